Background: an optimization exercise with open tools, aiming at small area, a short achievable clock period and few clock cycles per item. Do not read the settings as production practice.
In this exercise RTL edits were held to simulation tests only and were not proved equivalent to the original.
Runs are listed by start time; runs that overlapped did not see each other's results, and the first one shown may already differ from the original design.
Not every run is shown, and edits may drop behaviour that the tests do not exercise.

--- design/flow/config.mk ---
export PLATFORM = sky130hd
export DESIGN_NAME = cg_step_top
export DESIGN_NICKNAME = cg_step_top
export VERILOG_FILES = /design/flow/design.v
export SDC_FILE = /design/flow/constraint.sdc
export NUM_CORES = 4
export LEC_CHECK = 0
export CAP_MARGIN = 20
export CORE_MARGIN = 2
export CORE_UTILIZATION = 40
export SLEW_MARGIN = 20
--- design/flow/run.sh ---
#!/bin/bash
# synth_recipe.tcl (not shown) runs the flow's synth.tcl, then flattens the netlist and writes it again
# the make line also repeats each setting of config.mk as NAME=value (left out here)
make -C /OpenROAD-flow-scripts/flow DESIGN_CONFIG=/design/flow/config.mk WORK_HOME=/design/flow/orfs CLKGATE_MAP_FILE= SYNTH_SCRIPT=/design/flow/synth_recipe.tcl finish
--- design/flow/design.v ---
`default_nettype none
package cg_pkg;
	typedef logic signed [32-1:0] fix_t;
	typedef logic signed [63:0] acc_t;
	typedef struct packed {
		fix_t x;
		fix_t r;
		fix_t p;
		fix_t ap;
	} cg_elem_t;
	typedef struct packed {
		fix_t rr;
		fix_t pap;
	} cg_pair_t;
	typedef struct packed {
		fix_t x_new;
		fix_t r_new;
	} cg_out_t;
endpackage
`default_nettype wire
`default_nettype none
module cg_fifo
#(
	parameter int W = 128,
	parameter int DEPTH = (2 * 8)
)
(
	input wire clk,
	input wire reset,
	input wire push,
	input wire [W-1:0] push_data,
	input wire pop,
	output logic [W-1:0] pop_data,
	output logic empty,
	output logic [$clog2(DEPTH + 1)-1:0] free_count
);
	localparam int PW = (DEPTH > 1) ? $clog2(DEPTH) : 1;
	localparam int CW = $clog2(DEPTH + 1);
	logic [W-1:0] mem [DEPTH];
	logic [PW-1:0] wr_ptr;
	logic [PW-1:0] rd_ptr;
	logic [CW-1:0] count;
	logic do_push;
	logic do_pop;
	assign do_push = push && (count != CW'(DEPTH));
	assign do_pop = pop && (count != '0);
	assign pop_data = mem[rd_ptr];
	assign empty = (count == '0);
	assign free_count = CW'(DEPTH) - count;
	always_ff @(posedge clk)
	begin
		if (do_push)
			mem[wr_ptr] <= push_data;
	end
	always_ff @(posedge clk)
	begin
		if (reset)
		begin
			wr_ptr <= '0;
			rd_ptr <= '0;
			count <= '0;
		end
		else
		begin
			if (do_push)
				wr_ptr <= (wr_ptr == PW'(DEPTH - 1)) ? '0 : wr_ptr + 1'b1;
			if (do_pop)
				rd_ptr <= (rd_ptr == PW'(DEPTH - 1)) ? '0 : rd_ptr + 1'b1;
			if (do_push && !do_pop)
				count <= count + 1'b1;
			else if (do_pop && !do_push)
				count <= count - 1'b1;
		end
	end
endmodule
`default_nettype wire
`default_nettype none
module cg_dot_producer
(
	input wire clk,
	input wire reset,
	input wire in_valid,
	input wire cg_pkg::cg_elem_t in_elem,
	input wire [$clog2((2 * 8) + 1)-1:0] elem_free,
	output logic busy,
	output logic elem_push,
	output cg_pkg::cg_elem_t elem_data,
	output logic pair_push,
	output cg_pkg::cg_pair_t pair_data
);
	localparam int FW = $clog2((2 * 8) + 1);
	localparam int BW = $clog2(8);
	logic [BW-1:0] beat_cnt;
	logic last_beat;
	logic prod_valid;
	logic prod_first;
	logic prod_last;
	cg_pkg::acc_t prod_rr;
	cg_pkg::acc_t prod_pap;
	logic sum_last;
	cg_pkg::acc_t acc_rr;
	cg_pkg::acc_t acc_pap;
	cg_pkg::acc_t rr_shift;
	cg_pkg::acc_t pap_shift;
	assign last_beat = (beat_cnt == BW'(8 - 1));
	assign busy = (beat_cnt == '0) && (elem_free < FW'(8));
	assign elem_push = in_valid;
	assign elem_data = in_elem;
	always_ff @(posedge clk)
	begin
		if (reset)
		begin
			beat_cnt <= '0;
			prod_valid <= 1'b0;
			prod_first <= 1'b0;
			prod_last <= 1'b0;
			sum_last <= 1'b0;
		end
		else
		begin
			if (in_valid)
				beat_cnt <= last_beat ? '0 : beat_cnt + 1'b1;
			prod_valid <= in_valid;
			prod_first <= in_valid && (beat_cnt == '0);
			prod_last <= in_valid && last_beat;
			sum_last <= prod_valid && prod_last;
		end
	end
	always_ff @(posedge clk)
	begin
		if (in_valid)
		begin
			prod_rr <= cg_pkg::acc_t'(in_elem.r) * cg_pkg::acc_t'(in_elem.r);
			prod_pap <= cg_pkg::acc_t'(in_elem.p) * cg_pkg::acc_t'(in_elem.ap);
		end
	end
	always_ff @(posedge clk)
	begin
		if (prod_valid)
		begin
			if (prod_first)
			begin
				acc_rr <= prod_rr;
				acc_pap <= prod_pap;
			end
			else
			begin
				acc_rr <= acc_rr + prod_rr;
				acc_pap <= acc_pap + prod_pap;
			end
		end
	end
	assign rr_shift = acc_rr >>> 16;
	assign pap_shift = acc_pap >>> 16;
	assign pair_push = sum_last;
	assign pair_data.rr = rr_shift[32-1:0];
	assign pair_data.pap = pap_shift[32-1:0];
endmodule
`default_nettype wire
`default_nettype none
module cg_alpha_divider
(
	input wire clk,
	input wire reset,
	input wire start,
	input wire cg_pkg::acc_t dividend,
	input wire cg_pkg::fix_t divisor,
	output cg_pkg::fix_t quotient,
	output logic zero_div,
	output logic done
);
	localparam int QB = 32 + 16;
	localparam int CNTW = $clog2(QB + 1);
	logic running;
	logic [CNTW-1:0] step;
	logic negative;
	logic [QB-1:0] work;
	logic [32-1:0] rem;
	logic [32-1:0] mag_d;
	cg_pkg::acc_t abs_n;
	logic [32-1:0] abs_d;
	logic [32:0] trial;
	logic [32:0] diff;
	logic fits;
	logic [QB-1:0] q_signed;
	always_comb
	begin
		abs_n = dividend[63] ? -dividend : dividend;
		abs_d = divisor[32-1] ? -divisor : divisor;
		trial = {rem, work[QB-1]};
		diff = trial - {1'b0, mag_d};
		fits = (trial >= {1'b0, mag_d});
		q_signed = negative ? -work : work;
	end
	always_ff @(posedge clk)
	begin
		if (reset)
		begin
			running <= 1'b0;
			step <= '0;
			zero_div <= 1'b0;
			done <= 1'b0;
		end
		else
		begin
			done <= 1'b0;
			if (start)
			begin
				running <= 1'b1;
				step <= '0;
				zero_div <= (divisor == '0);
			end
			else if (running)
			begin
				if (step == CNTW'(QB))
				begin
					running <= 1'b0;
					done <= 1'b1;
				end
				else
					step <= step + 1'b1;
			end
		end
	end
	always_ff @(posedge clk)
	begin
		if (start)
		begin
			work <= abs_n[QB-1:0];
			rem <= '0;
			mag_d <= abs_d;
			negative <= dividend[63] ^ divisor[32-1];
		end
		else if (running)
		begin
			if (step == CNTW'(QB))
				quotient <= zero_div ? '0 : q_signed[32-1:0];
			else
			begin
				work <= {work[QB-2:0], fits};
				rem <= fits ? diff[32-1:0] : trial[32-1:0];
			end
		end
	end
endmodule
`default_nettype wire
`default_nettype none
module cg_update_consumer
(
	input wire clk,
	input wire reset,
	input wire pair_empty,
	output logic pair_pop,
	input wire cg_pkg::cg_pair_t pair_data,
	output logic elem_pop,
	input wire cg_pkg::cg_elem_t elem_data,
	output logic out_valid,
	output cg_pkg::cg_out_t out_elem,
	output logic out_last,
	output logic zero_div
);
	localparam int BW = $clog2(8);
	typedef enum logic [1:0] {
		ST_IDLE,
		ST_DIVIDE,
		ST_UPDATE
	} state_t;
	state_t state;
	logic [BW-1:0] beat_cnt;
	cg_pkg::fix_t alpha;
	cg_pkg::acc_t div_dividend;
	cg_pkg::fix_t div_quotient;
	logic div_zero;
	logic div_done;
	cg_pkg::acc_t prod_p;
	cg_pkg::acc_t prod_ap;
	cg_pkg::acc_t step_x;
	cg_pkg::acc_t step_r;
	assign pair_pop = (state == ST_IDLE) && !pair_empty;
	assign elem_pop = (state == ST_UPDATE);
	assign div_dividend = cg_pkg::acc_t'(pair_data.rr) <<< 16;
	cg_alpha_divider u_divider (
		.clk(clk),
		.reset(reset),
		.start(pair_pop),
		.dividend(div_dividend),
		.divisor(pair_data.pap),
		.quotient(div_quotient),
		.zero_div(div_zero),
		.done(div_done)
	);
	always_comb
	begin
		prod_p = cg_pkg::acc_t'(alpha) * cg_pkg::acc_t'(elem_data.p);
		prod_ap = cg_pkg::acc_t'(alpha) * cg_pkg::acc_t'(elem_data.ap);
		step_x = prod_p >>> 16;
		step_r = prod_ap >>> 16;
	end
	always_ff @(posedge clk)
	begin
		if (reset)
		begin
			state <= ST_IDLE;
			beat_cnt <= '0;
			out_valid <= 1'b0;
			out_last <= 1'b0;
			zero_div <= 1'b0;
		end
		else
		begin
			out_valid <= elem_pop;
			out_last <= elem_pop && (beat_cnt == BW'(8 - 1));
			zero_div <= elem_pop && div_zero;
			case (state)
				ST_IDLE:
					if (pair_pop)
						state <= ST_DIVIDE;
				ST_DIVIDE:
					if (div_done)
					begin
						state <= ST_UPDATE;
						beat_cnt <= '0;
					end
				ST_UPDATE:
				begin
					beat_cnt <= beat_cnt + 1'b1;
					if (beat_cnt == BW'(8 - 1))
						state <= ST_IDLE;
				end
				default:
					state <= ST_IDLE;
			endcase
		end
	end
	always_ff @(posedge clk)
	begin
		if (div_done)
			alpha <= div_quotient;
		if (elem_pop)
		begin
			out_elem.x_new <= elem_data.x + step_x[32-1:0];
			out_elem.r_new <= elem_data.r - step_r[32-1:0];
		end
	end
endmodule
`default_nettype wire
`default_nettype none
module cg_step_top
(
	input wire clk,
	input wire reset,
	input wire in_valid,
	input wire [127:0] in_elem,
	output logic busy,
	output logic out_valid,
	output logic [63:0] out_elem,
	output logic out_last,
	output logic zero_div
);
	logic elem_push;
	cg_pkg::cg_elem_t elem_wdata;
	logic elem_pop;
	cg_pkg::cg_elem_t elem_rdata;
	logic [$clog2((2 * 8) + 1)-1:0] elem_free;
	logic pair_push;
	cg_pkg::cg_pair_t pair_wdata;
	logic pair_pop;
	cg_pkg::cg_pair_t pair_rdata;
	logic pair_empty;
	cg_dot_producer u_producer (
		.clk(clk),
		.reset(reset),
		.in_valid(in_valid),
		.in_elem(in_elem),
		.elem_free(elem_free),
		.busy(busy),
		.elem_push(elem_push),
		.elem_data(elem_wdata),
		.pair_push(pair_push),
		.pair_data(pair_wdata)
	);
	cg_fifo #(
		.W(128),
		.DEPTH((2 * 8))
	) u_elem_fifo (
		.clk(clk),
		.reset(reset),
		.push(elem_push),
		.push_data(elem_wdata),
		.pop(elem_pop),
		.pop_data(elem_rdata),
		.empty(),
		.free_count(elem_free)
	);
	cg_fifo #(
		.W(64),
		.DEPTH(2)
	) u_pair_fifo (
		.clk(clk),
		.reset(reset),
		.push(pair_push),
		.push_data(pair_wdata),
		.pop(pair_pop),
		.pop_data(pair_rdata),
		.empty(pair_empty),
		.free_count()
	);
	cg_update_consumer u_consumer (
		.clk(clk),
		.reset(reset),
		.pair_empty(pair_empty),
		.pair_pop(pair_pop),
		.pair_data(pair_rdata),
		.elem_pop(elem_pop),
		.elem_data(elem_rdata),
		.out_valid(out_valid),
		.out_elem(out_elem),
		.out_last(out_last),
		.zero_div(zero_div)
	);
endmodule
`default_nettype wire
--- design/flow/constraint.sdc ---
create_clock -name core_clock -period 12.0 [get_ports {clk}]
set_input_delay 2.4000 -clock core_clock [delete_from_list [all_inputs] [get_ports {clk}]]
set_output_delay 2.4000 -clock core_clock [all_outputs]
set_load 0.01 [all_outputs]
==> out/results.txt, run 1 <==
Post-synth EDFFs -> 2576
Share of the synthesized area in the top cell type -> 0.351
Synthesis warning total -> 5
Die height -> 747 um
CP delay by family, top -> adder cells
Iteration-0 DRC Markers -> 10900
Vias in the first global route -> 144000
Setup CP Type -> flop to flop
Post-route ant nets -> 0
Final setup viols -> 0
Number of port buffers -> 198
Final setup skew -> 0.0658 ns
Hold Crit Class -> flop to flop
Mapped Area -> 0.221 mm2
Slew @ Worst Pin -> 1.21 ns
Final period util -> 0.962
Layout Utilization -> 0.443
Clock root buffer master -> clkbuf_16
H-tree depth -> 5
Critical Path Fanout Max -> 20
Std cell rows -> 272
Synth Flop Type -> edfxtp_1
Worst stage delay on the critical path -> 0.78 ns
Syn_nets -> 22300
# DRC -> 0
Final Max Tran Viols -> 0
Final WL -> 598 mm
Core area -> 0.549 mm2
Fillers -> 50100
Unrepaired setup endpoints after global routing -> true
Yosys reg bits -> 2654
WL per Instance -> 23.2 um
Cts bufs inserted -> 294
CP arrival -> 12.21 ns
Total GRT Usage -> 0.213
Clock Tree Buf Depth -> 4
Clock latency on the worst-skew pair -> 0.94 ns
Top cell type by total area after synthesis -> edfxtp_1
Area Overhead vs Synth -> 10.1%
CP most frequent cell -> fa_1
Hold Fails Final Rpt -> 0
Grt total ovfl -> 0
Setup crit start kind -> flop
Final net count -> 22500
Crit path time final -> 11.54 ns
Share of post-route cells with drive strength above 1 -> 0.0963
CTS Sinks -> 2654
Commonest non-fill, non-tap cell in the layout -> inv_1
Die width -> 747 um
IO Count -> 199
Antenna violations before repair -> 49
Most frequent cells in the layout -> inv_1, fa_1, edfxtp_1
Asr flop ratio synth -> 0
Initial core utilization -> 0.402
Vias per inst -> 5.20
DP HPWL -> 433 mm
Max-Cap Viols -> 0
Seq/Total Area, Yosys -> 0.358
Clock-pin slew on the worst setup and hold paths -> 0.07 ns
Gpl congestion -> 0.924
Via Count -> 134000
Global-route wire length before repair -> 902 mm
Mapped Cells -> 18000
Hold Slack -> 0.416 ns
Status -> complete, no violations
Average size of a mapped cell -> 12.2 um2
Post-route setup TNS -> 0 ns
Largest net degree at the start of global routing -> 89
TritonCTS clock tree -> built
Setup crit end kind -> flop
Pre-Repair DR Iteration Count -> 7
Crit path buf inv count -> 11
Worst EP required -> 12.67 ns
Dominant cells by area after synthesis -> edfxtp_1, fa_1, inv_1, mux4_2, ha_1
Unique masters post-synth -> 104
Rel. slew slack -> 0.196
Max Clk Rate -> 86.7 MHz
CP max stage cell -> mux4_2
Die area -> 0.557 mm2
==> synth_stat cells (78+ instances only) <==
| cell type | n |
|---|---|
| edfxtp_1 | 2576 |
| nor2_1 | 350 |
| o21ai_0 | 288 |
| xor2_1 | 181 |
| a21o_1 | 164 |
| clkbuf_1 | 699 |
| ha_1 | 867 |
| nand2_1 | 2066 |
| nor3_1 | 82 |
| fa_1 | 3295 |
| and2_1 | 1353 |
| xnor2_1 | 373 |
| a21oi_1 | 312 |
| mux4_2 | 609 |
| inv_1 | 3714 |
| mux2i_1 | 95 |
| dfxtp_1 | 78 |
==> per-layer routing <==
| layer | vias to the layer above | share of wire | GRT usage |
|---|---|---|---|
| met3 | 774 | 0.072 | 0.0312 |
| met4 | 20 | 0.029 | 0.0550 |
| li1 | 57800 | - | - |
| met2 | 4527 | 0.48 | 0.353 |
| met1 | 70700 | 0.42 | 0.295 |
| met5 | - | 0.00021 | 0 |
==> worst register-to-register path, delay by kind of cell, from the launching register on <==
kind                     cells  cell delay [ns]
adder cells (fa/ha/maj)     10             4.62
AO/OA/AOI/OAI               10             1.92
buffers and inverters       11             1.54
multiplexers                 2             1.42
AND/OR/NAND/NOR              5             0.99
flip-flops                   1             0.41
XOR/XNOR                     2             0.37
==> state kept, by name (all words and copies together) (netlist names), 2 cells and up, named ones only <==
| name | count |
|---|---|
| u_consumer.state | 2 |
| u_consumer.out_elem | 64 |
| u_producer.acc_pap | 48 |
| u_consumer.alpha | 32 |
| u_consumer.u_divider.step | 6 |
| u_pair_fifo.count | 2 |
| u_producer.prod_rr | 47 |
| u_elem_fifo.wr_ptr | 4 |
| u_consumer.u_divider.work | 48 |
| u_elem_fifo.mem | 2048 |
| u_consumer.u_divider.rem | 32 |
| u_pair_fifo.mem | 128 |
| u_producer.prod_pap | 48 |
| u_producer.beat_cnt | 3 |
| u_consumer.beat_cnt | 3 |
| u_elem_fifo.rd_ptr | 4 |
| u_producer.acc_rr | 48 |
| u_consumer.u_divider.mag_d | 32 |
| u_consumer.u_divider.quotient | 32 |
| u_elem_fifo.count | 5 |
==> final cells by class <==
type	count	area, um2	share of cell area
Tap cell	7261	9080	0.0374
Sequential cell	2654	78900	0.325
Clock buffer	350	7610	0.0313
Antenna cell	31	77.6	0.000319
Multi-Input combinational cell	10800	125000	0.514
Timing Repair Buffer	720	6350	0.0261
Inverter	3717	14000	0.0575
Clock inverter	185	2040	0.00841
==> worst paths after layout <==
| check | to | start | cells after the start | slack, ns |
|---|---|---|---|---|
| worst min-delay path | u_consumer.alpha[22] | u_consumer.u_divider.quotient[22] | 0 | 0.42 |
| worst min register to register | u_consumer.alpha[22] | u_consumer.u_divider.quotient[22] | 0 | 0.42 |
| worst max-delay path | u_consumer.out_elem[29] | flop | 40 | 0.46 |
| worst max register to register | u_consumer.out_elem[29] | flop | 40 | 0.46 |
==> cell families after synthesis <==
kind of cell | synth area share
buffers and inverters | 0.0791
AND/OR/NAND/NOR | 0.0918
adder cells (fa/ha/maj) | 0.348
flip-flops | 0.358
AO/OA/AOI/OAI | 0.0330
multiplexers | 0.0678
XOR/XNOR | 0.0223
==> repair_timing <==
| item | 4_1_cts | 5_1_grt |
|---|---|---|
| setup buffers | 0 | 56 |
| hold buffers | 0 | 0 |
| resized for setup | 0 | 45 |
| endpoints found under the setup margin | 0 | 10 |
==> per-stage QoR <==
stage / worst slack [ns] / instances / cell area (um2)
global placement: 0.0239 / 25100 / 232000
CTS: 0.0885 / 25600 / 242000
detailed placement: 0.120 / 25100 / 232000
global route: -0.0864 / 25700 / 243000
finish: 0.462 / 25700 / 243000
floorplan: 0.00482 / 18000 / 221000
Testbench counts, summed over its fixed seeds: cycles 7,632, items 128.
Power of run 1 is not shown: default switching activity piles up to over one toggle a cycle in this logic, so the estimate is an artifact.
==> run 2: changes to the inputs <==
==> design/flow/design.v (replaced) <==
`default_nettype none
package cg_pkg;
	typedef logic signed [32-1:0] fix_t;
	typedef logic signed [63:0] acc_t;
	typedef struct packed {
		fix_t x;
		fix_t r;
		fix_t p;
		fix_t ap;
	} cg_elem_t;
	typedef struct packed {
		fix_t rr;
		fix_t pap;
	} cg_pair_t;
	typedef struct packed {
		fix_t x_new;
		fix_t r_new;
	} cg_out_t;
endpackage
`default_nettype wire
`default_nettype none
module cg_alpha_divider
#(
	parameter int S = 2
)
(
	input wire clk,
	input wire reset,
	input wire push,
	input wire [31:0] mag_n,
	input wire [31:0] mag_d,
	input wire [5:0] lz_n,
	input wire [5:0] lz_d,
	input wire negative,
	input wire zero,
	input wire take,
	output logic ready,
	output logic [31:0] alpha,
	output logic alpha_zero
);
	localparam int K = 2 * S;
	localparam int IW = 32 + 48 + 32 + 34 + 6 + 2;
	logic signed [7:0] m;
	logic [5:0] mm;
	logic [47:0] num;
	logic [47:0] rem0;
	logic [47:0] work0;
	logic [IW-1:0] init;
	always_comb
	begin
		m = 8'd17 + {2'b0, lz_d} - {2'b0, lz_n};
		if (m <= 0)
			mm = 6'd0;
		else if (m >= 48)
			mm = 6'd48;
		else
			mm = 6'(((m + K - 1) / K) * K);
		num = {mag_n, 16'b0};
		rem0 = num >> mm;
		work0 = num << (6'd48 - mm);
		init = {negative, zero, 6'(mm / K), {2'b0, mag_d} + {1'b0, mag_d, 1'b0}, mag_d,
			work0, rem0[31:0]};
	end
	logic pend_v;
	logic [IW-1:0] pend;
	logic running;
	logic [5:0] left;
	logic [47:0] work;
	logic [31:0] rem;
	logic [31:0] dvs;
	logic [33:0] dvs3;
	logic neg_r;
	logic zero_r;
	logic free;
	logic start;
	logic [IW-1:0] load;
	assign ready = running && (left == 6'd0);
	assign free = !running || (ready && take);
	assign start = free && (pend_v || push);
	assign load = pend_v ? pend : init;
	logic [31:0] rem_n;
	logic [47:0] work_n;
	always_comb
	begin
		logic [33:0] trial;
		logic [34:0] d1;
		logic [34:0] d2;
		logic [34:0] d3;
		rem_n = rem;
		work_n = work;
		for (int i = 0; i < S; i++)
		begin
			trial = {rem_n, work_n[47:46]};
			d1 = {1'b0, trial} - {3'b0, dvs};
			d2 = {1'b0, trial} - {2'b0, dvs, 1'b0};
			d3 = {1'b0, trial} - {1'b0, dvs3};
			if (!d3[34])
			begin
				work_n = {work_n[45:0], 2'd3};
				rem_n = d3[31:0];
			end
			else if (!d2[34])
			begin
				work_n = {work_n[45:0], 2'd2};
				rem_n = d2[31:0];
			end
			else if (!d1[34])
			begin
				work_n = {work_n[45:0], 2'd1};
				rem_n = d1[31:0];
			end
			else
			begin
				work_n = {work_n[45:0], 2'd0};
				rem_n = trial[31:0];
			end
		end
	end
	assign alpha = zero_r ? 32'd0 : (neg_r ? -work[31:0] : work[31:0]);
	assign alpha_zero = zero_r;
	always_ff @(posedge clk)
	begin
		if (reset)
		begin
			running <= 1'b0;
			pend_v <= 1'b0;
		end
		else
		begin
			if (start)
				pend_v <= pend_v && push;
			else if (push)
				pend_v <= 1'b1;
			if (start)
			begin
				running <= 1'b1;
				left <= load[IW-3 -: 6];
			end
			else if (ready && take)
				running <= 1'b0;
			else if (running && (left != 6'd0))
				left <= left - 6'd1;
		end
	end
	always_ff @(posedge clk)
	begin
		if (push && !(start && !pend_v))
			pend <= init;
		if (start)
		begin
			rem <= load[31:0];
			work <= load[79:32];
			dvs <= load[111:80];
			dvs3 <= load[145:112];
			zero_r <= load[IW-2];
			neg_r <= load[IW-1];
		end
		else if (running && (left != 6'd0))
		begin
			rem <= rem_n;
			work <= work_n;
		end
	end
endmodule
`default_nettype wire
`default_nettype none
module cg_step_top
(
	input wire clk,
	input wire reset,
	input wire in_valid,
	input wire [127:0] in_elem,
	output logic busy,
	output logic out_valid,
	output logic [63:0] out_elem,
	output logic out_last,
	output logic zero_div
);
	localparam int M = 16;
	localparam int AW = 4;
	logic [127:0] mem [M];
	logic [AW-1:0] wr_ptr;
	logic [AW-1:0] rd_ptr;
	logic [AW:0] count;
	logic rd_go;
	always_ff @(posedge clk)
	begin
		if (in_valid)
			mem[wr_ptr] <= in_elem;
	end
	logic [2:0] in_cnt;
	logic s0_v;
	logic s0_first;
	logic s0_last;
	logic signed [31:0] s0_r;
	logic signed [31:0] s0_p;
	logic signed [31:0] s0_ap;
	always_ff @(posedge clk)
	begin
		if (reset)
		begin
			in_cnt <= '0;
			s0_v <= 1'b0;
			s0_first <= 1'b0;
			s0_last <= 1'b0;
		end
		else
		begin
			if (in_valid)
				in_cnt <= in_cnt + 3'd1;
			s0_v <= in_valid;
			s0_first <= in_valid && (in_cnt == 3'd0);
			s0_last <= in_valid && (in_cnt == 3'd7);
		end
	end
	always_ff @(posedge clk)
	begin
		if (in_valid)
		begin
			s0_r <= in_elem[95:64];
			s0_p <= in_elem[63:32];
			s0_ap <= in_elem[31:0];
		end
	end
	logic [47:0] acc_rr;
	logic [47:0] acc_pap;
	logic dot_done;
	logic signed [63:0] sq_rr;
	logic signed [63:0] pr_pap;
	assign sq_rr = s0_r * s0_r;
	assign pr_pap = s0_p * s0_ap;
	always_ff @(posedge clk)
	begin
		if (s0_v)
		begin
			acc_rr <= (s0_first ? 48'd0 : acc_rr) + sq_rr[47:0];
			acc_pap <= (s0_first ? 48'd0 : acc_pap) + pr_pap[47:0];
		end
	end
	always_ff @(posedge clk)
	begin
		if (reset)
			dot_done <= 1'b0;
		else
			dot_done <= s0_v && s0_last;
	end
	function automatic logic [5:0] lzc32(input logic [31:0] v);
		lzc32 = 6'd32;
		for (int i = 0; i < 32; i++)
			if (v[i])
				lzc32 = 6'(31 - i);
	endfunction
	logic [31:0] rr;
	logic [31:0] pap;
	logic [31:0] mag_n;
	logic [31:0] mag_d;
	always_comb
	begin
		rr = acc_rr[47:16];
		pap = acc_pap[47:16];
		mag_n = rr[31] ? -rr : rr;
		mag_d = pap[31] ? -pap : pap;
	end
	logic div_ready;
	logic div_take;
	logic [31:0] div_alpha;
	logic div_zero;
	cg_alpha_divider #(.S(2)) u_div (
		.clk(clk),
		.reset(reset),
		.push(dot_done),
		.mag_n(mag_n),
		.mag_d(mag_d),
		.lz_n(lzc32(mag_n)),
		.lz_d(lzc32(mag_d)),
		.negative(rr[31] ^ pap[31]),
		.zero(pap == 32'd0),
		.take(div_take),
		.ready(div_ready),
		.alpha(div_alpha),
		.alpha_zero(div_zero)
	);
	logic [2:0] rd_cnt;
	logic u_v;
	logic u_last;
	logic [127:0] u_e;
	logic signed [31:0] alpha;
	logic alpha_zero;
	assign rd_go = (rd_cnt != 3'd0) || div_ready;
	assign div_take = (rd_cnt == 3'd0) && div_ready;
	always_ff @(posedge clk)
	begin
		if (reset)
		begin
			rd_cnt <= '0;
			rd_ptr <= '0;
			wr_ptr <= '0;
			count <= '0;
			u_v <= 1'b0;
			u_last <= 1'b0;
		end
		else
		begin
			if (in_valid)
				wr_ptr <= wr_ptr + 1'b1;
			if (rd_go)
			begin
				rd_ptr <= rd_ptr + 1'b1;
				rd_cnt <= rd_cnt + 3'd1;
			end
			count <= count + (AW+1)'(in_valid) - (AW+1)'(rd_go);
			u_v <= rd_go;
			u_last <= rd_go && (rd_cnt == 3'd7);
		end
	end
	always_ff @(posedge clk)
	begin
		if (rd_go)
			u_e <= mem[rd_ptr];
		if (div_take)
		begin
			alpha <= div_alpha;
			alpha_zero <= div_zero;
		end
	end
	logic [AW:0] reads_left;
	assign reads_left = rd_go ? (AW+1)'(4'd8 - {1'b0, rd_cnt}) : '0;
	assign busy = (count - reads_left) > (AW+1)'(M - 8);
	logic signed [63:0] pr_x;
	logic signed [63:0] pr_r;
	logic signed [31:0] u_p;
	logic signed [31:0] u_ap;
	assign u_p = u_e[63:32];
	assign u_ap = u_e[31:0];
	assign pr_x = alpha * u_p;
	assign pr_r = alpha * u_ap;
	always_ff @(posedge clk)
	begin
		if (reset)
		begin
			out_valid <= 1'b0;
			out_last <= 1'b0;
			zero_div <= 1'b0;
		end
		else
		begin
			out_valid <= u_v;
			out_last <= u_v && u_last;
			zero_div <= u_v && alpha_zero;
		end
	end
	always_ff @(posedge clk)
	begin
		if (u_v)
		begin
			out_elem[63:32] <= u_e[127:96] + pr_x[47:16];
			out_elem[31:0] <= u_e[95:64] - pr_r[47:16];
		end
	end
endmodule
`default_nettype wire
==> out/results.txt, run 2 <==
Top cell type by total area after synthesis -> edfxtp_1
Pre-Repair DR Iteration Count -> 6 (-1)
Die area -> 0.598 mm2 (+7.2%)
Largest net degree at the start of global routing -> 130 (+46%)
GR Util met3 -> 0.0395 (+0.00834)
Share of the synthesized area in the top cell type -> 0.349 (-0.00118)
# DRC -> 0 (unchanged)
Top Registers -> mem x2048, u_div.pend x135, u_e x128
Syn_nets -> 24400 (+9.5%)
Synth Flop Type -> edfxtp_1
GRT Max-Usage Layer -> met2
Final setup skew -> 0.163 ns (+0.0975 ns)
Dominant cells by area after synthesis -> edfxtp_1, fa_1, inv_1, mux4_2, ha_1
Number of cells on the worst reg-to-reg path -> 38 (-5.0%)
Critical path endpoint -> out_elem[30]
Clock Tree Buf Depth -> 4 (unchanged)
Max-Cap Viols -> 0 (unchanged)
Fillers -> 53800 (+7.3%)
Clock-pin slew on the worst setup and hold paths -> 0.06 ns (about the same)
Largest register FFs -> 2048 (unchanged)
Post-route ant nets -> 0 (unchanged)
Hold Fails Final Rpt -> 0 (unchanged)
Asr flop ratio synth -> 0 (unchanged)
Yosys reg bits -> 2783 (+4.9%)
Setup CP Type -> flop to flop
Post-synth EDFFs -> 2753 (+6.9%)
Unique masters post-synth -> 95 (-8.7%)
IO Count -> 199 (unchanged)
Core area -> 0.590 mm2 (+7.4%)
Total GRT Usage -> 0.227 (+0.0137)
TritonCTS clock tree -> built
Clock latency on the worst-skew pair -> 1.04 ns (+0.10 ns)
Final net count -> 24400 (+8.6%)
R2R Setup Slk -> 0.61 ns (+0.15 ns)
Die width -> 773 um (+3.5%)
Count leader, synth -> inv_1
Met2 Track Usage GR -> 0.360 (+0.00638)
Global-route wire length before repair -> 1020 mm (+13%)
Vias per inst -> 5.33 (+2.5%)
Mapped Area -> 0.237 mm2 (+7.2%)
Crit path time final -> 11.39 ns (-0.145 ns)
Std cell rows -> 282 (+3.7%)
Critical Path Fanout Max -> 28 (+40%)
H-tree depth -> 5 (unchanged)
Post-route setup TNS -> 0 ns (unchanged)
Mapped Cells -> 19900 (+10%)
Grt total ovfl -> 0 (unchanged)
Gpl congestion -> 0.917 (-0.80%)
CP max stage cell -> edfxtp_1
Seq/Total Area, Yosys -> 0.352 (-0.00572)
Number of port buffers -> 198 (unchanged)
Final WL -> 675 mm (+13%)
Share of post-route cells with drive strength above 1 -> 0.0833 (-0.0130)
Slew @ Worst Pin -> 1.30 ns (+0.0988 ns)
DP HPWL -> 503 mm (+16%)
Worst stage delay on the critical path -> 0.67 ns (-0.11 ns)
Status -> complete, no violations
Clock root buffer master -> clkbuf_16
M1 GR Usage -> 0.321 (+0.0253)
# hold bufs at CTS -> 0 (unchanged)
Antenna violations before repair -> 104 (+110%)
Hold Crit Class -> flop to flop
Die height -> 773 um (+3.5%)
Setup crit end kind -> flop
Final period util -> 0.949 (-0.0121)
Initial core utilization -> 0.401 (-0.000645)
Max Clk Rate -> 87.8 MHz (+1.3%)
Iteration-0 DRC Markers -> 13600 (+25%)
Synthesis warning total -> 2 (-3)
CTS Sinks -> 2783 (+4.9%)
Final setup viols -> 0 (unchanged)
Via Count -> 149000 (+11%)
Setup crit start kind -> flop
CP most frequent cell -> fa_1
End of the worst register-to-register path -> out_elem[30]
Commonest non-fill, non-tap cell in the layout -> inv_1
Average size of a mapped cell -> 11.9 um2 (-2.6%)
Most frequent cells in the layout -> inv_1, fa_1, edfxtp_1
CP arrival -> 12.12 ns (-0.09 ns)
Worst EP required -> 12.73 ns (+0.06 ns)
Biggest register -> mem
Final Max Tran Viols -> 0 (unchanged)
Area Overhead vs Synth -> 9.26%
Origin of the critical flop-to-flop path -> alpha[12]
WL per Instance -> 24.2 um (+4.1%)
Cts bufs inserted -> 308 (+4.8%)
Unrepaired setup endpoints after global routing -> false
Synth cell count leaders -> inv_1, fa_1, edfxtp_1
Rel. slew slack -> 0.130 (-0.0659)
Crit. Startpoint -> alpha[12]
Vias in the first global route -> 155000 (+7.8%)
==> run 2: stage by stage <==
step                      hold slack [ns]   util  std cells  worst slack [ns]  cell area [um2]
after floorplan                     0.406      -      19900              2.05           237000
after global placement              0.416  0.422      27300             0.502           249000
after detailed placement            0.417  0.422      27300             0.505           249000
after CTS                           0.431  0.438      27900             0.421           258000
after global routing                0.456  0.438      27900            0.0148           258000
final                               0.427  0.438      27900             0.607           258000
==> run 2: layout make-up <==
type | instances | area (um2) | share of cell area
Clock buffer | 382 | 8090 | 0.0313
Inverter | 3929 | 14800 | 0.0571
Clock inverter | 157 | 1400 | 0.00543
Sequential cell | 2783 | 83300 | 0.322
Tap cell | 7810 | 9770 | 0.0378
Timing Repair Buffer | 616 | 5760 | 0.0223
Antenna cell | 44 | 110 | 0.000426
Multi-Input combinational cell | 12200 | 135000 | 0.523
==> run 2: how the worst min path moves through the flow <==
stage	startpoint	to	slack [ns]	cells after the start
floorplan	u_last	out_last	0.41	1
global placement	u_last	out_last	0.42	1
detailed placement	u_last	out_last	0.42	1
CTS	u_last	out_last	0.43	1
global route	u_last	out_last	0.46	1
finish	u_last	out_last	0.43	1
==> run 2: routing by layer <==
layer	vias to the layer above	wire, um
li1	63900	-
met1	78500	286000
met4	44	23100
met3	1037	54000
met5	-	285
met2	5395	312000
==> run 2: logic make-up after synthesis <==
group / Yosys count / share of synthesized area
buffers and inverters: 4858 / 0.0771
xor gates and xnor gates: 650 / 0.0241
DFF: 2783 / 0.352
and+or+nand+nor: 4708 / 0.0906
AOI/OAI and AO/OA: 1594 / 0.0437
muxes: 795 / 0.0677
adders and majority gates: 4462 / 0.345
==> run 2: timing repair <==
action | in CTS | in global routing
setup buffers | 0 | 2
gates resized for setup | 0 | 1
setup endpoints to repair | 0 | 2
==> run 2: worst max-delay path, delay by kind of cell (launching register included) <==
family,cells,cell delay [ns]
simple gates,6,1.22
buf+inv,8,0.88
fa+ha+maj,10,4.58
xor+xnor,2,0.33
flops,1,0.67
compound gates,12,3.35
Testbench counts for the RTL of run 2, summed over its fixed seeds: cycles 1,160, items 128.
Power of run 2 is left out for the same reason.
## Run 3: large edit since run 2, in outline
design/flow/design.v: 361 -> 3959 lines; modules unchanged: 0
  cg_tree_mac: new, 1223 lines, shown in part
  cg_tree_sq: new, 1157 lines, not shown
  cg_alpha_divider: edited, 143 -> 132 lines
  cg_tree_upd: new, 1064 lines, not shown
  cg_step_top: edited, 194 -> 355 lines
  code outside the modules changed too, not shown
==> module cg_tree_mac as of run 3, first 35 of 1223 lines <==
module cg_tree_mac
(
	input wire [31:0] a,
	input wire [31:0] b,
	input wire [47:0] e0,
	input wire [47:0] e1,
	output wire [47:0] s,
	output wire [47:0] c
);
	wire [15:0] neg;
	wire [15:0] one;
	wire [15:0] two;
	for (genvar i = 0; i < 16; i++)
	begin : g_enc
		wire b2 = b[2 * i + 1];
		wire b1 = b[2 * i];
		wire b0 = (i == 0) ? 1'b0 : b[(i == 0) ? 0 : 2 * i - 1];
		assign neg[i] = b2;
		assign one[i] = b1 ^ b0;
		assign two[i] = (b2 & ~b1 & ~b0) | (~b2 & b1 & b0);
	end
	wire t1, t2, t3, t4, t5, t6, t7, t8, t9, t10, t11, t12, t13, t14, t15, t16;
	wire t17, t18, t19, t20, t21, t22, t23, t24, t25, t26, t27, t28, t29, t30, t31, t32;
	wire t33, t34, t35, t36, t37, t38, t39, t40, t41, t42, t43, t44, t45, t46, t47, t48;
	wire t49, t50, t51, t52, t53, t54, t55, t56, t57, t58, t59, t60, t61, t62, t63, t64;
	wire t65, t66, t67, t68, t69, t70, t71, t72, t73, t74, t75, t76, t77, t78, t79, t80;
	wire t81, t82, t83, t84, t85, t86, t87, t88, t89, t90, t91, t92, t93, t94, t95, t96;
	wire t97, t98, t99, t100, t101, t102, t103, t104, t105, t106, t107, t108, t109, t110, t111, t112;
	wire t113, t114, t115, t116, t117, t118, t119, t120, t121, t122, t123, t124, t125, t126, t127, t128;
	wire t129, t130, t131, t132, t133, t134, t135, t136, t137, t138, t139, t140, t141, t142, t143, t144;
	wire t145, t146, t147, t148, t149, t150, t151, t152, t153, t154, t155, t156, t157, t158, t159, t160;
	wire t161, t162, t163, t164, t165, t166, t167, t168, t169, t170, t171, t172, t173, t174, t175, t176;
	wire t177, t178, t179, t180, t181, t182, t183, t184, t185, t186, t187, t188, t189, t190, t191, t192;
	wire t193, t194, t195, t196, t197, t198, t199, t200, t201, t202, t203, t204, t205, t206, t207, t208;
	wire t209, t210, t211, t212, t213, t214, t215, t216, t217, t218, t219, t220, t221, t222, t223, t224;
==> module cg_alpha_divider as of run 3 <==
module cg_alpha_divider
#(
	parameter int S = 1
)
(
	input wire clk,
	input wire reset,
	input wire start,
	input wire [31:0] mag_n,
	input wire [31:0] mag_d,
	input wire [5:0] lz_n,
	input wire [5:0] lz_d,
	input wire negative,
	input wire zero,
	input wire take,
	output logic ready,
	output logic free,
	output logic running_next,
	output logic [5:0] left_next,
	output logic [31:0] alpha,
	output logic alpha_zero
);
	localparam int K = 2 * S;
	logic signed [7:0] m;
	logic [5:0] mm;
	logic [47:0] num;
	logic [47:0] rem0;
	logic [47:0] work0;
	always_comb
	begin
		m = 8'd17 + {2'b0, lz_d} - {2'b0, lz_n};
		if (m <= 0)
			mm = 6'd0;
		else if (m >= 48)
			mm = 6'd48;
		else
			mm = 6'(((m + K - 1) / K) * K);
		num = {mag_n, 16'b0};
		rem0 = num >> mm;
		work0 = num << (6'd48 - mm);
	end
	logic running;
	logic [5:0] left;
	logic [47:0] work;
	logic [31:0] rem;
	logic [31:0] dvs;
	logic [33:0] dvs3;
	logic neg_r;
	logic zero_r;
	assign ready = running && (left == 6'd0);
	assign free = !running;
	assign running_next = running && !(ready && take);
	assign left_next = (left != 6'd0) ? left - 6'd1 : left;
	logic [31:0] rem_n;
	logic [47:0] work_n;
	always_comb
	begin
		logic [33:0] trial;
		logic [34:0] d1;
		logic [34:0] d2;
		logic [34:0] d3;
		rem_n = rem;
		work_n = work;
		for (int i = 0; i < S; i++)
		begin
			trial = {rem_n, work_n[47:46]};
			d1 = {1'b0, trial} - {3'b0, dvs};
			d2 = {1'b0, trial} - {2'b0, dvs, 1'b0};
			d3 = {1'b0, trial} - {1'b0, dvs3};
			if (!d3[34])
			begin
				work_n = {work_n[45:0], 2'd3};
				rem_n = d3[31:0];
			end
			else if (!d2[34])
			begin
				work_n = {work_n[45:0], 2'd2};
				rem_n = d2[31:0];
			end
			else if (!d1[34])
			begin
				work_n = {work_n[45:0], 2'd1};
				rem_n = d1[31:0];
			end
			else
			begin
				work_n = {work_n[45:0], 2'd0};
				rem_n = trial[31:0];
			end
		end
	end
	assign alpha = zero_r ? 32'd0 : (neg_r ? -work[31:0] : work[31:0]);
	assign alpha_zero = zero_r;
	always_ff @(posedge clk)
	begin
		if (reset)
		begin
			running <= 1'b0;
			left <= '0;
		end
		else
		begin
			if (start)
			begin
				running <= 1'b1;
				left <= 6'(mm / K);
			end
			else
			begin
				running <= running_next;
				left <= left_next;
			end
		end
	end
	always_ff @(posedge clk)
	begin
		if (start)
		begin
			rem <= rem0[31:0];
			work <= work0;
			dvs <= mag_d;
			dvs3 <= {2'b0, mag_d} + {1'b0, mag_d, 1'b0};
			neg_r <= negative;
			zero_r <= zero;
		end
		else if (running && (left != 6'd0))
		begin
			rem <= rem_n;
			work <= work_n;
		end
	end
endmodule
==> module cg_step_top as of run 3 <==
module cg_step_top
(
	input wire clk,
	input wire reset,
	input wire in_valid,
	input wire [127:0] in_elem,
	output logic busy,
	output logic out_valid,
	output logic [63:0] out_elem,
	output logic out_last,
	output logic zero_div
);
	localparam int M = 22;
	localparam int AW = $clog2(M);
	localparam int CW = $clog2(M + 1);
	logic [127:0] mem [M];
	logic [AW-1:0] wr_ptr;
	logic [AW-1:0] rd_ptr;
	logic [CW-1:0] count;
	logic rd_go;
	always_ff @(posedge clk)
	begin
		if (in_valid)
			mem[wr_ptr] <= in_elem;
	end
	logic [2:0] in_cnt;
	logic s0_v;
	logic s0_first;
	logic s0_last;
	logic [31:0] s0_r;
	logic [31:0] s0_p;
	logic [31:0] s0_ap;
	always_ff @(posedge clk)
	begin
		if (reset)
		begin
			in_cnt <= '0;
			s0_v <= 1'b0;
		end
		else
		begin
			if (in_valid)
				in_cnt <= in_cnt + 3'd1;
			s0_v <= in_valid;
		end
	end
	always_ff @(posedge clk)
	begin
		s0_first <= (in_cnt == 3'd0);
		s0_last <= (in_cnt == 3'd7);
		s0_r <= in_elem[95:64];
		s0_p <= in_elem[63:32];
		s0_ap <= in_elem[31:0];
	end
	logic [47:0] rr_s;
	logic [47:0] rr_c;
	logic [47:0] pap_s;
	logic [47:0] pap_c;
	logic [47:0] rr_s_n;
	logic [47:0] rr_c_n;
	logic [47:0] pap_s_n;
	logic [47:0] pap_c_n;
	logic dot_done;
	cg_tree_sq u_sq (
		.u(s0_r),
		.e0(s0_first ? 48'd0 : rr_s),
		.e1(s0_first ? 48'd0 : rr_c),
		.s(rr_s_n),
		.c(rr_c_n)
	);
	cg_tree_mac u_mac (
		.a(s0_p),
		.b(s0_ap),
		.e0(s0_first ? 48'd0 : pap_s),
		.e1(s0_first ? 48'd0 : pap_c),
		.s(pap_s_n),
		.c(pap_c_n)
	);
	always_ff @(posedge clk)
	begin
		if (s0_v)
		begin
			rr_s <= rr_s_n;
			rr_c <= rr_c_n;
			pap_s <= pap_s_n;
			pap_c <= pap_c_n;
		end
	end
	always_ff @(posedge clk)
	begin
		if (reset)
			dot_done <= 1'b0;
		else
			dot_done <= s0_v && s0_last;
	end
	function automatic logic [5:0] lzc32(input logic [31:0] v);
		lzc32 = 6'd32;
		for (int i = 0; i < 32; i++)
			if (v[i])
				lzc32 = 6'(31 - i);
	endfunction
	logic [47:0] rr_sum;
	logic [47:0] rr_dec;
	logic [47:0] pap_sum;
	logic [47:0] pap_dec;
	logic [77:0] pair_in;
	always_comb
	begin
		logic [31:0] ma;
		logic [31:0] mb;
		rr_sum = rr_s + rr_c;
		rr_dec = rr_s + rr_c + 48'hffff_ffff_0000;
		pap_sum = pap_s + pap_c;
		pap_dec = pap_s + pap_c + 48'hffff_ffff_0000;
		ma = rr_sum[47] ? ~rr_dec[47:16] : rr_sum[47:16];
		mb = pap_sum[47] ? ~pap_dec[47:16] : pap_sum[47:16];
		pair_in = {lzc32(ma), lzc32(mb), rr_sum[47] ^ pap_sum[47], pap_sum[47:16] == 32'd0, ma, mb};
	end
	logic [77:0] pq0;
	logic [77:0] pq1;
	logic [1:0] pq_n;
	logic pq_pop;
	logic [77:0] pq_head;
	assign pq_head = pq0;
	always_ff @(posedge clk)
	begin
		if (pq_pop)
			pq0 <= (pq_n == 2'd2) ? pq1 : pair_in;
		else if (pq_n == 2'd0)
			pq0 <= pair_in;
		if (dot_done)
			pq1 <= pair_in;
	end
	always_ff @(posedge clk)
	begin
		if (reset)
			pq_n <= '0;
		else
			pq_n <= pq_n + 2'(dot_done) - 2'(pq_pop);
	end
	logic [1:0] dv_ready;
	logic [1:0] dv_free;
	logic [1:0] dv_start;
	logic [1:0] dv_take;
	logic [1:0] dv_running_n;
	logic [5:0] dv_left_n [2];
	logic [31:0] dv_alpha [2];
	logic [1:0] dv_zero;
	logic dv_in;
	logic dv_out;
	logic div_ready;
	logic div_take;
	logic div_running_n;
	logic [5:0] div_left_n;
	logic [31:0] div_alpha;
	logic div_zero;
	assign pq_pop = (pq_n != 2'd0) && dv_free[dv_in];
	assign dv_start = {pq_pop && dv_in, pq_pop && !dv_in};
	assign dv_take = {div_take && dv_out, div_take && !dv_out};
	assign div_ready = dv_ready[dv_out];
	assign div_alpha = dv_alpha[dv_out];
	assign div_zero = dv_zero[dv_out];
	always_ff @(posedge clk)
	begin
		if (reset)
		begin
			dv_in <= 1'b0;
			dv_out <= 1'b0;
		end
		else
		begin
			if (pq_pop)
				dv_in <= !dv_in;
			if (div_take)
				dv_out <= !dv_out;
		end
	end
	always_comb
	begin
		logic o;
		o = dv_out ^ div_take;
		div_running_n = dv_running_n[o];
		div_left_n = dv_left_n[o];
	end
	for (genvar g = 0; g < 2; g++)
	begin : g_div
		cg_alpha_divider #(.S(1)) u_div (
			.clk(clk),
			.reset(reset),
			.start(dv_start[g]),
			.mag_n(pq_head[63:32]),
			.mag_d(pq_head[31:0]),
			.lz_n(pq_head[77:72]),
			.lz_d(pq_head[71:66]),
			.negative(pq_head[65]),
			.zero(pq_head[64]),
			.take(dv_take[g]),
			.ready(dv_ready[g]),
			.free(dv_free[g]),
			.running_next(dv_running_n[g]),
			.left_next(dv_left_n[g]),
			.alpha(dv_alpha[g]),
			.alpha_zero(dv_zero[g])
		);
	end
	logic [2:0] rd_cnt;
	logic [2:0] rd_cnt_n;
	logic [CW-1:0] count_n;
	logic [1:0] wait_n;
	logic [1:0] wait_nn;
	logic u0_v;
	logic u0_last;
	logic [127:0] u0_e;
	logic [15:0] a_neg;
	logic [15:0] a_one;
	logic [15:0] a_two;
	logic a_zero;
	assign rd_go = (rd_cnt != 3'd0) || div_ready;
	assign div_take = (rd_cnt == 3'd0) && div_ready;
	assign rd_cnt_n = rd_go ? rd_cnt + 3'd1 : rd_cnt;
	assign count_n = count + CW'(in_valid) - CW'(rd_go);
	assign wait_nn = wait_n + 2'(in_valid && (in_cnt == 3'd7)) - 2'(div_take);
	always_ff @(posedge clk)
	begin
		if (reset)
		begin
			rd_cnt <= '0;
			rd_ptr <= '0;
			wr_ptr <= '0;
			count <= '0;
			wait_n <= '0;
			u0_v <= 1'b0;
		end
		else
		begin
			if (in_valid)
				wr_ptr <= (wr_ptr == AW'(M - 1)) ? '0 : wr_ptr + 1'b1;
			if (rd_go)
				rd_ptr <= (rd_ptr == AW'(M - 1)) ? '0 : rd_ptr + 1'b1;
			rd_cnt <= rd_cnt_n;
			count <= count_n;
			wait_n <= wait_nn;
			u0_v <= rd_go;
		end
	end
	always_ff @(posedge clk)
	begin
		u0_e <= mem[rd_ptr];
		u0_last <= (rd_cnt == 3'd7);
		if (div_take)
		begin
			for (int i = 0; i < 16; i++)
			begin
				logic b2;
				logic b1;
				logic b0;
				b2 = div_alpha[2 * i + 1];
				b1 = div_alpha[2 * i];
				b0 = (i == 0) ? 1'b0 : div_alpha[(i == 0) ? 0 : 2 * i - 1];
				a_neg[i] <= b2;
				a_one[i] <= b1 ^ b0;
				a_two[i] <= (b2 & ~b1 & ~b0) | (~b2 & b1 & b0);
			end
			a_zero <= div_zero;
		end
	end
	localparam int SLACK = M - 16;
	logic busy_n;
	always_comb
	begin
		logic rdy_n;
		logic go_n;
		logic [3:0] reads_n;
		logic [1:0] vw;
		logic soon;
		rdy_n = div_running_n && (div_left_n == 6'd0);
		go_n = (rd_cnt_n != 3'd0) || rdy_n;
		reads_n = go_n ? 4'd8 - {1'b0, rd_cnt_n} : 4'd0;
		vw = wait_nn - 2'((rd_cnt_n == 3'd0) && rdy_n);
		soon = (SLACK >= 8) ||
			(div_running_n && (div_left_n <= 6'(SLACK)) && (reads_n <= 4'(SLACK)));
		busy_n = (vw == 2'd3) || ((vw == 2'd2) && !soon);
	end
	always_ff @(posedge clk)
	begin
		if (reset)
			busy <= 1'b0;
		else
			busy <= busy_n;
	end
	logic [47:0] x_s_n;
	logic [47:0] x_c_n;
	logic [47:0] r_s_n;
	logic [47:0] r_c_n;
	logic [47:0] x_s;
	logic [47:0] x_c;
	logic [47:0] r_s;
	logic [47:0] r_c;
	logic u1_v;
	logic u1_last;
	logic u1_zero;
	cg_tree_upd u_upd_x (
		.a(u0_e[63:32]),
		.neg(a_neg),
		.one(a_one),
		.two(a_two),
		.e0(u0_e[127:96]),
		.s(x_s_n),
		.c(x_c_n)
	);
	cg_tree_upd u_upd_r (
		.a(u0_e[31:0]),
		.neg(a_neg),
		.one(a_one),
		.two(a_two),
		.e0(~u0_e[95:64]),
		.s(r_s_n),
		.c(r_c_n)
	);
	always_ff @(posedge clk)
	begin
		x_s <= x_s_n;
		x_c <= x_c_n;
		r_s <= r_s_n;
		r_c <= r_c_n;
		u1_last <= u0_last;
		u1_zero <= a_zero;
	end
	always_ff @(posedge clk)
	begin
		if (reset)
		begin
			u1_v <= 1'b0;
			out_valid <= 1'b0;
			out_last <= 1'b0;
			zero_div <= 1'b0;
		end
		else
		begin
			u1_v <= u0_v;
			out_valid <= u1_v;
			out_last <= u1_v && u1_last;
			zero_div <= u1_v && u1_zero;
		end
	end
	logic [47:0] x_sum;
	logic [47:0] r_sum;
	assign x_sum = x_s + x_c;
	assign r_sum = r_s + r_c;
	always_ff @(posedge clk)
	begin
		out_elem[63:32] <= x_sum[47:16];
		out_elem[31:0] <= ~r_sum[47:16];
	end
endmodule
==> out/results.txt, run 3 <==
Number of port buffers -> 198 (unchanged)
H-tree depth -> 5 (unchanged)
Final period util -> 0.530 (-0.419)
Mapped Area -> 0.250 mm2 (+5.9%)
GRT Max-Usage Layer -> met2
Hold path start -> u0_last
Core area -> 0.624 mm2 (+5.8%)
Final Max Tran Viols -> 0 (unchanged)
Max Clk Rate -> 157 MHz (+79%)
Count leader, synth -> edfxtp_1
Final setup skew -> 0.167 ns (+0.00399 ns)
Vias in the first global route -> 166000 (+7.2%)
Max-Cap Viols -> 0 (unchanged)
Final WL -> 775 mm (+15%)
Hold Crit Class -> flop to flop
XOR/XNOR share of the synthesized area -> 0.0524 (+0.0283)
Post-CTS Setup Bufs -> 0 (unchanged)
Clock root buffer master -> clkbuf_16
Largest family of logic cells by synthesized area -> adder cells
Via Count -> 167000 (+12%)
Synth Flop Type -> edfxtp_1
Dominant cells by area after synthesis -> edfxtp_1, fa_1, mux4_2, dfxtp_1, a22oi_1
WL per Instance -> 27.4 um (+13%)
M1 GR Usage -> 0.338 (+0.0175)
Simple-Gate Fraction of Synth Area -> 0.0679 (-0.0227)
DP HPWL -> 499 mm (-0.97%)
GR Util met3 -> 0.0595 (+0.0200)
Antenna violations before repair -> 109 (+4.8%)
# DRC -> 0 (unchanged)
TritonCTS clock tree -> built
Gpl congestion -> 0.931 (+1.6%)
Rel. slew slack -> 0.181 (+0.0508)
Hold Fails Final Rpt -> 0 (unchanged)
Adder-Cell Fraction of Synth Area -> 0.170 (-0.175)
Most frequent cells in the layout -> edfxtp_1, fa_1, inv_1
Post-route ant nets -> 0 (unchanged)
Synthesis warning total -> 4 (+2)
Final setup viols -> 0 (unchanged)
Biggest register -> mem
Clock Tree Buf Depth -> 4 (unchanged)
Yosys reg bits -> 4032 (+45%)
Pre-Repair DR Iteration Count -> 7 (+1)
Clock-pin slew on the worst setup and hold paths -> 0.06 ns (about the same)
Largest register FFs -> 2816 (+38%)
Post-synth EDFFs -> 3507 (+27%)
IO Count -> 199 (unchanged)
Slew @ Worst Pin -> 1.22 ns (-0.0844 ns)
Iteration-0 DRC Markers -> 19400 (+43%)
Share of the synthesized area in the top cell type -> 0.420 (+0.0710)
Mux share of post-synthesis cell area -> 0.0848 (+0.0171)
Grt total ovfl -> 0 (unchanged)
Post-route setup TNS -> 0 ns (unchanged)
Setup crit end kind -> flop
Fillers -> 56200 (+4.5%)
Critical Path Fanout Max -> 48 (+71%)
Commonest non-fill, non-tap cell in the layout -> edfxtp_1
Initial core utilization -> 0.402 (about the same)
Syn_nets -> 22500 (-7.8%)
Average size of a mapped cell -> 12.4 um2 (+4.5%)
Top cell type by total area after synthesis -> edfxtp_1
Asr flop ratio synth -> 0 (unchanged)
CP arrival -> 7.04 ns (-5.08 ns)
Crit path time final -> 6.36 ns (-5.03 ns)
Final net count -> 22000 (-10%)
Share of post-route cells with drive strength above 1 -> 0.107 (+0.0240)
Clock latency on the worst-skew pair -> 1.10 ns (+0.06 ns)
Post-CTS resize count -> 0 (unchanged)
Setup crit start kind -> flop
Seq/Total Area, Yosys -> 0.462 (+0.110)
Largest net degree at the start of global routing -> 127 (-2.3%)
Mapped Cells -> 20100 (+1.4%)
Origin of the critical flop-to-flop path -> s0_p[19]
Die area -> 0.632 mm2 (+5.8%)
Top Registers -> mem x2816, u0_e x128, g_div.u_div.work x96
Std cell rows -> 290 (+2.8%)
Area Overhead vs Synth -> 9.83%
Worst EP required -> 12.67 ns (-0.06 ns)
Total GRT Usage -> 0.240 (+0.0131)
Compound-Gate Fraction of Synth Area -> 0.113 (+0.0697)
Unique masters post-synth -> 113 (+19%)
Status -> complete, no violations
Met2 Track Usage GR -> 0.365 (+0.00570)
Cts bufs inserted -> 431 (+40%)
Die width -> 795 um (+2.9%)
Die height -> 795 um (+2.9%)
Vias per inst -> 5.88 (+10%)
Global-route wire length before repair -> 1140 mm (+12%)
Setup CP Type -> flop to flop
Crit. Startpoint -> s0_p[19]
# hold bufs at CTS -> 0 (unchanged)
Synth cell count leaders -> edfxtp_1, fa_1, inv_1
Unrepaired setup endpoints after global routing -> false
CTS Sinks -> 4032 (+45%)
## run 3: changes by cell type in the layout (fill, tap and decap cells not counted), sizes merged, moves of 371 or more
cell    previous run  this run
fa              3431      1689
a21oi            452       823
edfxtp          2753      3507
o21ai            331       784
a22oi             11      1059
ha              1030       609
nand2           2666      1096
inv             3937      1695
xor2             203       808
nor2             502       873
dfxtp             30       525
## run 3: kinds of logic after synthesis
kind of cell    count (synthesis)
compound gates               4255
xor+xnor                     1496
fa+ha+maj                    2416
buf+inv                      3261
flops                        4032
mux                          1139
simple gates                 3519
## run 3: worst paths after layout
path	slack (ns)	depth (start not counted)	end
worst min-delay path	0.35	0	u1_last
worst max-delay path	5.64	13	pap_s[27]
worst min register to register	0.35	0	u1_last
worst max register to register	5.64	13	pap_s[27]
## run 3: critical path, cell delays in order, from the launching register on
cell and delay (ns):
dfxtp_2 0.31, buf_4 0.54, clkinv_1 1.01, nor2_1 0.39, nand2_1 0.10, o311a_1 0.16
o22ai_1 0.23, fa_1 0.55, fa_1 0.53, fa_1 0.57, fa_1 0.45, fa_1 0.55
inv_1 0.05, fa_1 0.47
## run 3: area by class of cell
class	instances	area [um2]	area share
multi-input cells	12800	123000	0.446
flip-flops and latches	4032	116000	0.422
clock buffers	551	11700	0.0424
well taps	8322	10400	0.0379
inverters	1686	6340	0.0231
repair buffers	590	5240	0.0190
clock inverters	256	2710	0.00987
diodes	51	128	0.000464
## run 3: through the flow
step                      worst slack (ns)  utilization  instances  area [um2]  hold slack (ns)
after global routing                  5.27        0.441      28300      275000            0.372
final                                 5.64        0.441      28300      275000            0.350
after global placement                5.77        0.418      27500      261000            0.339
after floorplan                       4.84            -      20100      250000            0.310
after CTS                             5.73        0.441      28300      275000            0.359
after detailed placement              5.74        0.418      27500      261000            0.346
## run 3: layer usage
metal | vias to the layer above | routed length, um
li1 | 71500 | -
met1 | 85400 | 324000
met2 | 8061 | 342000
met3 | 1512 | 80600
met4 | 70 | 28000
met5 | - | 827
Testbench counts for the RTL of run 3, summed over its fixed seeds: cycles 1,219, items 128.
Power of run 3 is left out for the same reason.
==> run 4: changes to the inputs <==
--- a/design/flow/design.v
+++ b/design/flow/design.v
@@ -2411,8 +2411,6 @@
 	input wire start,
 	input wire [31:0] mag_n,
 	input wire [31:0] mag_d,
-	input wire [5:0] lz_n,
-	input wire [5:0] lz_d,
 	input wire negative,
 	input wire zero,
 	input wire take,
@@ -2424,23 +2422,41 @@
 	output logic alpha_zero
 );
 	localparam int K = 2 * S;
-	logic signed [7:0] m;
-	logic [5:0] mm;
-	logic [47:0] num;
-	logic [47:0] rem0;
+	function automatic logic [5:0] lzc32(input logic [31:0] v);
+		lzc32 = 6'd32;
+		for (int i = 0; i < 32; i++)
+			if (v[i])
+				lzc32 = 6'(31 - i);
+	endfunction
+	logic [5:0] lzn;
+	logic [5:0] lzd;
+	logic [6:0] m;
+	logic [5:0] mu;
+	logic [5:0] steps;
+	logic [1:0] pad;
+	logic none;
+	logic [31:0] an;
+	logic [31:0] rsh;
+	logic [51:0] wsh;
+	logic [31:0] rem0;
 	logic [47:0] work0;
 	always_comb
 	begin
-		m = 8'd17 + {2'b0, lz_d} - {2'b0, lz_n};
-		if (m <= 0)
-			mm = 6'd0;
-		else if (m >= 48)
-			mm = 6'd48;
-		else
-			mm = 6'(((m + K - 1) / K) * K);
-		num = {mag_n, 16'b0};
-		rem0 = num >> mm;
-		work0 = num << (6'd48 - mm);
+		lzn = lzc32(mag_n);
+		lzd = lzc32(mag_d);
+		m = 7'd17 + {1'b0, lzd} - {1'b0, lzn};
+		none = m[6] || (m == 7'd0);
+		mu = (m[5:0] > 6'd48) ? 6'd48 : m[5:0];
+		steps = '0;
+		for (int v = 1; v <= 48; v++)
+			if (mu == 6'(v))
+				steps = 6'((v + K - 1) / K);
+		pad = (2'd0 - (2'd1 + lzd[1:0] - lzn[1:0])) & 2'(K - 1);
+		an = mag_n << lzn[4:0];
+		rsh = an >> lzd[4:0];
+		wsh = {4'b0, an, 16'b0} << (5'd31 - lzd[4:0]);
+		rem0 = rsh >> ({1'b0, pad} + 3'd1);
+		work0 = 48'(wsh >> pad);
 	end
 	logic running;
 	logic [5:0] left;
@@ -2450,6 +2466,7 @@
 	logic [33:0] dvs3;
 	logic neg_r;
 	logic zero_r;
+	logic qz_r;
 	assign ready = running && (left == 6'd0);
 	assign free = !running;
 	assign running_next = running && !(ready && take);
@@ -2492,7 +2509,7 @@
 			end
 		end
 	end
-	assign alpha = zero_r ? 32'd0 : (neg_r ? -work[31:0] : work[31:0]);
+	assign alpha = (zero_r || qz_r) ? 32'd0 : (neg_r ? -work[31:0] : work[31:0]);
 	assign alpha_zero = zero_r;
 	always_ff @(posedge clk)
 	begin
@@ -2506,7 +2523,7 @@
 			if (start)
 			begin
 				running <= 1'b1;
-				left <= 6'(mm / K);
+				left <= none ? 6'd0 : steps;
 			end
 			else
 			begin
@@ -2519,12 +2536,13 @@
 	begin
 		if (start)
 		begin
-			rem <= rem0[31:0];
+			rem <= rem0;
 			work <= work0;
 			dvs <= mag_d;
 			dvs3 <= {2'b0, mag_d} + {1'b0, mag_d, 1'b0};
 			neg_r <= negative;
 			zero_r <= zero;
+			qz_r <= none;
 		end
 		else if (running && (left != 6'd0))
 		begin
@@ -3696,17 +3714,11 @@
 		else
 			dot_done <= s0_v && s0_last;
 	end
-	function automatic logic [5:0] lzc32(input logic [31:0] v);
-		lzc32 = 6'd32;
-		for (int i = 0; i < 32; i++)
-			if (v[i])
-				lzc32 = 6'(31 - i);
-	endfunction
 	logic [47:0] rr_sum;
 	logic [47:0] rr_dec;
 	logic [47:0] pap_sum;
 	logic [47:0] pap_dec;
-	logic [77:0] pair_in;
+	logic [65:0] pair_in;
 	always_comb
 	begin
 		logic [31:0] ma;
@@ -3717,13 +3729,13 @@
 		pap_dec = pap_s + pap_c + 48'hffff_ffff_0000;
 		ma = rr_sum[47] ? ~rr_dec[47:16] : rr_sum[47:16];
 		mb = pap_sum[47] ? ~pap_dec[47:16] : pap_sum[47:16];
-		pair_in = {lzc32(ma), lzc32(mb), rr_sum[47] ^ pap_sum[47], pap_sum[47:16] == 32'd0, ma, mb};
+		pair_in = {rr_sum[47] ^ pap_sum[47], pap_sum[47:16] == 32'd0, ma, mb};
 	end
-	logic [77:0] pq0;
-	logic [77:0] pq1;
+	logic [65:0] pq0;
+	logic [65:0] pq1;
 	logic [1:0] pq_n;
 	logic pq_pop;
-	logic [77:0] pq_head;
+	logic [65:0] pq_head;
 	assign pq_head = pq0;
 	always_ff @(posedge clk)
 	begin
@@ -3793,8 +3805,6 @@
 			.start(dv_start[g]),
 			.mag_n(pq_head[63:32]),
 			.mag_d(pq_head[31:0]),
-			.lz_n(pq_head[77:72]),
-			.lz_d(pq_head[71:66]),
 			.negative(pq_head[65]),
 			.zero(pq_head[64]),
 			.take(dv_take[g]),
==> out/results.txt, run 4 <==
Status -> complete, no violations
Hold Crit Class -> flop to flop
Fillers -> 56400 (+0.40%)
Unique masters post-synth -> 104 (-8.0%)
Area Overhead vs Synth -> 9.72%
Top Registers -> mem x2816, u0_e x128, g_div.u_div.work x96
CTS Sinks -> 4010 (-0.55%)
Gpl congestion -> 0.915 (-1.7%)
WL per Instance -> 28.0 um (+2.3%)
Grt total ovfl -> 0 (unchanged)
Commonest non-fill, non-tap cell in the layout -> edfxtp_1
Clock root buffer master -> clkbuf_16
Via Count -> 169000 (+1.4%)
Clock Tree Buf Depth -> 4 (unchanged)
Final period util -> 0.566 (+0.0354)
Setup CP Type -> flop to flop
Max Clk Rate -> 147 MHz (-6.3%)
Number of port buffers -> 198 (unchanged)
Syn_nets -> 22800 (+1.0%)
Final WL -> 799 mm (+3.1%)
Synth cell count leaders -> edfxtp_1, fa_1, inv_1
Pre-Repair DR Iteration Count -> 8 (+1)
IO Count -> 199 (unchanged)
Crit path time final -> 6.79 ns (+0.425 ns)
H-tree depth -> 5 (unchanged)
Worst EP required -> 12.65 ns (-0.02 ns)
Largest register FFs -> 2816 (unchanged)
Post-synth EDFFs -> 3485 (-0.63%)
Asr flop ratio synth -> 0 (unchanged)
Critical Path Fanout Max -> 44 (-8.3%)
Unrepaired setup endpoints after global routing -> false
Vias per inst -> 5.92 (+0.66%)
Rel. slew slack -> 0.0759 (-0.105)
# hold bufs at CTS -> 0 (unchanged)
Final setup skew -> 0.175 ns (+0.00767 ns)
Synthesis warning total -> 4 (unchanged)
# DRC -> 0 (unchanged)
Clock-pin slew on the worst setup and hold paths -> 0.06 ns (about the same)
Global-route wire length before repair -> 1170 mm (+2.3%)
Post-route setup TNS -> 0 ns (unchanged)
Area of the multi-input gates -> 0.124 mm2 (+0.91%)
Clock latency on the worst-skew pair -> 1.11 ns (about the same)
Largest net degree at the start of global routing -> 129 (+1.6%)
Dominant cells by area after synthesis -> edfxtp_1, fa_1, mux4_2, dfxtp_1, a22oi_1
Count leader, synth -> edfxtp_1
Iteration-0 DRC Markers -> 20300 (+4.7%)
Setup crit start kind -> flop
Post-CTS Setup Bufs -> 0 (unchanged)
Total GRT Usage -> 0.246 (+0.00652)
Slew @ Worst Pin -> 1.39 ns (+0.166 ns)
Seq/Total Area, Yosys -> 0.459 (-0.00375)
Hold Fails Final Rpt -> 0 (unchanged)
Die area -> 0.634 mm2 (+0.24%)
Die height -> 796 um (+0.12%)
Mapped Cells -> 20300 (+1.1%)
Initial core utilization -> 0.402 (+0.000503)
Register area -> 0.115 mm2 (-0.57%)
Std cell rows -> 290 (unchanged)
TritonCTS clock tree -> built
Final Max Tran Viols -> 0 (unchanged)
Share of post-route cells with drive strength above 1 -> 0.109 (+0.00137)
Max-Cap Viols -> 0 (unchanged)
Synth Flop Type -> edfxtp_1
DP HPWL -> 515 mm (+3.3%)
Final net count -> 22200 (+0.93%)
Post-route ant nets -> 0 (unchanged)
Die width -> 796 um (+0.12%)
Antenna violations before repair -> 95 (-13%)
Most frequent cells in the layout -> edfxtp_1, fa_1, inv_1
CP arrival -> 7.43 ns (+0.39 ns)
Final setup viols -> 0 (unchanged)
Mapped Area -> 0.251 mm2 (+0.24%)
Average size of a mapped cell -> 12.3 um2 (-0.87%)
Vias in the first global route -> 167000 (+0.55%)
Setup crit end kind -> flop
Share of the synthesized area in the top cell type -> 0.417 (-0.00365)
Yosys reg bits -> 4010 (-0.55%)
Cts bufs inserted -> 425 (-1.4%)
Post-CTS resize count -> 0 (unchanged)
Top cell type by total area after synthesis -> edfxtp_1
Biggest register -> mem
Core area -> 0.624 mm2 (+0.12%)
-- run 4: per-stage QoR --
stage                      util  area, um2  hold slack [ns]  setup WS (ns)  instances
after CTS                 0.441     275000            0.357           5.39      28500
after floorplan               -     251000            0.310           5.80      20300
final                     0.441     275000            0.351           5.21      28500
after global placement    0.418     261000            0.328           5.45      27700
after detailed placement  0.418     261000            0.343           5.43      27700
after global routing      0.441     275000            0.360           4.99      28500
-- run 4: logic make-up (layout without fill, tap and decap cells) --
family,Yosys count,in the layout,share of synthesized area
XOR/XNOR,1496,1496,0.0522
flip-flops,4010,4010,0.459
AND/OR/NAND/NOR,3699,3699,0.0705
multiplexers,1094,1094,0.0830
adder cells (fa/ha/maj),2441,2441,0.171
buffers and inverters,3288,3084,0.0494
other,0,74,0
AO/OA/AOI/OAI,4315,4315,0.115
-- run 4: metal layers --
layer / GRT usage / part of all wire
met5: 0 / 0.00049
met4: 0.0744 / 0.034
met3: 0.0615 / 0.11
met2: 0.374 / 0.44
met1: 0.349 / 0.42
-- run 4: layout make-up --
cell class / instances / share of cell area
clock buffer: 542 / 0.0416
clock inverter: 256 / 0.00980
tap: 8322 / 0.0378
antenna: 74 / 0.000672
timing repair buffer: 629 / 0.0198
inverter: 1657 / 0.0226
multi-input combinational: 13000 / 0.449
sequential: 4010 / 0.419
-- run 4: critical path, cell delays in order, from the launching register on --
cell      delay (ns)
edfxtp_1        0.62
nor2_1          0.10
o31ai_1         0.24
a211oi_1        0.12
o311a_1         0.33
o21a_1          0.19
buf_4           0.25
inv_2           0.23
buf_4           0.53
mux2_2          0.42
mux2i_1         0.24
o211ai_1        0.25
a211oi_1        0.88
a211oi_1        0.18
o31ai_1         0.90
nor2_1          0.07
o21ai_0         0.66
a22oi_1         0.19
-- run 4: worst paths after layout --
path              startpoint                endpoint  slack [ns]  cells after the start
setup / recovery     pq0[33]  g_div[0].u_div.rem[26]        5.21                     17
hold reg to reg      u0_last                 u1_last        0.35                      0
setup reg to reg     pq0[33]  g_div[0].u_div.rem[26]        5.21                     17
hold / removal       u0_last                 u1_last        0.35                      0
Testbench counts for the RTL of run 4, summed over its fixed seeds: cycles 1,219, items 128.
Power of run 4 is left out for the same reason.
==> run 5: changes to the inputs <==
--- a/design/flow/design.v
+++ b/design/flow/design.v
@@ -22,24 +22,14 @@
 module cg_tree_mac
 (
 	input wire [31:0] a,
-	input wire [31:0] b,
+	input wire [15:0] neg,
+	input wire [15:0] one,
+	input wire [15:0] two,
 	input wire [47:0] e0,
 	input wire [47:0] e1,
 	output wire [47:0] s,
 	output wire [47:0] c
 );
-	wire [15:0] neg;
-	wire [15:0] one;
-	wire [15:0] two;
-	for (genvar i = 0; i < 16; i++)
-	begin : g_enc
-		wire b2 = b[2 * i + 1];
-		wire b1 = b[2 * i];
-		wire b0 = (i == 0) ? 1'b0 : b[(i == 0) ? 0 : 2 * i - 1];
-		assign neg[i] = b2;
-		assign one[i] = b1 ^ b0;
-		assign two[i] = (b2 & ~b1 & ~b0) | (~b2 & b1 & b0);
-	end
 	wire t1, t2, t3, t4, t5, t6, t7, t8, t9, t10, t11, t12, t13, t14, t15, t16;
 	wire t17, t18, t19, t20, t21, t22, t23, t24, t25, t26, t27, t28, t29, t30, t31, t32;
 	wire t33, t34, t35, t36, t37, t38, t39, t40, t41, t42, t43, t44, t45, t46, t47, t48;
@@ -2402,9 +2392,6 @@
 `default_nettype wire
 `default_nettype none
 module cg_alpha_divider
-#(
-	parameter int S = 1
-)
 (
 	input wire clk,
 	input wire reset,
@@ -2421,20 +2408,23 @@
 	output logic [31:0] alpha,
 	output logic alpha_zero
 );
-	localparam int K = 2 * S;
+	localparam int K = 3;
 	function automatic logic [5:0] lzc32(input logic [31:0] v);
 		lzc32 = 6'd32;
 		for (int i = 0; i < 32; i++)
 			if (v[i])
 				lzc32 = 6'(31 - i);
 	endfunction
+	function automatic logic [1:0] mod3(input logic [5:0] v);
+		mod3 = '0;
+		for (int i = 0; i < 64; i++)
+			if (v == 6'(i))
+				mod3 = 2'(i % 3);
+	endfunction
 	logic [5:0] lzn;
 	logic [5:0] lzd;
 	logic [6:0] m;
-	logic [5:0] mu;
-	logic [5:0] steps;
 	logic [1:0] pad;
-	logic none;
 	logic [31:0] an;
 	logic [31:0] rsh;
 	logic [51:0] wsh;
@@ -2445,13 +2435,11 @@
 		lzn = lzc32(mag_n);
 		lzd = lzc32(mag_d);
 		m = 7'd17 + {1'b0, lzd} - {1'b0, lzn};
-		none = m[6] || (m == 7'd0);
-		mu = (m[5:0] > 6'd48) ? 6'd48 : m[5:0];
-		steps = '0;
-		for (int v = 1; v <= 48; v++)
-			if (mu == 6'(v))
-				steps = 6'((v + K - 1) / K);
-		pad = (2'd0 - (2'd1 + lzd[1:0] - lzn[1:0])) & 2'(K - 1);
+		pad = '0;
+		for (int a = 0; a < 3; a++)
+			for (int b = 0; b < 3; b++)
+				if (mod3(lzd) == 2'(a) && mod3(lzn) == 2'(b))
+					pad = 2'((3 - ((17 + a + 3 - b) % 3)) % 3);
 		an = mag_n << lzn[4:0];
 		rsh = an >> lzd[4:0];
 		wsh = {4'b0, an, 16'b0} << (5'd31 - lzd[4:0]);
@@ -2464,72 +2452,89 @@
 	logic [31:0] rem;
 	logic [31:0] dvs;
 	logic [33:0] dvs3;
+	logic [34:0] dvs5;
+	logic [34:0] dvs7;
 	logic neg_r;
 	logic zero_r;
-	logic qz_r;
-	assign ready = running && (left == 6'd0);
-	assign free = !running;
-	assign running_next = running && !(ready && take);
-	assign left_next = (left != 6'd0) ? left - 6'd1 : left;
+	logic [6:0] m_r;
+	logic first;
+	logic [5:0] steps;
+	logic none;
+	always_comb
+	begin
+		none = m_r[6] || (m_r == 7'd0);
+		steps = '0;
+		for (int v = 1; v <= 49; v++)
+			if (m_r[5:0] == 6'(v))
+				steps = 6'((v + K - 1) / K);
+		if (none)
+			steps = '0;
+	end
 	logic [31:0] rem_n;
 	logic [47:0] work_n;
 	always_comb
 	begin
-		logic [33:0] trial;
-		logic [34:0] d1;
-		logic [34:0] d2;
-		logic [34:0] d3;
+		logic [34:0] trial;
+		logic [35:0] dk [8];
+		logic [7:0] ge;
+		trial = {rem, work[47:45]};
+		dk[0] = {1'b0, trial};
+		dk[1] = {1'b0, trial} - {4'b0, dvs};
+		dk[2] = {1'b0, trial} - {3'b0, dvs, 1'b0};
+		dk[3] = {1'b0, trial} - {2'b0, dvs3};
+		dk[4] = {1'b0, trial} - {2'b0, dvs, 2'b0};
+		dk[5] = {1'b0, trial} - {1'b0, dvs5};
+		dk[6] = {1'b0, trial} - {1'b0, dvs3, 1'b0};
+		dk[7] = {1'b0, trial} - {1'b0, dvs7};
+		for (int k = 0; k < 8; k++)
+			ge[k] = !dk[k][35];
 		rem_n = rem;
-		work_n = work;
-		for (int i = 0; i < S; i++)
-		begin
-			trial = {rem_n, work_n[47:46]};
-			d1 = {1'b0, trial} - {3'b0, dvs};
-			d2 = {1'b0, trial} - {2'b0, dvs, 1'b0};
-			d3 = {1'b0, trial} - {1'b0, dvs3};
-			if (!d3[34])
-			begin
-				work_n = {work_n[45:0], 2'd3};
-				rem_n = d3[31:0];
-			end
-			else if (!d2[34])
+		work_n = {work[44:0], 3'd0};
+		for (int k = 0; k < 8; k++)
+			if (ge[k] && (k == 7 || !ge[(k == 7) ? 7 : k + 1]))
 			begin
-				work_n = {work_n[45:0], 2'd2};
-				rem_n = d2[31:0];
+				rem_n = dk[k][31:0];
+				work_n = {work[44:0], 3'(k)};
 			end
-			else if (!d1[34])
-			begin
-				work_n = {work_n[45:0], 2'd1};
-				rem_n = d1[31:0];
-			end
-			else
-			begin
-				work_n = {work_n[45:0], 2'd0};
-				rem_n = trial[31:0];
-			end
-		end
 	end
-	assign alpha = (zero_r || qz_r) ? 32'd0 : (neg_r ? -work[31:0] : work[31:0]);
-	assign alpha_zero = zero_r;
+	logic [31:0] alpha_r;
+	logic zero_o;
+	logic rvalid;
+	logic done;
+	logic finish;
+	logic [31:0] alpha_c;
+	assign done = running && !first && (left == 6'd0);
+	assign alpha_c = (zero_r || none) ? 32'd0 : (neg_r ? -work[31:0] : work[31:0]);
+	assign finish = done && (!rvalid || take);
+	assign ready = rvalid || done;
+	assign free = !running || finish;
+	assign alpha = rvalid ? alpha_r : alpha_c;
+	assign alpha_zero = rvalid ? zero_o : zero_r;
+	logic rvalid_next;
+	logic [5:0] lw_next;
+	assign rvalid_next = rvalid ? (!take || done) : (done && !take);
+	assign lw_next = first ? ((steps != 6'd0) ? steps - 6'd1 : 6'd0) :
+		((left != 6'd0) ? left - 6'd1 : left);
+	assign running_next = rvalid_next || (running && !finish);
+	assign left_next = rvalid_next ? 6'd0 : lw_next;
 	always_ff @(posedge clk)
 	begin
 		if (reset)
 		begin
 			running <= 1'b0;
+			rvalid <= 1'b0;
 			left <= '0;
+			first <= 1'b0;
 		end
 		else
 		begin
+			rvalid <= rvalid_next;
+			first <= start;
 			if (start)
-			begin
 				running <= 1'b1;
-				left <= none ? 6'd0 : steps;
-			end
-			else
-			begin
-				running <= running_next;
-				left <= left_next;
-			end
+			else if (finish)
+				running <= 1'b0;
+			left <= lw_next;
 		end
 	end
 	always_ff @(posedge clk)
@@ -2540,15 +2545,22 @@
 			work <= work0;
 			dvs <= mag_d;
 			dvs3 <= {2'b0, mag_d} + {1'b0, mag_d, 1'b0};
+			dvs5 <= {3'b0, mag_d} + {1'b0, mag_d, 2'b0};
+			dvs7 <= {mag_d, 3'b0} - {3'b0, mag_d};
 			neg_r <= negative;
 			zero_r <= zero;
-			qz_r <= none;
+			m_r <= m;
 		end
-		else if (running && (left != 6'd0))
+		else if (running && (first || (left != 6'd0)))
 		begin
 			rem <= rem_n;
 			work <= work_n;
 		end
+		if (finish)
+		begin
+			alpha_r <= alpha_c;
+			zero_o <= zero_r;
+		end
 	end
 endmodule
 `default_nettype wire
@@ -3631,7 +3643,7 @@
 	output logic out_last,
 	output logic zero_div
 );
-	localparam int M = 22;
+	localparam int M = 18;
 	localparam int AW = $clog2(M);
 	localparam int CW = $clog2(M + 1);
 	logic [127:0] mem [M];
@@ -3650,7 +3662,9 @@
 	logic s0_last;
 	logic [31:0] s0_r;
 	logic [31:0] s0_p;
-	logic [31:0] s0_ap;
+	logic [15:0] s0_neg;
+	logic [15:0] s0_one;
+	logic [15:0] s0_two;
 	always_ff @(posedge clk)
 	begin
 		if (reset)
@@ -3671,7 +3685,18 @@
 		s0_last <= (in_cnt == 3'd7);
 		s0_r <= in_elem[95:64];
 		s0_p <= in_elem[63:32];
-		s0_ap <= in_elem[31:0];
+		for (int i = 0; i < 16; i++)
+		begin
+			logic b2;
+			logic b1;
+			logic b0;
+			b2 = in_elem[2 * i + 1];
+			b1 = in_elem[2 * i];
+			b0 = (i == 0) ? 1'b0 : in_elem[(i == 0) ? 0 : 2 * i - 1];
+			s0_neg[i] <= b2;
+			s0_one[i] <= b1 ^ b0;
+			s0_two[i] <= (b2 & ~b1 & ~b0) | (~b2 & b1 & b0);
+		end
 	end
 	logic [47:0] rr_s;
 	logic [47:0] rr_c;
@@ -3691,7 +3716,9 @@
 	);
 	cg_tree_mac u_mac (
 		.a(s0_p),
-		.b(s0_ap),
+		.neg(s0_neg),
+		.one(s0_one),
+		.two(s0_two),
 		.e0(s0_first ? 48'd0 : pap_s),
 		.e1(s0_first ? 48'd0 : pap_c),
 		.s(pap_s_n),
@@ -3732,90 +3759,48 @@
 		pair_in = {rr_sum[47] ^ pap_sum[47], pap_sum[47:16] == 32'd0, ma, mb};
 	end
 	logic [65:0] pq0;
-	logic [65:0] pq1;
-	logic [1:0] pq_n;
+	logic pq_v;
 	logic pq_pop;
 	logic [65:0] pq_head;
 	assign pq_head = pq0;
 	always_ff @(posedge clk)
 	begin
-		if (pq_pop)
-			pq0 <= (pq_n == 2'd2) ? pq1 : pair_in;
-		else if (pq_n == 2'd0)
-			pq0 <= pair_in;
 		if (dot_done)
-			pq1 <= pair_in;
+			pq0 <= pair_in;
 	end
 	always_ff @(posedge clk)
 	begin
 		if (reset)
-			pq_n <= '0;
-		else
-			pq_n <= pq_n + 2'(dot_done) - 2'(pq_pop);
+			pq_v <= 1'b0;
+		else if (dot_done)
+			pq_v <= 1'b1;
+		else if (pq_pop)
+			pq_v <= 1'b0;
 	end
-	logic [1:0] dv_ready;
-	logic [1:0] dv_free;
-	logic [1:0] dv_start;
-	logic [1:0] dv_take;
-	logic [1:0] dv_running_n;
-	logic [5:0] dv_left_n [2];
-	logic [31:0] dv_alpha [2];
-	logic [1:0] dv_zero;
-	logic dv_in;
-	logic dv_out;
 	logic div_ready;
+	logic div_free;
 	logic div_take;
 	logic div_running_n;
 	logic [5:0] div_left_n;
 	logic [31:0] div_alpha;
 	logic div_zero;
-	assign pq_pop = (pq_n != 2'd0) && dv_free[dv_in];
-	assign dv_start = {pq_pop && dv_in, pq_pop && !dv_in};
-	assign dv_take = {div_take && dv_out, div_take && !dv_out};
-	assign div_ready = dv_ready[dv_out];
-	assign div_alpha = dv_alpha[dv_out];
-	assign div_zero = dv_zero[dv_out];
-	always_ff @(posedge clk)
-	begin
-		if (reset)
-		begin
-			dv_in <= 1'b0;
-			dv_out <= 1'b0;
-		end
-		else
-		begin
-			if (pq_pop)
-				dv_in <= !dv_in;
-			if (div_take)
-				dv_out <= !dv_out;
-		end
-	end
-	always_comb
-	begin
-		logic o;
-		o = dv_out ^ div_take;
-		div_running_n = dv_running_n[o];
-		div_left_n = dv_left_n[o];
-	end
-	for (genvar g = 0; g < 2; g++)
-	begin : g_div
-		cg_alpha_divider #(.S(1)) u_div (
-			.clk(clk),
-			.reset(reset),
-			.start(dv_start[g]),
-			.mag_n(pq_head[63:32]),
-			.mag_d(pq_head[31:0]),
-			.negative(pq_head[65]),
-			.zero(pq_head[64]),
-			.take(dv_take[g]),
-			.ready(dv_ready[g]),
-			.free(dv_free[g]),
-			.running_next(dv_running_n[g]),
-			.left_next(dv_left_n[g]),
-			.alpha(dv_alpha[g]),
-			.alpha_zero(dv_zero[g])
-		);
-	end
+	assign pq_pop = pq_v && div_free;
+	cg_alpha_divider u_div (
+		.clk(clk),
+		.reset(reset),
+		.start(pq_pop),
+		.mag_n(pq_head[63:32]),
+		.mag_d(pq_head[31:0]),
+		.negative(pq_head[65]),
+		.zero(pq_head[64]),
+		.take(div_take),
+		.ready(div_ready),
+		.free(div_free),
+		.running_next(div_running_n),
+		.left_next(div_left_n),
+		.alpha(div_alpha),
+		.alpha_zero(div_zero)
+	);
 	logic [2:0] rd_cnt;
 	logic [2:0] rd_cnt_n;
 	logic [CW-1:0] count_n;
==> design/flow/flow/run.sh (new file) <==
#!/bin/bash
set -euo pipefail
bash standard.sh SETUP_SLACK_MARGIN=6.5 finish > layout.log 2>&1
==> design/flow/standard.sh (new file) <==
#!/bin/bash
# synth_recipe.tcl (not shown) runs the flow's synth.tcl, then flattens the netlist and writes it again
# the make line also repeats each setting of config.mk as NAME=value (left out here)
make -C /OpenROAD-flow-scripts/flow DESIGN_CONFIG=/design/flow/config.mk WORK_HOME=/design/flow/orfs CLKGATE_MAP_FILE= SYNTH_SCRIPT=/design/flow/synth_recipe.tcl "${@:-finish}"
removed: design/flow/run.sh
==> out/results.txt, run 5 <==
Asr flop ratio synth -> 0 (unchanged)
Post-route setup TNS -> 0 ns (unchanged)
Final WL -> 706 mm (-12%)
Mapped Area -> 0.220 mm2 (-12%)
Number of port buffers -> 198 (unchanged)
Slew @ Worst Pin -> 1.29 ns (-0.0978 ns)
Final setup skew -> 0.109 ns (-0.0664 ns)
Yosys reg bits -> 3397 (-15%)
Status -> complete, no violations
H-tree depth -> 5 (unchanged)
# DRC -> 0 (unchanged)
Worst stage delay on the critical path -> 0.45 ns (-0.45 ns)
Post-synth EDFFs -> 2864 (-18%)
Hold Slack -> 0.335 ns (-0.0169 ns)
Grt total ovfl -> 0 (unchanged)
Max Clk Rate -> 185 MHz (+26%)
Top Registers -> mem x2304, u0_e x128, pq0 x66
Synthesis warning total -> 3 (-1)
Setup crit end kind -> flop
Unrepaired setup endpoints after global routing -> true
Dominant cells by area after synthesis -> edfxtp_1, fa_1, mux4_2, dfxtp_1, a22oi_1
Final setup viols -> 0 (unchanged)
TritonCTS clock tree -> built
Commonest non-fill, non-tap cell in the layout -> edfxtp_1
Setup crit start kind -> flop
Average size of a mapped cell -> 12.7 um2 (+2.6%)
CTS Sinks -> 3397 (-15%)
Global-route wire length before repair -> 1030 mm (-12%)
Seq/Total Area, Yosys -> 0.439 (-0.0195)
CP Cell Sequence -> ha_4, a2111oi_2, nand2_1, nor2_1, o221ai_2, a21oi_2, nor2_1, or2_2, a21o_1, mux2_2, nand4_1, or3_4, nor3_4, nand4b_1, or3_4, a221oi_4, xnor2_4
Synth cell count leaders -> edfxtp_1, fa_1, inv_1
# hold bufs at CTS -> 0 (unchanged)
CP max stage cell -> or3_4
Die area -> 0.556 mm2 (-12%)
Critical Path Fanout Max -> 5 (-89%)
Hold Fails Final Rpt -> 0 (unchanged)
Pre-Repair DR Iteration Count -> 6 (-2)
Share of the synthesized area in the top cell type -> 0.391 (-0.0261)
Setup CP Type -> flop to flop
Initial core utilization -> 0.401 (-0.000591)
Crit path buf inv count -> 0 (-3)
Total GRT Usage -> 0.248 (+0.00119)
Final period util -> 0.449 (-0.116)
CP arrival -> 6.04 ns (-1.39 ns)
Core area -> 0.548 mm2 (-12%)
Vias in the first global route -> 150000 (-11%)
Syn_nets -> 19900 (-13%)
Antenna violations before repair -> 111 (+17%)
Hold Crit Class -> flop to flop
Die width -> 746 um (-6.3%)
Std cell rows -> 272 (-6.2%)
WL per Instance -> 28.3 um (+1.1%)
Cts bufs inserted -> 374 (-12%)
Synth Flop Type -> edfxtp_1
Inst Count DP -> 24000 (-13%)
Share of post-route cells with drive strength above 1 -> 0.122 (+0.0136)
Via Count -> 147000 (-13%)
Largest register FFs -> 2304 (-18%)
Biggest register -> mem
Final net count -> 19800 (-11%)
Worst EP required -> 12.65 ns (about the same)
Most frequent cells in the layout -> edfxtp_1, fa_1, inv_1
Post-route ant nets -> 0 (unchanged)
Rel. slew slack -> 0.141 (+0.0652)
Unique masters post-synth -> 100 (-3.8%)
Crit path time final -> 5.39 ns (-1.39 ns)
Final Max Tran Viols -> 0 (unchanged)
Post-Layout Cell Count -> 24900 (-13%)
Largest net degree at the start of global routing -> 136 (+5.4%)
Clock root buffer master -> clkbuf_16
Area Overhead vs Synth -> 11.4%
CP delay by family, top -> simple AND/OR/NAND/NOR gates
Die height -> 746 um (-6.3%)
Iteration-0 DRC Markers -> 16600 (-18%)
Clock latency on the worst-skew pair -> 1.02 ns (-0.09 ns)
Clock Tree Buf Depth -> 4 (unchanged)
Top cell type by total area after synthesis -> edfxtp_1
IO Count -> 199 (unchanged)
Clock-pin slew on the worst setup and hold paths -> 0.06 ns (about the same)
Count leader, synth -> edfxtp_1
Max-Cap Viols -> 0 (unchanged)
Mapped Cells -> 17400 (-15%)
Vias per inst -> 5.89 (-0.59%)
DP HPWL -> 452 mm (-12%)
Gpl congestion -> 0.954 (+4.3%)
-- run 5: logic make-up after synthesis --
logic type,Yosys count,share of synthesized area
flip-flops,3397,0.439
AND/OR/NAND/NOR,2684,0.0616
AO/OA/AOI/OAI,3312,0.103
buffers and inverters,2748,0.0471
XOR/XNOR,1965,0.0782
adder cells (fa/ha/maj),2390,0.193
multiplexers,885,0.0770
-- run 5: cell type report --
cell class                 count  area (um2)
sequential                  3397       96800
clock buffer                 529       10300
multi-input combinational  11200      115000
inverter                    1549        5850
antenna                       81         203
timing repair buffer         712        6290
fill                       49100      303000
tap                         7261        9080
clock inverter               167        1830
-- run 5: layer usage --
layer	vias up	GRT usage	part of all wire
met2	7719	0.382	0.45
met4	72	0.0817	0.038
met1	75400	0.341	0.41
li1	62000	-	-
met5	-	0	0.0013
met3	1640	0.0648	0.10
-- run 5: per-stage QoR --
stage	instance area, um2	utilization	setup WS, ns
final	245000	0.447	6.61
after global placement	230000	0.420	5.29
after floorplan	220000	-	6.65
after global routing	245000	0.447	6.42
after CTS	243000	0.444	6.45
after detailed placement	230000	0.420	5.46
-- run 5: repair_timing --
item,4_1_cts,5_1_grt
pin swaps,21,51
setup buffers,42,70
gates cloned,1,2
setup endpoints to repair,109,119
resized for setup,152,196
-- run 5: worst reg2reg max path: stages, from the launching register on --
cell and delay [ns]:
edfxtp_1 0.43, ha_4 0.28, a2111oi_2 0.36, nand2_1 0.21
nor2_1 0.24, o221ai_2 0.24, a21oi_2 0.29, nor2_1 0.08
or2_2 0.29, a21o_1 0.26, mux2_2 0.30, nand4_1 0.19
or3_4 0.43, nor3_4 0.22, nand4b_1 0.21, or3_4 0.45
a221oi_4 0.37, xnor2_4 0.17
-- run 5: final timing paths --
path	start	endpoint	slack, ns	cells after the start
worst max-delay path	pap_s[5]	pq0[28]	6.61	17
worst max register to register	pap_s[5]	pq0[28]	6.61	17
worst min-delay path	u0_last	u1_last	0.33	0
worst min register to register	u0_last	u1_last	0.33	0
Testbench counts for the RTL of run 5, summed over its fixed seeds: cycles 1,197, items 128.
Power of run 5 is not shown: the default activity estimate is doubtful for this run.
==> run 6: changes to the inputs <==
--- a/design/flow/design.v
+++ b/design/flow/design.v
@@ -2410,10 +2410,54 @@
 );
 	localparam int K = 3;
 	function automatic logic [5:0] lzc32(input logic [31:0] v);
-		lzc32 = 6'd32;
-		for (int i = 0; i < 32; i++)
-			if (v[i])
-				lzc32 = 6'(31 - i);
+		logic [15:0] v1;
+		logic [15:0] p1;
+		logic [7:0] v2;
+		logic [15:0] p2;
+		logic [3:0] v3;
+		logic [11:0] p3;
+		logic [1:0] v4;
+		logic [7:0] p4;
+		logic [4:0] p5;
+		for (int i = 0; i < 16; i++)
+		begin
+			v1[i] = v[2 * i + 1] | v[2 * i];
+			p1[i] = !v[2 * i + 1];
+		end
+		for (int i = 0; i < 8; i++)
+		begin
+			v2[i] = v1[2 * i + 1] | v1[2 * i];
+			p2[2 * i +: 2] = v1[2 * i + 1] ? {1'b0, p1[2 * i + 1]} : {1'b1, p1[2 * i]};
+		end
+		for (int i = 0; i < 4; i++)
+		begin
+			v3[i] = v2[2 * i + 1] | v2[2 * i];
+			p3[3 * i +: 3] = v2[2 * i + 1] ? {1'b0, p2[2 * (2 * i + 1) +: 2]} :
+				{1'b1, p2[2 * (2 * i) +: 2]};
+		end
+		for (int i = 0; i < 2; i++)
+		begin
+			v4[i] = v3[2 * i + 1] | v3[2 * i];
+			p4[4 * i +: 4] = v3[2 * i + 1] ? {1'b0, p3[3 * (2 * i + 1) +: 3]} :
+				{1'b1, p3[3 * (2 * i) +: 3]};
+		end
+		p5 = v4[1] ? {1'b0, p4[7:4]} : {1'b1, p4[3:0]};
+		lzc32 = (v4[1] | v4[0]) ? {1'b0, p5} : 6'd32;
+	endfunction
+	function automatic logic [31:0] norm32(input logic [31:0] v);
+		logic [31:0] x;
+		x = v;
+		if (x[31:16] == 16'd0)
+			x = x << 16;
+		if (x[31:24] == 8'd0)
+			x = x << 8;
+		if (x[31:28] == 4'd0)
+			x = x << 4;
+		if (x[31:30] == 2'd0)
+			x = x << 2;
+		if (x[31] == 1'b0)
+			x = x << 1;
+		norm32 = x;
 	endfunction
 	function automatic logic [1:0] mod3(input logic [5:0] v);
 		mod3 = '0;
@@ -2440,7 +2484,7 @@
 			for (int b = 0; b < 3; b++)
 				if (mod3(lzd) == 2'(a) && mod3(lzn) == 2'(b))
 					pad = 2'((3 - ((17 + a + 3 - b) % 3)) % 3);
-		an = mag_n << lzn[4:0];
+		an = norm32(mag_n);
 		rsh = an >> lzd[4:0];
 		wsh = {4'b0, an, 16'b0} << (5'd31 - lzd[4:0]);
 		rem0 = rsh >> ({1'b0, pad} + 3'd1);
==> out/results.txt, run 6 <==
CP max stage cell -> or4_4
Most frequent cells in the layout -> edfxtp_1, fa_1, inv_1
Core area -> 0.548 mm2 (unchanged)
Unrepaired setup endpoints after global routing -> true
Setup crit end kind -> flop
DP HPWL -> 453 mm (+0.23%)
Max Clk Rate -> 183 MHz (-1.5%)
# DRC -> 0 (unchanged)
Vias in the first global route -> 149000 (-0.22%)
Critical Path Fanout Max -> 30 (+25)
Via Count -> 147000 (+0.21%)
Register area -> 0.0968 mm2 (about the same)
Setup CP Type -> flop to flop
IO Count -> 199 (unchanged)
Clock-pin slew on the worst setup and hold paths -> 0.06 ns (about the same)
Global-route wire length before repair -> 1030 mm (+0.60%)
Synth Flop Type -> edfxtp_1
Top layer in use -> met5
Status -> complete, no violations
Commonest non-fill, non-tap cell in the layout -> edfxtp_1
Iteration-0 DRC Markers -> 16800 (+1.5%)
Mapped Area -> 0.220 mm2 (about the same)
H-tree depth -> 5 (unchanged)
Post-synth EDFFs -> 2864 (unchanged)
Asr flop ratio synth -> 0 (unchanged)
Wire length on met3 -> 75.9 mm (+2.7%)
Rel. slew slack -> 0.149 (+0.00763)
Top cell type by total area after synthesis -> edfxtp_1
Number of cells on the worst reg-to-reg path -> 21 (+4)
Clock Tree Buf Depth -> 4 (unchanged)
Seq/Total Area, Yosys -> 0.439 (about the same)
WHS Path Cells -> 0 (unchanged)
Largest net degree at the start of global routing -> 134 (-1.5%)
Synth cell count leaders -> edfxtp_1, fa_1, inv_1
Largest family of logic cells by synthesized area -> adder cells
CTS Sinks -> 3397 (unchanged)
Met1 Routed Length -> 289 mm (about the same)
Simple-Gate Fraction of Synth Area -> 0.0595 (-0.00213)
Std cell rows -> 272 (unchanged)
Clock root buffer master -> clkbuf_16
Dominant cells by area after synthesis -> edfxtp_1, fa_1, mux4_2, dfxtp_1, a22oi_1
XOR/XNOR share of the synthesized area -> 0.0783 (about the same)
Slew @ Worst Pin -> 1.28 ns (-0.0114 ns)
Setup crit start kind -> flop
Top Registers -> mem x2304, u0_e x128, pq0 x66
CP most frequent cell -> buf_12
Share of post-route cells with drive strength above 1 -> 0.126 (+0.00344)
Worst stage delay on the critical path -> 0.54 ns (+0.09 ns)
Average size of a mapped cell -> 12.7 um2 (+0.37%)
Share of the synthesized area in the top cell type -> 0.391 (about the same)
Adder-Cell Fraction of Synth Area -> 0.194 (+0.000731)
CP arrival -> 6.17 ns (+0.13 ns)
Die height -> 746 um (about the same)
CP Cell Sequence -> inv_1, ha_1, nand2_1, nor2_2, a211oi_1, o21ai_2, a21boi_4, buf_12, clkinvlp_4, buf_6, nand2_4, nor2_1, o32ai_1, o211ai_1, or4_4, and2_4, buf_12, mux2_2, a211oi_4, a21oi_1, a221o_1
Antenna violations before repair -> 105 (-5.4%)
Fillers -> 49200 (+0.047%)
Worst EP required -> 12.69 ns (+0.04 ns)
Clock latency on the worst-skew pair -> 1.06 ns (+0.04 ns)
Largest register FFs -> 2304 (unchanged)
Count leader, synth -> edfxtp_1
Pre-Repair DR Iteration Count -> 8 (+2)
Final net count -> 19700 (-0.25%)
Yosys reg bits -> 3397 (unchanged)
Final setup skew -> 0.106 ns (-0.00213 ns)
Met2 Routed Length -> 316 mm (+0.41%)
Hold Fails Final Rpt -> 0 (unchanged)
Die width -> 746 um (about the same)
# hold bufs at CTS -> 0 (unchanged)
Number of port buffers -> 198 (unchanged)
Post-route setup TNS -> 0 ns (unchanged)
Final period util -> 0.456 (+0.00697)
Final setup viols -> 0 (unchanged)
Crit path time final -> 5.48 ns (+0.0836 ns)
Synthesis warning total -> 3 (unchanged)
Vias per inst -> 5.93 (+0.72%)
Mux share of post-synthesis cell area -> 0.0787 (+0.00171)
WL per Instance -> 28.7 um (+1.3%)
Final WL -> 711 mm (+0.75%)
Initial core utilization -> 0.401 (about the same)
Final Max Tran Viols -> 0 (unchanged)
Die area -> 0.556 mm2 (about the same)
TritonCTS clock tree -> built
Cts bufs inserted -> 365 (-2.4%)
Syn_nets -> 19900 (-0.25%)
Mapped Cells -> 17300 (-0.36%)
Gpl congestion -> 0.920 (-3.6%)
Compound-Gate Fraction of Synth Area -> 0.103 (-0.000357)
Area of the multi-input gates -> 0.115 mm2 (about the same)
Grt total ovfl -> 0 (unchanged)
Max-Cap Viols -> 0 (unchanged)
Biggest register -> mem
Total GRT Usage -> 0.249 (+0.00191)
Post-route ant nets -> 0 (unchanged)
Unique masters post-synth -> 93 (-7.0%)
Area Overhead vs Synth -> 11.5% (about the same)
Hold Crit Class -> flop to flop
==> run 6: final timing paths <==
| check | start | to | slack [ns] |
|---|---|---|---|
| hold / removal | u0_last | u1_last | 0.34 |
| setup reg to reg | pq0[15] | u_div.work[43] | 6.52 |
| hold reg to reg | u0_last | u1_last | 0.34 |
| setup / recovery | pq0[15] | u_div.work[43] | 6.52 |
==> run 6: area by class of cell <==
type                       count  share of cell area
multi-input combinational  11200               0.468
sequential                  3397               0.394
clock buffer                 473              0.0400
tap                         7261              0.0370
timing repair buffer         714              0.0260
inverter                    1553              0.0239
clock inverter               202              0.0103
antenna                       29            0.000296
==> run 6: repair_timing <==
action | 4_1_cts | 5_1_grt
pin swaps | 26 | 47
resized for setup | 210 | 193
setup endpoints to repair | 319 | 399
setup buffers | 81 | 77
cloned | 8 | 5
==> run 6: cells by family (layout without fill, tap and decap cells) <==
| logic type | Yosys count | after routing |
|---|---|---|
| AOI/OAI and AO/OA | 3299 | 3302 |
| xor gates and xnor gates | 1967 | 1967 |
| adders and majority gates | 2403 | 2403 |
| buffers and inverters | 2750 | 2942 |
| DFF | 3397 | 3397 |
| muxes | 923 | 923 |
| other | 0 | 29 |
| and+or+nand+nor | 2579 | 2582 |
==> run 6: layer usage <==
metal	vias up	track usage
met3	1737	0.0665
met4	91	0.0932
met2	7768	0.380
li1	61800	-
met5	-	0.00180
met1	75700	0.343
==> run 6: critical path, delay by kind of cell (launching register included) <==
kind                       cells  cell delay, ns
AOI/OAI and AO/OA              8            1.91
and+or+nand+nor                6            1.46
adders and majority gates      1            0.24
DFF                            1            0.43
muxes                          1            0.32
buffers and inverters          5            0.80
==> run 6: through the flow <==
stage / hold slack (ns) / utilization / instance area (um2) / worst slack [ns] / cells
final: 0.341 / 0.447 / 245000 / 6.52 / 24800
after global routing: 0.359 / 0.447 / 245000 / 6.37 / 24800
after CTS: 0.337 / 0.445 / 244000 / 6.44 / 24700
after detailed placement: 0.321 / 0.419 / 230000 / 4.25 / 23900
after global placement: 0.316 / 0.419 / 230000 / 4.29 / 23900
after floorplan: 0.310 / - / 220000 / 6.64 / 17300
Testbench counts for the RTL of run 6, summed over its fixed seeds: cycles 1,197, items 128.
Power of run 6 is not shown: the default activity estimate is doubtful for this run.
==> run 7: changes to the inputs <==
==> design/flow/flow/run.sh (replaced) <==
#!/bin/bash
set -euo pipefail
bash standard.sh SETUP_SLACK_MARGIN=7.5 finish > layout.log 2>&1
==> out/results.txt, run 7 <==
Status -> complete, no violations
Register area -> 0.0970 mm2 (+0.18%)
Clock root buffer master -> clkbuf_16
Global-route wire length before repair -> 1080 mm (+4.6%)
Synthesis warning total -> 3 (unchanged)
Iteration-0 DRC Markers -> 19700 (+17%)
Final Max Tran Viols -> 0 (unchanged)
Die height -> 746 um (unchanged)
Setup crit start kind -> flop
Final period util -> 0.432 (-0.0242)
Total GRT Usage -> 0.263 (+0.0135)
Clock Tree Buf Depth -> 4 (unchanged)
TritonCTS clock tree -> built
Setup CP Type -> flop to flop
Final instance area -> 0.262 mm2 (+6.9%)
Final setup skew -> 0.0977 ns (-0.00872 ns)
Fillers -> 47600 (-3.2%)
# DRC -> 0 (unchanged)
Slew @ Worst Pin -> 1.25 ns (-0.0278 ns)
Hold Crit Class -> flop to flop
Grt total ovfl -> 0 (unchanged)
Area of the multi-input gates -> 0.120 mm2 (+4.9%)
Share of post-route cells with drive strength above 1 -> 0.205 (+0.0794)
Post-synth EDFFs -> 2864 (unchanged)
Post-route setup TNS -> 0 ns (unchanged)
Syn_nets -> 19900 (unchanged)
Area Overhead vs Synth -> 19.1%
Share of the synthesized area in the top cell type -> 0.391 (unchanged)
Biggest register -> mem
Number of port buffers -> 198 (unchanged)
Antenna violations before repair -> 110 (+4.8%)
Die width -> 746 um (unchanged)
IO Count -> 199 (unchanged)
Final setup viols -> 0 (unchanged)
Most frequent cells in the layout -> edfxtp_1, fa_1, inv_1
Std cell rows -> 272 (unchanged)
Clock latency on the worst-skew pair -> 1.05 ns (about the same)
Post-route ant nets -> 0 (unchanged)
Vias per inst -> 6.00 (+1.2%)
Synth cell count leaders -> edfxtp_1, fa_1, inv_1
Vias in the first global route -> 154000 (+3.0%)
Placed cell area -> 0.230 mm2 (+0.23%)
WHS Path Cells -> 0 (unchanged)
Seq/Total Area, Yosys -> 0.439 (unchanged)
Largest register FFs -> 2304 (unchanged)
Clock-pin slew on the worst setup and hold paths -> 0.06 ns (about the same)
Hold path start -> u0_last
Hold Fails Final Rpt -> 0 (unchanged)
Average size of a mapped cell -> 12.7 um2 (unchanged)
CTS Sinks -> 3397 (unchanged)
Crit path time final -> 5.19 ns (-0.290 ns)
Final WL -> 767 mm (+7.9%)
Dominant cells by area after synthesis -> edfxtp_1, fa_1, mux4_2, dfxtp_1, a22oi_1
Layout Utilization -> 0.478 (+0.0307)
Max Clk Rate -> 193 MHz (+5.6%)
Crit. Startpoint -> pq0[39]
Count leader, synth -> edfxtp_1
Gpl congestion -> 0.937 (+1.9%)
DP HPWL -> 454 mm (+0.18%)
Via Count -> 153000 (+4.3%)
Rel. slew slack -> 0.167 (+0.0185)
Unrepaired setup endpoints after global routing -> true
Max-Cap Viols -> 0 (unchanged)
Top cell type by total area after synthesis -> edfxtp_1
Die area -> 0.556 mm2 (unchanged)
Initial core utilization -> 0.401 (unchanged)
WL per Instance -> 30.0 um (+4.6%)
Cts bufs inserted -> 371 (+1.6%)
Critical Path Fanout Max -> 7 (-77%)
Number of cells on the worst reg-to-reg path -> 20 (-4.8%)
CP arrival -> 5.99 ns (-0.18 ns)
Hold Slack -> 0.326 ns (-0.0152 ns)
Asr flop ratio synth -> 0 (unchanged)
Final net count -> 20500 (+3.8%)
Pre-Repair DR Iteration Count -> 7 (-1)
H-tree depth -> 5 (unchanged)
Synth Flop Type -> edfxtp_1
Setup crit end kind -> flop
Top Registers -> mem x2304, u0_e x128, pq0 x66
Unique masters post-synth -> 93 (unchanged)
R2R Setup Slk -> 6.81 ns (+0.29 ns)
Core area -> 0.548 mm2 (unchanged)
Largest net degree at the start of global routing -> 144 (+7.5%)
Worst EP required -> 12.80 ns (+0.11 ns)
Mapped Cells -> 17300 (unchanged)
Mapped Area -> 0.220 mm2 (unchanged)
Yosys reg bits -> 3397 (unchanged)
Commonest non-fill, non-tap cell in the layout -> edfxtp_1
Origin of the critical flop-to-flop path -> pq0[39]
==> run 7: cell count changes in the layout (fill, tap and decap cells not counted), moves of 41 or more <==
cell / previous run / this run
buf_4: 453 / 714
a22oi_1: 1353 / 1179
a22oi_2: 7 / 181
buf_12: 22 / 174
buf_6: 27 / 152
o21ai_0: 367 / 283
fa_1: 1689 / 1619
fa_2: 0 / 70
dfxtp_4: 8 / 65
a21oi_1: 531 / 477
buf_16: 1 / 50
bufbuf_16: 3 / 52
buf_8: 5 / 48
clkbuf_16: 371 / 412
==> run 7: final cells by class <==
type                            instances  area share
Multi-Input combinational cell      11200       0.459
Sequential cell                      3397       0.370
Timing Repair Buffer                 1436      0.0663
Clock buffer                          486      0.0382
Tap cell                             7261      0.0347
Inverter                             1553      0.0225
Clock inverter                        203     0.00859
Antenna cell                           53    0.000506
==> run 7: logic make-up after synthesis <==
| kind of cell | Yosys count | synth area share |
|---|---|---|
| adders and majority gates | 2403 | 0.194 |
| buffers and inverters | 2750 | 0.0470 |
| muxes | 923 | 0.0787 |
| DFF | 3397 | 0.439 |
| xor gates and xnor gates | 1967 | 0.0783 |
| AOI/OAI and AO/OA | 3299 | 0.103 |
| and+or+nand+nor | 2579 | 0.0595 |
==> run 7: final timing paths <==
path,to
worst max-delay path,u_div.rem[2]
worst min-delay path,u1_last
worst max register to register,u_div.rem[2]
worst min register to register,u1_last
==> run 7: routing by layer <==
metal / vias up / global-route usage / routed length, um
li1: 63400 / - / -
met1: 78700 / 0.361 / 302000
met2: 9209 / 0.399 / 335000
met5: - / 0 / 645
met4: 54 / 0.106 / 41000
met3: 2156 / 0.0678 / 88700
==> run 7: critical path: stages (launching register included) <==
cell and delay [ns]:
edfxtp_1 0.57, or4_1 0.71, a21boi_2 0.29, a22oi_2 0.12
buf_6 0.16, o21a_4 0.20, o221a_4 0.30, o311ai_4 0.13
buf_6 0.19, buf_12 0.11, mux2i_4 0.29, a31oi_4 0.19
buf_4 0.18, o32ai_2 0.31, nor3_1 0.10, a21oi_2 0.20
a21oi_2 0.15, buf_4 0.21, a2111oi_2 0.37, a211oi_2 0.08
a211oi_2 0.16
==> run 7: metrics by stage <==
| stage | setup WS (ns) | instances |
|---|---|---|
| after floorplan | 6.92 | 17300 |
| after global placement | 4.60 | 24000 |
| after detailed placement | 4.43 | 24000 |
| after CTS | 6.71 | 25300 |
| after global routing | 6.65 | 25500 |
| final | 6.81 | 25600 |
==> run 7: repair_timing <==
action | 4_1_cts | 5_1_grt
setup buffers | 506 | 230
pin swaps | 418 | 524
hold buffers | 0 | 0
gates resized for setup | 1514 | 738
gates cloned | 90 | 44
endpoints found under the setup margin | 1297 | 957
endpoints found under the hold margin | 0 | 0
Power of run 7 is not shown: the default activity estimate is doubtful for this run.
==> run 8: changes to the inputs <==
==> design/flow/flow/run.sh (replaced) <==
#!/bin/bash
set -euo pipefail
bash standard.sh SETUP_SLACK_MARGIN=7.0 finish > layout.log 2>&1
--- a/design/flow/config.mk
+++ b/design/flow/config.mk
@@ -7,5 +7,6 @@
 export LEC_CHECK = 0
 export CAP_MARGIN = 20
 export CORE_MARGIN = 2
-export CORE_UTILIZATION = 40
+export CORE_UTILIZATION = 50
+export PLACE_DENSITY = 0.7
 export SLEW_MARGIN = 20
==> out/results.txt, run 8 <==
Status -> finished with violations
Layout check faults -> antenna violations
Setup crit end kind -> flop
Global-route wire length before repair -> 1010 mm (-7.1%)
Most frequent cells in the layout -> edfxtp_1, fa_1, inv_1
Average size of a mapped cell -> 12.7 um2 (unchanged)
Die height -> 667 um (-11%)
Synth Flop Type -> edfxtp_1
Unrepaired setup endpoints after global routing -> true
CTS Sinks -> 3397 (unchanged)
Clock-pin slew on the worst setup and hold paths -> 0.06 ns (about the same)
Dominant cells by area after synthesis -> edfxtp_1, fa_1, mux4_2, dfxtp_1, a22oi_1
Setup CP Type -> flop to flop
Post-synth EDFFs -> 2864 (unchanged)
Gpl congestion -> 0.977 (+4.2%)
Vias in the first global route -> 151000 (-1.6%)
Commonest non-fill, non-tap cell in the layout -> edfxtp_1
Adder-Cell Fraction of Synth Area -> 0.194 (unchanged)
Clock root buffer master -> clkbuf_16
Final Max Tran Viols -> 0 (unchanged)
Simple-Gate Fraction of Synth Area -> 0.0595 (unchanged)
Mapped Area -> 0.220 mm2 (unchanged)
Compound-Gate Fraction of Synth Area -> 0.103 (unchanged)
Met1 Routed Length -> 261 mm (-14%)
Biggest register -> mem
Mapped Cells -> 17300 (unchanged)
Max-Cap Viols -> 0 (unchanged)
Synthesis warning total -> 3 (unchanged)
Met2 Routed Length -> 305 mm (-8.9%)
Largest net degree at the start of global routing -> 116 (-19%)
Cts bufs inserted -> 356 (-4.0%)
Yosys reg bits -> 3397 (unchanged)
Final setup viols -> 0 (unchanged)
Wire length on met3 -> 89.4 mm (+0.78%)
Total GRT Usage -> 0.304 (+0.0409)
Mux share of post-synthesis cell area -> 0.0787 (unchanged)
Vias per inst -> 6.35 (+5.9%)
Antenna violations before repair -> 110 (unchanged)
Hold Crit Class -> flop to flop
Std cell rows -> 243 (-11%)
WL per Instance -> 29.1 um (-2.8%)
Pre-Repair DR Iteration Count -> 9 (+2)
Final period util -> 0.443 (+0.0103)
Clock latency on the worst-skew pair -> 1.01 ns (-0.04 ns)
Slew @ Worst Pin -> 1.20 ns (-0.0515 ns)
Share of post-route cells with drive strength above 1 -> 0.152 (-0.0532)
Die area -> 0.446 mm2 (-20%)
Die width -> 667 um (-11%)
DP HPWL -> 430 mm (-5.3%)
Top Registers -> mem x2304, u0_e x128, pq0 x66
Share of the synthesized area in the top cell type -> 0.391 (unchanged)
Max Clk Rate -> 188 MHz (-2.3%)
Post-route ant nets -> 1 (+1)
Via Count -> 150000 (-2.2%)
Clock Tree Buf Depth -> 4 (unchanged)
Synth cell count leaders -> edfxtp_1, fa_1, inv_1
Post-route setup TNS -> 0 ns (unchanged)
IO Count -> 199 (unchanged)
Unique masters post-synth -> 93 (unchanged)
Area Overhead vs Synth -> 12.7%
H-tree depth -> 5 (unchanged)
Number of port buffers -> 198 (unchanged)
Count leader, synth -> edfxtp_1
Rel. slew slack -> 0.199 (+0.0319)
Worst EP required -> 12.66 ns (-0.14 ns)
# DRC -> 0 (unchanged)
Core area -> 0.438 mm2 (-20%)
Largest family of logic cells by synthesized area -> adder cells
Iteration-0 DRC Markers -> 20200 (+2.1%)
Top cell type by total area after synthesis -> edfxtp_1
Initial core utilization -> 0.502 (+0.101)
Seq/Total Area, Yosys -> 0.439 (unchanged)
Final WL -> 688 mm (-10%)
Final net count -> 19900 (-2.8%)
Syn_nets -> 19900 (unchanged)
Largest register FFs -> 2304 (unchanged)
Grt total ovfl -> 0 (unchanged)
Setup crit start kind -> flop
Crit path time final -> 5.31 ns (+0.124 ns)
Hold Fails Final Rpt -> 0 (unchanged)
CP arrival -> 5.97 ns (-0.02 ns)
XOR/XNOR share of the synthesized area -> 0.0783 (unchanged)
Top layer in use -> met5
Final setup skew -> 0.113 ns (+0.0152 ns)
Hold Slack -> 0.325 ns (-0.000332 ns)
TritonCTS clock tree -> built
Critical Path Fanout Max -> 6 (-1)
Asr flop ratio synth -> 0 (unchanged)
run 8: cell types whose count changed in the layout (fill, tap and decap cells not counted), moves of 46 or more:
cell       change
buf_12       -134
a22oi_2      -167
fa_2          -68
buf_6         -77
buf_4        -161
o21ai_0       +48
a22oi_1      +167
fa_1          +68
bufbuf_16     -46
buf_16        -49
run 8: final timing paths:
check | startpoint | to | slack [ns] | cells after the start
setup / recovery | pq0[60] | u_div.work[34] | 6.69 | 17
setup reg to reg | pq0[60] | u_div.work[34] | 6.69 | 17
hold reg to reg | u0_last | u1_last | 0.33 | 0
hold / removal | u0_last | u1_last | 0.33 | 0
run 8: cell families after synthesis:
kind of cell / count (synthesis)
DFF: 3397
AOI/OAI and AO/OA: 3299
buffers and inverters: 2750
and+or+nand+nor: 2579
adders and majority gates: 2403
xor gates and xnor gates: 1967
muxes: 923
run 8: metrics by stage:
| step | worst slack [ns] | area (um2) | utilization | instances |
|---|---|---|---|---|
| 3_3_place_gp | 4.53 | 228000 | 0.520 | 22500 |
| 4_1_cts | 6.81 | 244000 | 0.557 | 23400 |
| 2_1_floorplan | 6.91 | 220000 | - | 17300 |
| 6_report | 6.69 | 248000 | 0.566 | 23600 |
| 3_5_place_dp | 4.49 | 228000 | 0.520 | 22500 |
| 5_1_grt | 6.59 | 248000 | 0.566 | 23600 |
run 8: final cells by class:
cell class | instances | area [um2]
Antenna cell | 45 | 113
Clock buffer | 449 | 9650
Inverter | 1553 | 5890
Tap cell | 5880 | 7360
Timing Repair Buffer | 899 | 8380
Fill cell | 34500 | 190000
Sequential cell | 3397 | 96800
Multi-Input combinational cell | 11200 | 117000
Clock inverter | 218 | 2360
Timing Repair inverter | 2 | 13.8
run 8: critical path, cell delays in order, from the launching register on:
cell      delay, ns
edfxtp_1       0.41
or4_4          0.59
nor4_4         0.34
buf_6          0.18
mux2i_4        0.28
and2_4         0.25
mux2_4         0.34
o211ai_4       0.21
a222oi_1       0.13
mux2_4         0.32
a222oi_1       0.37
buf_4          0.25
nand2_2        0.06
o21a_1         0.12
mux4_2         0.50
a22oi_2        0.23
mux2i_1        0.14
a221o_1        0.33
run 8: timing repair:
action                     4_1_cts  5_1_grt
setup buffers                  186      161
pin swaps                       91      180
setup endpoints to repair      350      280
cloned                          16       10
hold buffers                     0        0
gates resized for setup        522      544
run 8: metal layers:
metal / vias to the layer above / GRT usage
li1: 62100 / -
met1: 75700 / 0.414
met2: 9975 / 0.461
met3: 2125 / 0.0861
met4: 56 / 0.119
met5: - / 0
Power of run 8 is not shown: the default activity estimate is doubtful for this run.
==> run 9: changes to the inputs <==
--- a/design/flow/config.mk
+++ b/design/flow/config.mk
@@ -7,6 +7,5 @@
 export LEC_CHECK = 0
 export CAP_MARGIN = 20
 export CORE_MARGIN = 2
-export CORE_UTILIZATION = 50
-export PLACE_DENSITY = 0.7
+export CORE_UTILIZATION = 40
 export SLEW_MARGIN = 20
==> out/results.txt, run 9 <==
Final setup skew -> 0.119 ns (+0.00625 ns)
Grt total ovfl -> 0 (unchanged)
Inst Count DP -> 24000 (+6.4%)
Final period util -> 0.437 (-0.00572)
# DRC -> 0 (unchanged)
Worst EP required -> 12.73 ns (+0.07 ns)
Worst stage delay on the critical path -> 0.44 ns (-0.15 ns)
Synth cell count leaders -> edfxtp_1, fa_1, inv_1
Share of post-route cells with drive strength above 1 -> 0.154 (+0.00251)
Setup crit start kind -> flop
Hold Fails Final Rpt -> 0 (unchanged)
Max Clk Rate -> 191 MHz (+1.3%)
Clock latency on the worst-skew pair -> 1.09 ns (+0.08 ns)
Gpl congestion -> 0.921 (-5.8%)
Post-synth EDFFs -> 2864 (unchanged)
Synthesis warning total -> 3 (unchanged)
Final WL -> 719 mm (+4.5%)
Unique masters post-synth -> 93 (unchanged)
Die height -> 746 um (+12%)
Initial core utilization -> 0.401 (-0.101)
CTS Sinks -> 3397 (unchanged)
Iteration-0 DRC Markers -> 17700 (-12%)
Top Registers -> mem x2304, u0_e x128, pq0 x66
CP max stage cell -> edfxtp_1
Number of port buffers -> 198 (unchanged)
Average size of a mapped cell -> 12.7 um2 (unchanged)
H-tree depth -> 5 (unchanged)
Vias in the first global route -> 149000 (-1.1%)
Largest net degree at the start of global routing -> 128 (+10%)
Commonest non-fill, non-tap cell in the layout -> edfxtp_1
Hold Crit Class -> flop to flop
Final instance area -> 0.250 mm2 (+0.86%)
Mapped Cells -> 17300 (unchanged)
Area Overhead vs Synth -> 13.6%
Dominant cells by area after synthesis -> edfxtp_1, fa_1, mux4_2, dfxtp_1, a22oi_1
Rel. slew slack -> 0.189 (-0.0100)
Most frequent cells in the layout -> edfxtp_1, fa_1, inv_1
Final Worst Setup Slack -> 6.76 ns (+0.0687 ns)
Antenna violations before repair -> 108 (-1.8%)
Clock root buffer master -> clkbuf_16
Syn_nets -> 19900 (unchanged)
Total GRT Usage -> 0.252 (-0.0519)
Via Count -> 149000 (-0.96%)
CP arrival -> 5.98 ns (about the same)
Unrepaired setup endpoints after global routing -> true
Mapped Area -> 0.220 mm2 (unchanged)
Critical Path Fanout Max -> 5 (-1)
IO Count -> 199 (unchanged)
Cts bufs inserted -> 364 (+2.2%)
Clock-pin slew on the worst setup and hold paths -> 0.06 ns (about the same)
Synth Flop Type -> edfxtp_1
TritonCTS clock tree -> built
Final Max Tran Viols -> 0 (unchanged)
Std cell rows -> 272 (+12%)
Pre-Repair DR Iteration Count -> 11 (+2)
Placed cell area -> 0.230 mm2 (+0.99%)
CP delay by family, top -> compound AO/OA/AOI/OAI gates
Vias per inst -> 5.93 (-6.6%)
Dpl ws -> 4.59 ns (+0.0959 ns)
Clock Tree Buf Depth -> 4 (unchanged)
CP Cell Sequence -> inv_2, ha_4, and4_4, nand2_8, nor2_4, clkinvlp_4, buf_12, a2111oi_4, a211o_2, buf_12, clkinvlp_4, buf_6, buf_6, clkbuf_16, a221o_1, o211ai_1, o211ai_1, o21ai_1, a2bb2oi_2, buf_4, a221o_1, mux2_2, o22ai_1, or3_1
Post-route setup TNS -> 0 ns (unchanged)
Share of the synthesized area in the top cell type -> 0.391 (unchanged)
Biggest register -> mem
Seq/Total Area, Yosys -> 0.439 (unchanged)
Crit path time final -> 5.24 ns (-0.0687 ns)
Setup CP Type -> flop to flop
Post-Layout Cell Count -> 25000 (+6.0%)
Status -> complete, no violations
WL per Instance -> 28.7 um (-1.4%)
Final net count -> 20000 (+0.32%)
Count leader, synth -> edfxtp_1
Max-Cap Viols -> 0 (unchanged)
Die area -> 0.556 mm2 (+25%)
Setup crit end kind -> flop
Die width -> 746 um (+12%)
Largest register FFs -> 2304 (unchanged)
Asr flop ratio synth -> 0 (unchanged)
Top cell type by total area after synthesis -> edfxtp_1
Final setup viols -> 0 (unchanged)
Global-route wire length before repair -> 1040 mm (+3.8%)
DP HPWL -> 456 mm (+6.1%)
Core area -> 0.548 mm2 (+25%)
Slew @ Worst Pin -> 1.22 ns (+0.0188 ns)
Yosys reg bits -> 3397 (unchanged)
Crit path buf inv count -> 9 (+7)
Post-route ant nets -> 0 (-1)
## run 9: cell counts after synthesis
Identical to the previous run, type by type.
## run 9: kinds of logic (layout without fill, tap and decap cells)
group	count (synthesis)	in the layout	synth area share
flip-flops	3397	3397	0.439
AO/OA/AOI/OAI	3299	3301	0.103
buffers and inverters	2750	3178	0.0470
AND/OR/NAND/NOR	2579	2581	0.0595
adder cells (fa/ha/maj)	2403	2403	0.194
XOR/XNOR	1967	1967	0.0783
multiplexers	923	923	0.0787
other	0	23	0
## run 9: worst paths after layout
kind | start | end | slack (ns) | cells past startpoint
worst max register to register | pq0[29] | u_div.rem[7] | 6.76 | 24
worst min register to register | u0_last | u1_last | 0.33 | 0
worst min-delay path | u0_last | u1_last | 0.33 | 0
worst max-delay path | pq0[29] | u_div.rem[7] | 6.76 | 24
## run 9: area by class of cell
class | instances | area [um2]
Fill cell | 48700 | 298000
Timing Repair Buffer | 958 | 9110
Clock buffer | 488 | 9870
Clock inverter | 179 | 2060
Multi-Input combinational cell | 11200 | 117000
Inverter | 1553 | 5870
Antenna cell | 23 | 57.6
Sequential cell | 3397 | 96800
Tap cell | 7261 | 9080
## run 9: worst reg2reg max path: cells and delay by family (launching register included)
kind / cells / cell delay, ns
AOI/OAI and AO/OA: 9 / 1.85
adders and majority gates: 1 / 0.16
buffers and inverters: 9 / 1.36
DFF: 1 / 0.44
muxes: 1 / 0.20
and+or+nand+nor: 4 / 0.89
## run 9: metal layers
metal | up-vias | GRT usage | part of all wire
met4 | 84 | 0.0892 | 0.041
met3 | 1830 | 0.0635 | 0.11
met1 | 76200 | 0.353 | 0.41
met2 | 8256 | 0.380 | 0.44
met5 | - | 0.000429 | 0.00077
li1 | 62200 | - | -
## run 9: timing repair
item                       4_1_cts  5_1_grt
hold buffers                     0        0
setup endpoints to repair      810      828
resized for setup              542      527
cloned                          15       10
setup buffers                  183      165
pin swaps                      101      217
## run 9: stage by stage
step,hold slack (ns),util
3_5_place_dp,0.318,0.420
5_1_grt,0.338,0.456
2_1_floorplan,0.310,-
3_3_place_gp,0.311,0.420
4_1_cts,0.334,0.449
6_report,0.330,0.456
Power of run 9 is not shown: the default activity estimate is doubtful for this run.

==> port drivers added, routing unchanged <==
The results above use ideal ports. As a check the final layouts listed here were re-extracted and re-timed, cells and wires unchanged. Step 1 assumes that a clkbuf_16 drives the clock port and a buf_2 every other input. Step 2 moves the port delays by t, midway between the first and last clock arrival at a register: inputs arrive t later, outputs are due t later. That takes back most of the time a late clock gives input paths. Three values: ideal, step 1, step 2; two values: the first two.
| run | t, ns | setup slack, ns | hold slack, ns | latest minus earliest clock arrival (ns) | worst slew at a driven data input, ns |
|---|---|---|---|---|---|
| run 1 | 1.036 | 0.462 / 0.462 / 0.462 | 0.416 / 0.416 / 0.416 | 0.073 / 0.073 | 0.53 |
| run 2 | 1.077 | 0.607 / 0.607 / 0.607 | 0.427 / 0.427 / 0.427 | 0.196 / 0.197 | 0.36 |
| run 3 | 1.153 | 5.639 / 5.639 / 5.630 | 0.350 / 0.350 / 0.350 | 0.167 / 0.168 | 0.26 |
| run 4 | 1.143 | 5.214 / 5.214 / 5.214 | 0.351 / 0.351 / 0.351 | 0.186 / 0.187 | 0.24 |
| run 5 | 1.102 | 6.606 / 6.606 / 5.504 | 0.335 / 0.335 / 0.335 | 0.119 / 0.119 | 0.31 |
| run 6 | 1.123 | 6.523 / 6.523 / 5.720 | 0.341 / 0.341 / 0.341 | 0.142 / 0.141 | 0.33 |
| run 7 | 1.135 | 6.813 / 6.813 / 6.222 | 0.326 / 0.326 / 0.326 | 0.105 / 0.105 | 0.39 |
| run 8 | 1.079 | 6.689 / 6.689 / 5.900 | 0.325 / 0.325 / 0.325 | 0.117 / 0.117 | 0.26 |
| run 9 | 1.134 | 6.758 / 6.758 / 6.111 | 0.330 / 0.330 / 0.330 | 0.119 / 0.119 | 0.36 |
For run 5, which loses most, drivers alone change the setup slack by 0.000 ns; drivers and shift together by -1.102 ns.
